This design comes from an exercise in tuning for a short achievable clock period and few clock cycles per item on the open sky130 flow, not from production work. At most, simulation tests tie the RTL to the original design; equivalence was not proved. The runs stand in the order in which they began. Some may have run side by side, so a run need not build on the results above it, and the first need not be the original design. Some runs may be left out. An edit can pass the tests and still lose a function that they never use. Only the layout flow was run in runs 1 and 2; the RTL was not checked for function there. No activity file was given, so power comes from the tool's default toggle rates.

## design.v

```verilog
`timescale 1ns / 1ps
package pidca_pkg;
    localparam int FRAC_BITS = 24;
    localparam int DATA_W    = 32;
    localparam int ILIM_W    = 31;
    localparam int REG_IDX_W = 3;
    typedef logic signed [DATA_W-1:0] word_t;
    localparam word_t WORD_MAX = {1'b0, {(DATA_W-1){1'b1}}};
    localparam word_t WORD_MIN = {1'b1, {(DATA_W-1){1'b0}}};
    localparam word_t WORD_ZERO = '0;
    typedef enum logic {
        CMD_RUN   = 1'b0,
        CMD_CLEAR = 1'b1
    } cmd_t;
    typedef enum logic [REG_IDX_W-1:0] {
        REG_PROP_GAIN   = 3'd0,
        REG_INTEG_GAIN  = 3'd1,
        REG_DERIV_GAIN  = 3'd2,
        REG_OUT_MIN     = 3'd3,
        REG_OUT_MAX     = 3'd4,
        REG_INTEG_LIMIT = 3'd5
    } reg_idx_t;
    typedef struct packed {
        word_t              prop_gain;
        word_t              integ_gain;
        word_t              deriv_gain;
        word_t              out_min;
        word_t              out_max;
        logic [ILIM_W-1:0]  integ_limit;
    } cfg_t;
    typedef struct packed {
        logic  clr;
        word_t err;
        word_t diff;
    } front_t;
    typedef struct packed {
        logic  clr;
        word_t p;
        word_t d;
        word_t g;
    } prod_t;
    typedef struct packed {
        logic  clr;
        word_t p;
        word_t d;
        word_t acc;
    } integ_t;
    function automatic word_t sat64(input logic signed [2*DATA_W-1:0] v);
        word_t res;
        if ((&v[2*DATA_W-1:DATA_W-1]) || ~(|v[2*DATA_W-1:DATA_W-1])) begin
            res = v[DATA_W-1:0];
        end else if (v[2*DATA_W-1]) begin
            res = WORD_MIN;
        end else begin
            res = WORD_MAX;
        end
        sat64 = res;
    endfunction
    function automatic word_t qmul(input word_t a, input word_t b);
        logic signed [2*DATA_W-1:0] prod;
        logic signed [2*DATA_W-1:0] shifted;
        prod = $signed({{DATA_W{a[DATA_W-1]}}, a}) * $signed({{DATA_W{b[DATA_W-1]}}, b});
        shifted = prod >>> FRAC_BITS;
        qmul = sat64(shifted);
    endfunction
    function automatic word_t qadd(input word_t a, input word_t b);
        logic [DATA_W:0] s;
        word_t res;
        s = {a[DATA_W-1], a} + {b[DATA_W-1], b};
        if (s[DATA_W] != s[DATA_W-1]) begin
            res = s[DATA_W] ? WORD_MIN : WORD_MAX;
        end else begin
            res = s[DATA_W-1:0];
        end
        qadd = res;
    endfunction
    function automatic word_t qsub(input word_t a, input word_t b);
        logic [DATA_W:0] s;
        word_t res;
        s = {a[DATA_W-1], a} - {b[DATA_W-1], b};
        if (s[DATA_W] != s[DATA_W-1]) begin
            res = s[DATA_W] ? WORD_MIN : WORD_MAX;
        end else begin
            res = s[DATA_W-1:0];
        end
        qsub = res;
    endfunction
    function automatic word_t qclamp(input word_t x, input word_t lo, input word_t hi);
        word_t res;
        if (x < lo) begin
            res = lo;
        end else if (x > hi) begin
            res = hi;
        end else begin
            res = x;
        end
        qclamp = res;
    endfunction
endpackage
`timescale 1ns / 1ps
module pidca_front (
    input  logic                clk,
    input  logic                rst_n,
    input  logic                in_valid,
    output logic                in_ready,
    input  logic                in_cmd,
    input  pidca_pkg::word_t    in_err_sample,
    output logic                dn_valid,
    input  logic                dn_ready,
    output pidca_pkg::front_t   dn_data
);
    logic   valid_reg;
    logic   valid_next;
    pidca_pkg::word_t  prev_err_reg;
    pidca_pkg::word_t  prev_err_next;
    pidca_pkg::front_t data_reg;
    pidca_pkg::front_t data_next;
    logic   load;
    logic   is_clear;
    assign in_ready = !valid_reg || dn_ready;
    assign load        = in_valid && in_ready;
    assign is_clear    = (in_cmd == pidca_pkg::CMD_CLEAR);
    always_comb
    begin
        valid_next     = in_ready ? in_valid : valid_reg;
        prev_err_next  = load ? (is_clear ? pidca_pkg::WORD_ZERO : in_err_sample) : prev_err_reg;
        data_next.clr  = is_clear;
        data_next.err  = in_err_sample;
        data_next.diff = pidca_pkg::qsub(in_err_sample, prev_err_reg);
    end
    always_ff @(posedge clk or negedge rst_n)
    begin
        if (!rst_n)
        begin
            valid_reg    <= 1'b0;
            prev_err_reg <= pidca_pkg::WORD_ZERO;
        end
        else
        begin
            valid_reg    <= valid_next;
            prev_err_reg <= prev_err_next;
        end
    end
    always_ff @(posedge clk)
    begin
        if (load)
        begin
            data_reg <= data_next;
        end
    end
    assign dn_valid = valid_reg;
    assign dn_data  = data_reg;
endmodule
`timescale 1ns / 1ps
module pidca_mult (
    input  logic                clk,
    input  logic                rst_n,
    input  pidca_pkg::cfg_t     cfg,
    input  logic                up_valid,
    output logic                up_ready,
    input  pidca_pkg::front_t   up_data,
    output logic                dn_valid,
    input  logic                dn_ready,
    output pidca_pkg::prod_t    dn_data
);
    logic   valid_reg;
    logic   valid_next;
    pidca_pkg::prod_t  data_reg;
    pidca_pkg::prod_t  data_next;
    logic   load;
    assign up_ready = !valid_reg || dn_ready;
    assign load     = up_valid && up_ready;
    always_comb
    begin
        valid_next    = up_ready ? up_valid : valid_reg;
        data_next.clr = up_data.clr;
        data_next.p   = pidca_pkg::qmul(cfg.prop_gain, up_data.err);
        data_next.d   = pidca_pkg::qmul(cfg.deriv_gain, up_data.diff);
        data_next.g   = pidca_pkg::qmul(cfg.integ_gain, up_data.err);
    end
    always_ff @(posedge clk or negedge rst_n)
    begin
        if (!rst_n)
        begin
            valid_reg <= 1'b0;
        end
        else
        begin
            valid_reg <= valid_next;
        end
    end
    always_ff @(posedge clk)
    begin
        if (load)
        begin
            data_reg <= data_next;
        end
    end
    assign dn_valid = valid_reg;
    assign dn_data  = data_reg;
endmodule
`timescale 1ns / 1ps
module pidca_integ (
    input  logic                clk,
    input  logic                rst_n,
    input  pidca_pkg::cfg_t     cfg,
    input  logic                up_valid,
    output logic                up_ready,
    input  pidca_pkg::prod_t    up_data,
    output logic                dn_valid,
    input  logic                dn_ready,
    output pidca_pkg::integ_t   dn_data
);
    logic   valid_reg;
    logic   valid_next;
    pidca_pkg::word_t  acc_reg;
    pidca_pkg::word_t  acc_next;
    pidca_pkg::integ_t data_reg;
    pidca_pkg::integ_t data_next;
    logic   load;
    pidca_pkg::word_t  cand;
    logic   in_range;
    pidca_pkg::word_t  lim_pos;
    pidca_pkg::word_t  lim_neg;
    pidca_pkg::word_t  acc_upd;
    assign up_ready = !valid_reg || dn_ready;
    assign load     = up_valid && up_ready;
    assign lim_pos  = {1'b0, cfg.integ_limit};
    assign lim_neg  = -lim_pos;
    always_comb
    begin
        cand     = pidca_pkg::qadd(pidca_pkg::qadd(up_data.p, acc_reg), up_data.d);
        in_range = (cand >= cfg.out_min) && (cand <= cfg.out_max);
        acc_upd  = pidca_pkg::qclamp(pidca_pkg::qadd(acc_reg, up_data.g), lim_neg, lim_pos);
        if (up_data.clr)
        begin
            acc_next = pidca_pkg::WORD_ZERO;
        end
        else if (in_range)
        begin
            acc_next = acc_upd;
        end
        else
        begin
            acc_next = acc_reg;
        end
        valid_next    = up_ready ? up_valid : valid_reg;
        data_next.clr = up_data.clr;
        data_next.p   = up_data.p;
        data_next.d   = up_data.d;
        data_next.acc = acc_next;
    end
    always_ff @(posedge clk or negedge rst_n)
    begin
        if (!rst_n)
        begin
            valid_reg <= 1'b0;
            acc_reg   <= pidca_pkg::WORD_ZERO;
        end
        else
        begin
            valid_reg <= valid_next;
            if (load)
            begin
                acc_reg <= acc_next;
            end
        end
    end
    always_ff @(posedge clk)
    begin
        if (load)
        begin
            data_reg <= data_next;
        end
    end
    assign dn_valid = valid_reg;
    assign dn_data  = data_reg;
endmodule
`timescale 1ns / 1ps
module pidca_out (
    input  logic                clk,
    input  logic                rst_n,
    input  pidca_pkg::cfg_t     cfg,
    input  logic                up_valid,
    output logic                up_ready,
    input  pidca_pkg::integ_t   up_data,
    output logic                out_valid,
    input  logic                out_ready,
    output pidca_pkg::word_t    out_drive
);
    logic   valid_reg;
    logic   valid_next;
    pidca_pkg::word_t  drive_reg;
    pidca_pkg::word_t  drive_next;
    logic   load;
    assign up_ready = !valid_reg || out_ready;
    assign load     = up_valid && up_ready;
    always_comb
    begin
        valid_next = up_ready ? up_valid : valid_reg;
        if (up_data.clr)
        begin
            drive_next = pidca_pkg::WORD_ZERO;
        end
        else
        begin
            drive_next = pidca_pkg::qclamp(pidca_pkg::qadd(pidca_pkg::qadd(up_data.p, up_data.acc), up_data.d),
                                cfg.out_min, cfg.out_max);
        end
    end
    always_ff @(posedge clk or negedge rst_n)
    begin
        if (!rst_n)
        begin
            valid_reg <= 1'b0;
        end
        else
        begin
            valid_reg <= valid_next;
        end
    end
    always_ff @(posedge clk)
    begin
        if (load)
        begin
            drive_reg <= drive_next;
        end
    end
    assign out_valid = valid_reg;
    assign out_drive = drive_reg;
endmodule
`timescale 1ns / 1ps
module pid_conditional_antiwindup_core (
    input  logic                            clk,
    input  logic                            rst_n,
    input  logic                            in_valid,
    output logic                            in_ready,
    input  logic                            in_cmd,
    input  logic [pidca_pkg::DATA_W-1:0]    in_err_sample,
    output logic                            out_valid,
    input  logic                            out_ready,
    output logic [pidca_pkg::DATA_W-1:0]    out_drive,
    input  logic                            cfg_we,
    input  logic [pidca_pkg::REG_IDX_W-1:0] cfg_idx,
    input  logic [pidca_pkg::DATA_W-1:0]    cfg_wdata
);
    pidca_pkg::cfg_t   cfg_reg;
    pidca_pkg::cfg_t   cfg_next;
    logic   f_valid;
    logic   f_ready;
    pidca_pkg::front_t f_data;
    logic   m_valid;
    logic   m_ready;
    pidca_pkg::prod_t  m_data;
    logic   i_valid;
    logic   i_ready;
    pidca_pkg::integ_t i_data;
    always_comb
    begin
        cfg_next = cfg_reg;
        if (cfg_we)
        begin
            case (cfg_idx)
                pidca_pkg::REG_PROP_GAIN:   cfg_next.prop_gain   = cfg_wdata;
                pidca_pkg::REG_INTEG_GAIN:  cfg_next.integ_gain  = cfg_wdata;
                pidca_pkg::REG_DERIV_GAIN:  cfg_next.deriv_gain  = cfg_wdata;
                pidca_pkg::REG_OUT_MIN:     cfg_next.out_min     = cfg_wdata;
                pidca_pkg::REG_OUT_MAX:     cfg_next.out_max     = cfg_wdata;
                pidca_pkg::REG_INTEG_LIMIT: cfg_next.integ_limit = cfg_wdata[pidca_pkg::ILIM_W-1:0];
                default:         cfg_next = cfg_reg;
            endcase
        end
    end
    always_ff @(posedge clk or negedge rst_n)
    begin
        if (!rst_n)
        begin
            cfg_reg <= '0;
        end
        else
        begin
            cfg_reg <= cfg_next;
        end
    end
    pidca_front u_front (
        .clk      (clk),
        .rst_n    (rst_n),
        .in_valid      (in_valid),
        .in_ready      (in_ready),
        .in_cmd        (in_cmd),
        .in_err_sample (in_err_sample),
        .dn_valid (f_valid),
        .dn_ready (f_ready),
        .dn_data  (f_data)
    );
    pidca_mult u_mult (
        .clk      (clk),
        .rst_n    (rst_n),
        .cfg      (cfg_reg),
        .up_valid (f_valid),
        .up_ready (f_ready),
        .up_data  (f_data),
        .dn_valid (m_valid),
        .dn_ready (m_ready),
        .dn_data  (m_data)
    );
    pidca_integ u_integ (
        .clk      (clk),
        .rst_n    (rst_n),
        .cfg      (cfg_reg),
        .up_valid (m_valid),
        .up_ready (m_ready),
        .up_data  (m_data),
        .dn_valid (i_valid),
        .dn_ready (i_ready),
        .dn_data  (i_data)
    );
    pidca_out u_out (
        .clk      (clk),
        .rst_n    (rst_n),
        .cfg      (cfg_reg),
        .up_valid (i_valid),
        .up_ready (i_ready),
        .up_data  (i_data),
        .out_valid (out_valid),
        .out_ready (out_ready),
        .out_drive (out_drive)
    );
endmodule
```

## run.sh

```bash
#!/bin/bash
# synth_recipe.tcl (not shown) runs the flow's synth.tcl, then flattens the netlist and writes it again
# the make line also repeats each setting of config.mk as NAME=value (left out here)
make -C /OpenROAD-flow-scripts/flow DESIGN_CONFIG=/design/flow/config.mk WORK_HOME=/design/flow/orfs CLKGATE_MAP_FILE= SYNTH_SCRIPT=/design/flow/synth_recipe.tcl finish
```

## config.mk

```make
export PLATFORM = sky130hd
export DESIGN_NAME = pid_conditional_antiwindup_core
export DESIGN_NICKNAME = pid_conditional_antiwindup_core
export VERILOG_FILES = /design/flow/design.v
export SDC_FILE = /design/flow/constraint.sdc
export NUM_CORES = 4
export LEC_CHECK = 0
export CAP_MARGIN = 20
export CORE_MARGIN = 2
export CORE_UTILIZATION = 40
export SLEW_MARGIN = 20
```

## constraint.sdc

```tcl
create_clock -name core_clock -period 11.0 [get_ports {clk}]
set_input_delay 2.2000 -clock core_clock [delete_from_list [all_inputs] [get_ports {clk}]]
set_output_delay 2.2000 -clock core_clock [all_outputs]
set_load 0.01 [all_outputs]
```

==> impl_metrics.prom, run 1 <==
# TYPE chip_impl_metric gauge
chip_impl_metric{name="clock-sinks",unit=""} 550
chip_impl_metric{name="cp_slowest_stage_delay",unit="ns"} 0.75
chip_impl_info{name="status",value="complete, no violations"} 1
chip_impl_metric{name="pre_cts_slack",unit="ns"} 0.0186
chip_impl_metric{name="met2_wire_length",unit="µm"} 201000
chip_impl_metric{name="hpwl",unit="µm"} 364000
chip_impl_metric{name="synth.yosys.seq_area_share",unit=""} 0.106
chip_impl_metric{name="cp_max_fo",unit=""} 32
chip_impl_metric{name="cp.required",unit="ns"} 11.35
chip_impl_metric{name="synthAdderAreaFrac",unit=""} 0.536
chip_impl_metric{name="fin_util",unit=""} 0.431
chip_impl_metric{name="layout.nets",unit=""} 19600
chip_impl_metric{name="synth_top_cell_area_share",unit=""} 0.454
chip_impl_metric{name="first_global_vias",unit=""} 110000
chip_impl_metric{name="avgViaCountPerCell",unit=""} 5.22
chip_impl_info{name="ys.flop_type",value="edfxtp_1"} 1
chip_impl_info{name="critical_path.top_delay_family",value="adder cells"} 1
chip_impl_metric{name="period_share",unit=""} 0.954
chip_impl_metric{name="fin_crit",unit="ns"} 10.49
chip_impl_metric{name="synthesis.area_per_instance",unit="µm²"} 9.24
chip_impl_metric{name="max_clock_buf_depth",unit=""} 3
chip_impl_metric{name="detailedRoute.firstIterationViolations",unit=""} 7910
chip_impl_metric{name="width_of_the_die",unit="µm"} 603
chip_impl_info{name="unrepaired_setup_endpoints_after_global_routing",value="true"} 1
chip_impl_metric{name="largest_register_ff_count",unit=""} 191
chip_impl_metric{name="setup-tns-final",unit="ns"} 0
chip_impl_info{name="layout.cells.most_common_list",value="inv_1 (3,580), fa_1 (3,249), nand2_1 (2,625)"} 1
chip_impl_metric{name="synth.mux.area_fraction",unit=""} 0.0152
chip_impl_metric{name="synth-simple-area-share",unit=""} 0.136
chip_impl_metric{name="layout-drive-gt1-share",unit=""} 0.0547
chip_impl_metric{name="timing.final.ws_setup",unit="ns"} 0.505
chip_impl_metric{name="multiInputGateArea",unit="µm²"} 112000
chip_impl_info{name="crit_path_frequent_cell",value="fa_1"} 1
chip_impl_metric{name="number_of_nets_in_the_synthesized_netlist",unit=""} 19800
chip_impl_metric{name="placement_rows",unit=""} 219
chip_impl_metric{name="drt-met1-wl",unit="µm"} 188000
chip_impl_metric{name="setup-violations-final",unit=""} 0
chip_impl_info{name="crit_slowest_cell",value="edfxtp_1"} 1
chip_impl_metric{name="initial_core_util",unit=""} 0.402
chip_impl_info{name="yosys.area.top_type",value="fa_1"} 1
chip_impl_metric{name="timing.clock.skew",unit="ns"} 0.0576
chip_impl_metric{name="first_pass_grt_wire_length",unit="µm"} 681000
chip_impl_metric{name="async_reset_ff_frac",unit=""} 0.471
chip_impl_metric{name="cts_buffers",unit=""} 68
chip_impl_metric{name="max-cap-violations",unit=""} 0
chip_impl_metric{name="ys.warnings.count",unit=""} 5
chip_impl_metric{name="synth-xor-area-share",unit=""} 0.0210
chip_impl_info{name="clockRootBuffer",value="clkbuf_16"} 1
chip_impl_metric{name="dr_total_vias",unit=""} 105000
chip_impl_info{name="most_common_cell_after_layout_fill_and_taps_aside",value="inv_1"} 1
chip_impl_metric{name="register_area",unit="µm²"} 15200
chip_impl_metric{name="dieArea",unit="µm²"} 363000
chip_impl_metric{name="place_congestion",unit=""} 0.981
chip_impl_info{name="setup.worst_path.class",value="reg -> reg"} 1
chip_impl_metric{name="tightest_slew",unit="ns"} 1.17
chip_impl_metric{name="antenna_violating_nets_post_route",unit=""} 0
chip_impl_metric{name="h-tree-depth",unit=""} 3
chip_impl_metric{name="grtUsageTotal",unit=""} 0.245
chip_impl_metric{name="drc",unit=""} 0
chip_impl_metric{name="cell_area_after_synthesis",unit="µm²"} 143000
chip_impl_metric{name="synthesis.instances",unit=""} 15500
chip_impl_info{name="largest_family_of_logic_cells_by_synthesized_area",value="adder cells"} 1
chip_impl_metric{name="first_pass_iters",unit=""} 6
chip_impl_metric{name="wl_per_cell",unit="µm"} 21.5
chip_impl_metric{name="placement.io_buffers",unit=""} 106
chip_impl_metric{name="synth-edff-count",unit=""} 291
chip_impl_metric{name="grt_antenna_before_repair",unit=""} 19
chip_impl_metric{name="pin_count",unit=""} 107
chip_impl_metric{name="grt_max_degree",unit=""} 145
chip_impl_metric{name="synth.ff_latch_count",unit=""} 550
chip_impl_info{name="synth.area.top_cells",value="fa_1 (45%), inv_1 (9.4%), ha_1 (8.1%)"} 1
chip_impl_metric{name="coreArea",unit="µm²"} 356000
chip_impl_info{name="top_layer_used",value="met5"} 1
chip_impl_metric{name="die_h",unit="µm"} 603
chip_impl_metric{name="timing.slew.headroom",unit=""} 0.221
chip_impl_info{name="worst_hold_path_type",value="reg -> reg"} 1
chip_impl_metric{name="slew_viol_final",unit=""} 0
chip_impl_metric{name="synth-compound-area-share",unit=""} 0.0710
chip_impl_info{name="timing.critical_path.from_type",value="flip-flop"} 1
chip_impl_metric{name="critPathArrivalTime",unit="ns"} 10.85
chip_impl_metric{name="clock_insertion_delay_worst_skew",unit="ns"} 0.69
chip_impl_metric{name="global_route.overflow_total",unit=""} 0
chip_impl_metric{name="totalWireLength",unit="µm"} 434000
chip_impl_metric{name="areaGrowthSynthToFinish",unit="%"} 7.11
chip_impl_metric{name="clk_pin_slew",unit="ns"} 0.06
chip_impl_metric{name="crit_buf_inv",unit=""} 7
chip_impl_metric{name="fin_worst_hold_slack",unit="ns"} 0.423
chip_impl_metric{name="number_of_distinct_standard_cells_referenced_by_the_synthesized_netlist",unit=""} 104
chip_impl_info{name="worst_setup_path_end_kind",value="flip-flop"} 1
chip_impl_metric{name="timing.final.hold_violations",unit=""} 0
chip_impl_metric{name="fmax",unit="MHz"} 95.3
chip_impl_info{name="tritoncts",value="built"} 1
chip_impl_metric{name="dr_wl_met3",unit="µm"} 27500
chip_impl_metric{name="n_fill_cell",unit=""} 35100
[worst reg2reg max path: cells and delay by family, from the launching register on]
family                     cells  cell delay (ns)
AOI/OAI and AO/OA              9             2.77
and+or+nand+nor                4             1.11
buffers and inverters          7             1.16
adders and majority gates      9             4.41
DFF                            1             0.75
[through the flow]
stage,cells,instance area (µm²)
detailed placement,20000,151000
CTS,20100,153000
finish,20200,154000
global placement,20000,151000
global route,20200,153000
floorplan,15500,143000
[metal layers]
| layer | vias up | track usage |
|---|---|---|
| li1 | 46200 | - |
| met1 | 55200 | 0.343 |
| met2 | 3272 | 0.394 |
| met3 | 493 | 0.0297 |
| met4 | 8 | 0.0815 |
| met5 | - | 0 |
[path summary, 6_finish.rpt]
check                                     startpoint  cells after the start                  end  slack (ns)
worst min-delay path            u_front.data_reg[64]                      0  u_mult.data_reg[96]        0.42
worst max-delay path            u_front.data_reg[45]                     29  u_mult.data_reg[21]        0.51
min in group asynchronous                      rst_n                      1      u_out.valid_reg        1.45
worst max register to register  u_front.data_reg[45]                     29  u_mult.data_reg[21]        0.51
max in group asynchronous                      rst_n                      2         cfg_reg[187]        8.05
worst min register to register  u_front.data_reg[64]                      0  u_mult.data_reg[96]        0.42
[Yosys cell counts, types with 35 or more instances]
| master | number |
|---|---|
| nand4_1 | 82 |
| nand2b_1 | 95 |
| nand3b_1 | 46 |
| nor2b_1 | 48 |
| mux2_2 | 176 |
| edfxtp_1 | 291 |
| ha_1 | 929 |
| nand2_1 | 2629 |
| nor3_1 | 65 |
| fa_1 | 3249 |
| a21oi_1 | 421 |
| xor2_1 | 125 |
| and3_1 | 51 |
| nand3_1 | 101 |
| a211oi_1 | 48 |
| o21a_1 | 63 |
| dfrtp_1 | 259 |
| o21bai_1 | 49 |
| nor2_1 | 319 |
| nor4_1 | 35 |
| xnor2_1 | 219 |
| a21o_1 | 264 |
| o21ai_0 | 392 |
| inv_1 | 3581 |
| clkbuf_1 | 716 |
| and2_1 | 711 |
[cell type report]
type | instances | share of cell area
inverter | 3584 | 0.0877
timing repair buffer | 536 | 0.0307
antenna | 13 | 0.000212
tap | 4751 | 0.0387
sequential | 550 | 0.0992
clock inverter | 38 | 0.00285
multi-input combinational | 10600 | 0.729
clock buffer | 86 | 0.0120
[kinds of logic after synthesis]
group	count (synthesis)
adder cells (fa/ha/maj)	4187
flip-flops	550
multiplexers	196
buffers and inverters	4360
XOR/XNOR	344
AO/OA/AOI/OAI	1586
AND/OR/NAND/NOR	4290
[what timing repair did]
item | 4_1_cts | 5_1_grt
pin swaps | 1 | 8
setup buffers | 1 | 10
hold buffers | 0 | 0
resized for setup | 0 | 46
endpoints found under the setup margin | 24 | 127
Power of run 1 is left out: the tool's default activity adds up to more than one toggle a clock period on the data nets, which glitch-free logic cannot reach.
--- run 2: outline of the changes from run 1 ---
design.v: 429 -> 2435 lines; modules unchanged: 0
  pidca_front: edited, 53 -> 46 lines
  pidca_mult: edited, 47 -> 1920 lines, shown in part
  pidca_integ: edited, 76 -> 165 lines
  pidca_out: edited, 52 -> 84 lines
  pid_conditional_antiwindup_core: edited, 97 -> 162 lines
  code outside the modules changed too, not shown
==> module pidca_front as of run 2 <==
module pidca_front (
    input  logic                clk,
    input  logic                rst_n,
    input  logic                adv,
    input  logic                in_valid,
    input  logic                in_cmd,
    input  pidca_pkg::word_t    in_err_sample,
    output logic                dn_valid,
    output logic                dn_clr,
    output pidca_pkg::word_t    dn_err,
    output pidca_pkg::word_t    dn_diff
);
    logic              s0_valid;
    logic              s0_cmd;
    pidca_pkg::word_t  s0_err;
    pidca_pkg::word_t  prev_err_reg;
    always_ff @(posedge clk or negedge rst_n)
    begin
        if (!rst_n)
        begin
            s0_valid     <= 1'b0;
            dn_valid     <= 1'b0;
            prev_err_reg <= pidca_pkg::WORD_ZERO;
        end
        else if (adv)
        begin
            s0_valid <= in_valid;
            dn_valid <= s0_valid;
            if (s0_valid)
            begin
                prev_err_reg <= s0_cmd ? pidca_pkg::WORD_ZERO : s0_err;
            end
        end
    end
    always_ff @(posedge clk)
    begin
        if (adv)
        begin
            s0_cmd  <= in_cmd;
            s0_err  <= in_err_sample;
            dn_clr  <= s0_cmd;
            dn_err  <= s0_err;
            dn_diff <= pidca_pkg::qsub(s0_err, prev_err_reg);
        end
    end
endmodule
==> module pidca_mult, changes in run 2, first 43 of 1964 lines <==
@@ -1,47 +1,1920 @@
 module pidca_mult (
-    input  logic                clk,
-    input  logic                rst_n,
-    input  pidca_pkg::cfg_t     cfg,
-    input  logic                up_valid,
-    output logic                up_ready,
-    input  pidca_pkg::front_t   up_data,
-    output logic                dn_valid,
-    input  logic                dn_ready,
-    output pidca_pkg::prod_t    dn_data
+    input  logic        clk,
+    input  logic        en,
+    input  logic [15:0] one,
+    input  logic [15:0] two,
+    input  logic [15:0] neg,
+    input  logic [31:0] x,
+    output logic [31:0] res,
+    output logic        ovp,
+    output logic        ovn
 );
-    logic   valid_reg;
-    logic   valid_next;
-    pidca_pkg::prod_t  data_reg;
-    pidca_pkg::prod_t  data_next;
-    logic   load;
-    assign up_ready = !valid_reg || dn_ready;
-    assign load     = up_valid && up_ready;
-    always_comb
-    begin
-        valid_next    = up_ready ? up_valid : valid_reg;
-        data_next.clr = up_data.clr;
-        data_next.p   = pidca_pkg::qmul(cfg.prop_gain, up_data.err);
-        data_next.d   = pidca_pkg::qmul(cfg.deriv_gain, up_data.diff);
-        data_next.g   = pidca_pkg::qmul(cfg.integ_gain, up_data.err);
+    wire pp0_0 = (one[0] & x[0]) ^ neg[0];
+    wire pp0_1 = ((one[0] & x[1]) | (two[0] & x[0])) ^ neg[0];
+    wire pp0_2 = ((one[0] & x[2]) | (two[0] & x[1])) ^ neg[0];
+    wire pp0_3 = ((one[0] & x[3]) | (two[0] & x[2])) ^ neg[0];
+    wire pp0_4 = ((one[0] & x[4]) | (two[0] & x[3])) ^ neg[0];
+    wire pp0_5 = ((one[0] & x[5]) | (two[0] & x[4])) ^ neg[0];
+    wire pp0_6 = ((one[0] & x[6]) | (two[0] & x[5])) ^ neg[0];
+    wire pp0_7 = ((one[0] & x[7]) | (two[0] & x[6])) ^ neg[0];
==> module pidca_integ as of run 2 <==
module pidca_integ (
    input  logic                clk,
    input  logic                rst_n,
    input  logic                adv,
    input  pidca_pkg::word_t    out_min,
    input  pidca_pkg::word_t    out_max,
    input  logic                lo_is_min,
    input  logic                hi_is_max,
    input  pidca_pkg::word_t    lim_pos,
    input  pidca_pkg::word_t    lim_neg,
    input  logic                up_valid,
    input  logic                up_clr,
    input  pidca_pkg::word_t    up_p,
    input  pidca_pkg::word_t    up_d,
    input  pidca_pkg::word_t    up_g,
    output logic                dn_valid,
    output logic                dn_clr,
    output pidca_pkg::word_t    dn_u,
    output pidca_pkg::word_t    dn_d,
    output logic                dn_below,
    output logic                dn_above
);
    localparam logic signed [33:0] MIN34 = -34'sd2147483648;
    localparam logic signed [33:0] MAX34 = 34'sd2147483647;
    logic signed [33:0] klo, khi, tlo, thi, tgl, tgh;
    logic              t_valid;
    logic              t_clr;
    pidca_pkg::word_t  t_p, t_d, t_g;
    pidca_pkg::word_t  t_tlo, t_thi, t_tgl, t_tgh;
    logic              t_klo_le_min, t_klo_gt_max, t_tlo_le_min, t_tlo_gt_max;
    logic              t_khi_ge_max, t_khi_lt_min, t_thi_ge_max, t_thi_lt_min;
    logic              t_tgl_gt_max, t_tgl_le_min, t_tgh_lt_min, t_tgh_ge_max;
    always_comb
    begin
        klo = $signed({{2{out_min[31]}}, out_min}) - $signed({{2{up_d[31]}}, up_d});
        khi = $signed({{2{out_max[31]}}, out_max}) - $signed({{2{up_d[31]}}, up_d});
        tlo = $signed({{2{out_min[31]}}, out_min}) - $signed({{2{up_d[31]}}, up_d}) - $signed({{2{up_p[31]}}, up_p});
        thi = $signed({{2{out_max[31]}}, out_max}) - $signed({{2{up_d[31]}}, up_d}) - $signed({{2{up_p[31]}}, up_p});
        tgl = $signed({{2{lim_neg[31]}}, lim_neg}) - $signed({{2{up_g[31]}}, up_g});
        tgh = $signed({{2{lim_pos[31]}}, lim_pos}) - $signed({{2{up_g[31]}}, up_g});
    end
    always_ff @(posedge clk or negedge rst_n)
    begin
        if (!rst_n)
        begin
            t_valid <= 1'b0;
        end
        else if (adv)
        begin
            t_valid <= up_valid;
        end
    end
    always_ff @(posedge clk)
    begin
        if (adv)
        begin
            t_clr        <= up_clr;
            t_p          <= up_p;
            t_d          <= up_d;
            t_g          <= up_g;
            t_tlo        <= tlo[31:0];
            t_thi        <= thi[31:0];
            t_tgl        <= tgl[31:0];
            t_tgh        <= tgh[31:0];
            t_klo_le_min <= (klo <= MIN34);
            t_klo_gt_max <= (klo >  MAX34);
            t_tlo_le_min <= (tlo <= MIN34);
            t_tlo_gt_max <= (tlo >  MAX34);
            t_khi_ge_max <= (khi >= MAX34);
            t_khi_lt_min <= (khi <  MIN34);
            t_thi_ge_max <= (thi >= MAX34);
            t_thi_lt_min <= (thi <  MIN34);
            t_tgl_gt_max <= (tgl >  MAX34);
            t_tgl_le_min <= (tgl <= MIN34);
            t_tgh_lt_min <= (tgh <  MIN34);
            t_tgh_ge_max <= (tgh >= MAX34);
        end
    end
    logic f1_lo, f0_lo, f1_hi, f0_hi;
    logic ge, le, lt, gt;
    pidca_pkg::word_t acc_reg;
    pidca_pkg::word_t acc_next;
    pidca_pkg::word_t acc_sum;
    always_comb
    begin
        f1_lo = lo_is_min | t_klo_le_min | (~t_klo_gt_max & t_tlo_le_min);
        f0_lo = ~f1_lo & (t_klo_gt_max | t_tlo_gt_max);
        f1_hi = hi_is_max | t_khi_ge_max | (~t_khi_lt_min & t_thi_ge_max);
        f0_hi = ~f1_hi & (t_khi_lt_min | t_thi_lt_min);
        ge = f1_lo | (~f0_lo & (acc_reg >= t_tlo));
        le = f1_hi | (~f0_hi & (acc_reg <= t_thi));
        lt = t_tgl_gt_max | (~t_tgl_le_min & (acc_reg < t_tgl));
        gt = t_tgh_lt_min | (~t_tgh_ge_max & (acc_reg > t_tgh));
        acc_sum = acc_reg + t_g;
        if (t_clr)
        begin
            acc_next = pidca_pkg::WORD_ZERO;
        end
        else if (ge && le)
        begin
            acc_next = lt ? lim_neg : (gt ? lim_pos : acc_sum);
        end
        else
        begin
            acc_next = acc_reg;
        end
    end
    logic              a_valid;
    logic              a_clr;
    pidca_pkg::word_t  a_p, a_d, a_tlo, a_thi;
    logic              a_f1_lo, a_f0_lo, a_f1_hi, a_f0_hi;
    always_ff @(posedge clk or negedge rst_n)
    begin
        if (!rst_n)
        begin
            a_valid <= 1'b0;
            acc_reg <= pidca_pkg::WORD_ZERO;
        end
        else if (adv)
        begin
            a_valid <= t_valid;
            if (t_valid)
            begin
                acc_reg <= acc_next;
            end
        end
    end
    always_ff @(posedge clk)
    begin
        if (adv)
        begin
            a_clr   <= t_clr;
            a_p     <= t_p;
            a_d     <= t_d;
            a_tlo   <= t_tlo;
            a_thi   <= t_thi;
            a_f1_lo <= f1_lo;
            a_f0_lo <= f0_lo;
            a_f1_hi <= f1_hi;
            a_f0_hi <= f0_hi;
        end
    end
    always_ff @(posedge clk or negedge rst_n)
    begin
        if (!rst_n)
        begin
            dn_valid <= 1'b0;
        end
        else if (adv)
        begin
            dn_valid <= a_valid;
        end
    end
    always_ff @(posedge clk)
    begin
        if (adv)
        begin
            dn_clr   <= a_clr;
            dn_u     <= pidca_pkg::qadd(a_p, acc_reg);
            dn_d     <= a_d;
            dn_below <= ~(a_f1_lo | (~a_f0_lo & (acc_reg >= a_tlo)));
            dn_above <= ~(a_f1_hi | (~a_f0_hi & (acc_reg <= a_thi)));
        end
    end
endmodule
==> module pidca_out as of run 2 <==
module pidca_out (
    input  logic                clk,
    input  logic                rst_n,
    input  pidca_pkg::word_t    out_min,
    input  pidca_pkg::word_t    out_max,
    input  logic                up_valid,
    input  logic                up_clr,
    input  pidca_pkg::word_t    up_u,
    input  pidca_pkg::word_t    up_d,
    input  logic                up_below,
    input  logic                up_above,
    output logic                adv,
    output logic                out_valid,
    input  logic                out_ready,
    output pidca_pkg::word_t    out_drive
);
    pidca_pkg::word_t  y;
    pidca_pkg::word_t  slot1;
    logic              slot1_valid;
    logic              wr;
    logic              rd;
    logic              s0v_next;
    logic              s1v_next;
    always_comb
    begin
        if (up_clr)
        begin
            y = pidca_pkg::WORD_ZERO;
        end
        else if (up_below)
        begin
            y = out_min;
        end
        else if (up_above)
        begin
            y = out_max;
        end
        else
        begin
            y = pidca_pkg::qadd(up_u, up_d);
        end
    end
    assign wr = adv && up_valid;
    assign rd = out_valid && out_ready;
    always_comb
    begin
        if (rd)
        begin
            s0v_next = slot1_valid || wr;
            s1v_next = slot1_valid && wr;
        end
        else
        begin
            s0v_next = out_valid || wr;
            s1v_next = slot1_valid || (out_valid && wr);
        end
    end
    always_ff @(posedge clk or negedge rst_n)
    begin
        if (!rst_n)
        begin
            out_valid   <= 1'b0;
            slot1_valid <= 1'b0;
            adv         <= 1'b1;
        end
        else
        begin
            out_valid   <= s0v_next;
            slot1_valid <= s1v_next;
            adv         <= !(s0v_next && s1v_next);
        end
    end
    always_ff @(posedge clk)
    begin
        if (rd || !out_valid)
        begin
            out_drive <= slot1_valid ? slot1 : y;
        end
        if (rd ? slot1_valid : (out_valid && !slot1_valid))
        begin
            slot1 <= y;
        end
    end
endmodule
==> module pid_conditional_antiwindup_core as of run 2 <==
module pid_conditional_antiwindup_core (
    input  logic                            clk,
    input  logic                            rst_n,
    input  logic                            in_valid,
    output logic                            in_ready,
    input  logic                            in_cmd,
    input  logic [pidca_pkg::DATA_W-1:0]    in_err_sample,
    output logic                            out_valid,
    input  logic                            out_ready,
    output logic [pidca_pkg::DATA_W-1:0]    out_drive,
    input  logic                            cfg_we,
    input  logic [pidca_pkg::REG_IDX_W-1:0] cfg_idx,
    input  logic [pidca_pkg::DATA_W-1:0]    cfg_wdata
);
    pidca_pkg::word_t  kp_reg, ki_reg, kd_reg, out_min_reg, out_max_reg;
    logic [pidca_pkg::ILIM_W-1:0] ilim_reg;
    always_ff @(posedge clk or negedge rst_n)
    begin
        if (!rst_n)
        begin
            kp_reg      <= '0;
            ki_reg      <= '0;
            kd_reg      <= '0;
            out_min_reg <= '0;
            out_max_reg <= '0;
            ilim_reg    <= '0;
        end
        else if (cfg_we)
        begin
            case (cfg_idx)
                pidca_pkg::REG_PROP_GAIN:   kp_reg      <= cfg_wdata;
                pidca_pkg::REG_INTEG_GAIN:  ki_reg      <= cfg_wdata;
                pidca_pkg::REG_DERIV_GAIN:  kd_reg      <= cfg_wdata;
                pidca_pkg::REG_OUT_MIN:     out_min_reg <= cfg_wdata;
                pidca_pkg::REG_OUT_MAX:     out_max_reg <= cfg_wdata;
                pidca_pkg::REG_INTEG_LIMIT: ilim_reg    <= cfg_wdata[pidca_pkg::ILIM_W-1:0];
                default: ;
            endcase
        end
    end
    logic [47:0]       bp_reg, bi_reg, bd_reg;
    pidca_pkg::word_t  lim_pos_reg, lim_neg_reg;
    logic              lo_is_min_reg, hi_is_max_reg;
    always_ff @(posedge clk or negedge rst_n)
    begin
        if (!rst_n)
        begin
            bp_reg        <= '0;
            bi_reg        <= '0;
            bd_reg        <= '0;
            lim_pos_reg   <= '0;
            lim_neg_reg   <= '0;
            lo_is_min_reg <= 1'b0;
            hi_is_max_reg <= 1'b0;
        end
        else
        begin
            bp_reg        <= pidca_pkg::booth(kp_reg);
            bi_reg        <= pidca_pkg::booth(ki_reg);
            bd_reg        <= pidca_pkg::booth(kd_reg);
            lim_pos_reg   <= {1'b0, ilim_reg};
            lim_neg_reg   <= -{1'b0, ilim_reg};
            lo_is_min_reg <= (out_min_reg == pidca_pkg::WORD_MIN);
            hi_is_max_reg <= (out_max_reg == pidca_pkg::WORD_MAX);
        end
    end
    logic              adv;
    logic              f_valid, f_clr;
    pidca_pkg::word_t  f_err, f_diff;
    assign in_ready = adv;
    pidca_front u_front (
        .clk           (clk),
        .rst_n         (rst_n),
        .adv           (adv),
        .in_valid      (in_valid),
        .in_cmd        (in_cmd),
        .in_err_sample (in_err_sample),
        .dn_valid      (f_valid),
        .dn_clr        (f_clr),
        .dn_err        (f_err),
        .dn_diff       (f_diff)
    );
    pidca_pkg::word_t  p_res, d_res, g_res;
    logic              p_ovp, p_ovn, d_ovp, d_ovn, g_ovp, g_ovn;
    pidca_mult u_mult_p (
        .clk (clk), .en (adv),
        .one (bp_reg[15:0]), .two (bp_reg[31:16]), .neg (bp_reg[47:32]),
        .x (f_err), .res (p_res), .ovp (p_ovp), .ovn (p_ovn)
    );
    pidca_mult u_mult_d (
        .clk (clk), .en (adv),
        .one (bd_reg[15:0]), .two (bd_reg[31:16]), .neg (bd_reg[47:32]),
        .x (f_diff), .res (d_res), .ovp (d_ovp), .ovn (d_ovn)
    );
    pidca_mult u_mult_g (
        .clk (clk), .en (adv),
        .one (bi_reg[15:0]), .two (bi_reg[31:16]), .neg (bi_reg[47:32]),
        .x (f_err), .res (g_res), .ovp (g_ovp), .ovn (g_ovn)
    );
    logic m1_valid, m1_clr, m2_valid, m2_clr;
    always_ff @(posedge clk or negedge rst_n)
    begin
        if (!rst_n)
        begin
            m1_valid <= 1'b0;
            m2_valid <= 1'b0;
        end
        else if (adv)
        begin
            m1_valid <= f_valid;
            m2_valid <= m1_valid;
        end
    end
    always_ff @(posedge clk)
    begin
        if (adv)
        begin
            m1_clr <= f_clr;
            m2_clr <= m1_clr;
        end
    end
    logic              y_valid, y_clr, y_below, y_above;
    pidca_pkg::word_t  y_u, y_d;
    pidca_integ u_integ (
        .clk       (clk),
        .rst_n     (rst_n),
        .adv       (adv),
        .out_min   (out_min_reg),
        .out_max   (out_max_reg),
        .lo_is_min (lo_is_min_reg),
        .hi_is_max (hi_is_max_reg),
        .lim_pos   (lim_pos_reg),
        .lim_neg   (lim_neg_reg),
        .up_valid  (m2_valid),
        .up_clr    (m2_clr),
        .up_p      (pidca_pkg::qsat(p_res, p_ovp, p_ovn)),
        .up_d      (pidca_pkg::qsat(d_res, d_ovp, d_ovn)),
        .up_g      (pidca_pkg::qsat(g_res, g_ovp, g_ovn)),
        .dn_valid  (y_valid),
        .dn_clr    (y_clr),
        .dn_u      (y_u),
        .dn_d      (y_d),
        .dn_below  (y_below),
        .dn_above  (y_above)
    );
    pidca_out u_out (
        .clk       (clk),
        .rst_n     (rst_n),
        .out_min   (out_min_reg),
        .out_max   (out_max_reg),
        .up_valid  (y_valid),
        .up_clr    (y_clr),
        .up_u      (y_u),
        .up_d      (y_d),
        .up_below  (y_below),
        .up_above  (y_above),
        .adv       (adv),
        .out_valid (out_valid),
        .out_ready (out_ready),
        .out_drive (out_drive)
    );
endmodule
==> run 2 against run 1 <==
Design area rose by 8.0%. Flip-flop and latch count rose by 1333. Area after synthesis rose by 6.1%. Register-to-register slack improved by 2.8 ns. Global-route usage rose by 2.3 points. Synthesized cell count fell by 13%.
==> impl_metrics.prom, run 2 <==
# TYPE chip_impl_metric gauge
chip_impl_metric{name="coreArea",unit="µm²"} 379000
chip_impl_metric{name="cts_resized",unit=""} 0
chip_impl_info{name="status",value="complete, no violations"} 1
chip_impl_metric{name="synth.yosys.seq_area_share",unit=""} 0.356
chip_impl_metric{name="grtUsageTotal",unit=""} 0.268
chip_impl_info{name="yosys.cell_count.top_type",value="a22oi_1"} 1
chip_impl_metric{name="cp.required",unit="ns"} 11.82
chip_impl_metric{name="setup-violations-final",unit=""} 0
chip_impl_metric{name="clk_pin_slew",unit="ns"} 0.07
chip_impl_metric{name="cts_hold_buffers_added",unit=""} 0
chip_impl_metric{name="totalWireLength",unit="µm"} 524000
chip_impl_metric{name="avgViaCountPerCell",unit=""} 5.99
chip_impl_metric{name="timing.clock.skew",unit="ns"} 0.126
chip_impl_metric{name="critPathArrivalTime",unit="ns"} 8.47
chip_impl_metric{name="fin_crit",unit="ns"} 7.65
chip_impl_metric{name="drc",unit=""} 0
chip_impl_metric{name="areaGrowthSynthToFinish",unit="%"} 8.98
chip_impl_metric{name="slew_viol_final",unit=""} 0
chip_impl_metric{name="dieArea",unit="µm²"} 385000
chip_impl_metric{name="detailedRoute.firstIterationViolations",unit=""} 12900
chip_impl_info{name="timing.critical_path.from_type",value="flip-flop"} 1
chip_impl_metric{name="antenna_violating_nets_post_route",unit=""} 0
chip_impl_metric{name="place_congestion",unit=""} 0.911
chip_impl_metric{name="timing.slew.headroom",unit=""} 0.227
chip_impl_metric{name="global_route.overflow_total",unit=""} 0
chip_impl_metric{name="cell_area_after_synthesis",unit="µm²"} 152000
chip_impl_info{name="clockRootBuffer",value="clkbuf_16"} 1
chip_impl_info{name="worst_hold_path_type",value="reg -> reg"} 1
chip_impl_metric{name="number_of_nets_in_the_synthesized_netlist",unit=""} 15800
chip_impl_metric{name="synthesis.area_per_instance",unit="µm²"} 11.2
chip_impl_metric{name="n_fill_cell",unit=""} 35100
chip_impl_metric{name="h-tree-depth",unit=""} 4
chip_impl_metric{name="synth-edff-count",unit=""} 1410
chip_impl_info{name="tritoncts",value="built"} 1
chip_impl_metric{name="placement.io_buffers",unit=""} 106
chip_impl_metric{name="max-cap-violations",unit=""} 0
chip_impl_metric{name="hpwl",unit="µm"} 339000
chip_impl_metric{name="multiInputGateArea",unit="µm²"} 89500
chip_impl_metric{name="pin_count",unit=""} 107
chip_impl_metric{name="first_global_vias",unit=""} 112000
chip_impl_metric{name="timing.final.hold_violations",unit=""} 0
chip_impl_metric{name="fin_worst_hold_slack",unit="ns"} 0.408
chip_impl_metric{name="tightest_slew",unit="ns"} 1.16
chip_impl_metric{name="first_pass_grt_wire_length",unit="µm"} 761000
chip_impl_info{name="unrepaired_setup_endpoints_after_global_routing",value="false"} 1
chip_impl_metric{name="synth_top_cell_area_share",unit=""} 0.278
chip_impl_metric{name="number_of_distinct_standard_cells_referenced_by_the_synthesized_netlist",unit=""} 100
chip_impl_metric{name="grt_antenna_before_repair",unit=""} 48
chip_impl_info{name="worst_setup_path_end_kind",value="flip-flop"} 1
chip_impl_metric{name="cp_max_fo",unit=""} 9
chip_impl_info{name="post_synth_most_frequent_cells",value="a22oi_1 (1,497), edfxtp_1 (1,410), fa_1 (1,300)"} 1
chip_impl_metric{name="async_reset_ff_frac",unit=""} 0.251
chip_impl_info{name="yosys.area.top_type",value="edfxtp_1"} 1
chip_impl_metric{name="setup-tns-final",unit="ns"} 0
chip_impl_metric{name="grt_max_degree",unit=""} 161
chip_impl_metric{name="first_pass_iters",unit=""} 7
chip_impl_metric{name="synthesis.instances",unit=""} 13600
chip_impl_metric{name="postCtsSetupBuffers",unit=""} 0
chip_impl_metric{name="synth.ff_latch_count",unit=""} 1883
chip_impl_metric{name="clock-sinks",unit=""} 1883
chip_impl_metric{name="initial_core_util",unit=""} 0.402
chip_impl_metric{name="period_share",unit=""} 0.696
chip_impl_info{name="synth.area.top_cells",value="edfxtp_1 (28%), fa_1 (17%), dfrtp_1 (7.8%)"} 1
chip_impl_info{name="setup.worst_path.class",value="reg -> reg"} 1
chip_impl_metric{name="die_h",unit="µm"} 621
chip_impl_info{name="layout.cells.most_common_list",value="a22oi_1 (1,497), edfxtp_1 (1,410), fa_1 (1,300)"} 1
chip_impl_metric{name="pre_cts_slack",unit="ns"} 3.47
chip_impl_metric{name="register_area",unit="µm²"} 54300
chip_impl_metric{name="layout.nets",unit=""} 15500
chip_impl_info{name="ys.flop_type",value="edfxtp_1"} 1
chip_impl_metric{name="wl_per_cell",unit="µm"} 28.3
chip_impl_metric{name="ys.warnings.count",unit=""} 5
chip_impl_info{name="most_common_cell_after_layout_fill_and_taps_aside",value="a22oi_1"} 1
chip_impl_metric{name="placement_rows",unit=""} 226
chip_impl_metric{name="width_of_the_die",unit="µm"} 621
chip_impl_metric{name="layout-drive-gt1-share",unit=""} 0.0820
chip_impl_metric{name="timing.final.ws_setup",unit="ns"} 3.35
chip_impl_metric{name="dr_total_vias",unit=""} 111000
chip_impl_metric{name="max_clock_buf_depth",unit=""} 4
chip_impl_metric{name="cts_buffers",unit=""} 222
chip_impl_metric{name="clock_insertion_delay_worst_skew",unit="ns"} 0.99
chip_impl_metric{name="fmax",unit="MHz"} 131
[run 2: cell types whose count changed after synthesis, moves of 859 or more]
cell and change:
a22oi_1 +1483, edfxtp_1 +1119, fa_1 -1949, inv_1 -2329, nand2_1 -2243, xor2_1 +859
[run 2: logic make-up after synthesis]
kind of cell / Yosys count / share of synthesized area
AOI/OAI and AO/OA: 3358 / 0.153
buffers and inverters: 2244 / 0.0555
adders and majority gates: 2204 / 0.245
xor gates and xnor gates: 1964 / 0.113
DFF: 1883 / 0.356
and+or+nand+nor: 1645 / 0.0568
muxes: 271 / 0.0198
[run 2: area by class of cell]
| type | count | share of cell area |
|---|---|---|
| Antenna cell | 51 | 0.000770 |
| Clock buffer | 271 | 0.0358 |
| Clock inverter | 142 | 0.00896 |
| Inverter | 1256 | 0.0284 |
| Multi-Input combinational cell | 9442 | 0.540 |
| Sequential cell | 1883 | 0.328 |
| Tap cell | 5016 | 0.0379 |
| Timing Repair Buffer | 420 | 0.0205 |
[run 2: worst max-delay path, cell delays in order, from the launching register on]
cell and delay, ns:
edfxtp_1 0.46, inv_1 0.20, a21oi_1 0.52, ha_1 0.34
nor2b_1 0.14, o31ai_1 0.43, a211o_1 0.23, nand2_1 0.06
a21o_1 0.20, maj3_1 0.36, maj3_1 0.37, xnor2_1 0.37
ha_1 0.37, nor2_1 0.07, a21oi_1 0.20, inv_1 0.06
o31ai_1 0.60, a31oi_2 0.42, xnor2_1 0.25, xnor2_1 0.16
or4_1 0.52, nor4_1 0.37, nand4b_1 0.22, nor4_1 0.36
a21o_1 0.18
[run 2: metal layers]
metal / vias up / GRT usage / part of all wire
met5: - / 0 / 0.0011
li1: 47300 / - / -
met1: 55500 / 0.351 / 0.40
met2: 6264 / 0.417 / 0.45
met4: 44 / 0.127 / 0.054
met3: 1604 / 0.0631 / 0.10
[run 2: through the flow]
stage               cells   util  instance area [µm²]
finish              18500  0.438               166000
global route        18400  0.437               166000
CTS                 18400  0.437               166000
detailed placement  18000  0.418               158000
global placement    18000  0.418               158000
floorplan           13600      -               152000
[run 2: path summary, 6_finish.rpt]
| check | slack [ns] | to | cells after the start | from |
|---|---|---|---|---|
| hold / removal | 0.41 | u_integ.a_d[29] | 0 | u_integ.t_d[29] |
| setup / recovery | 3.35 | u_integ.t_tlo_le_min | 24 | u_mult_d.ovn |
| hold reg to reg | 0.41 | u_integ.a_d[29] | 0 | u_integ.t_d[29] |
| setup reg to reg | 3.35 | u_integ.t_tlo_le_min | 24 | u_mult_d.ovn |
| max in group asynchronous | 7.36 | ilim_reg[7] | 3 | rst_n |
| min in group asynchronous | 1.27 | u_front.prev_err_reg[30] | 1 | rst_n |
Power of run 2 is left out for the same reason.
==> run 3, diff against run 2 <==
--- a/design.v
+++ b/design.v
@@ -36,8 +36,14 @@
         end
         qsub = res;
     endfunction
-    function automatic word_t qsat(input word_t r, input logic ovp, input logic ovn);
-        qsat = ovp ? WORD_MAX : (ovn ? WORD_MIN : r);
+    function automatic word_t sat33(input logic [DATA_W:0] v);
+        word_t res;
+        if (v[DATA_W] != v[DATA_W-1]) begin
+            res = v[DATA_W] ? WORD_MIN : WORD_MAX;
+        end else begin
+            res = v[DATA_W-1:0];
+        end
+        sat33 = res;
     endfunction
     function automatic logic [47:0] booth(input word_t k);
         logic [DATA_W:0] kx;
@@ -55,7 +61,9 @@
 module pidca_front (
     input  logic                clk,
     input  logic                rst_n,
+    input  logic                srst_n,
     input  logic                adv,
+    input  logic                in_rdy,
     input  logic                in_valid,
     input  logic                in_cmd,
     input  pidca_pkg::word_t    in_err_sample,
@@ -65,6 +73,10 @@
     output pidca_pkg::word_t    dn_diff
 );
     logic              s0_valid;
+    logic              s1_valid;
+    logic              s1_clr;
+    pidca_pkg::word_t  s1_err;
+    logic [32:0]       s1_diff;
     logic              s0_cmd;
     pidca_pkg::word_t  s0_err;
     pidca_pkg::word_t  prev_err_reg;
@@ -72,14 +84,25 @@
     begin
         if (!rst_n)
         begin
-            s0_valid     <= 1'b0;
+            s0_valid <= 1'b0;
+        end
+        else if (adv)
+        begin
+            s0_valid <= in_valid && in_rdy;
+        end
+    end
+    always_ff @(posedge clk)
+    begin
+        if (!srst_n)
+        begin
+            s1_valid     <= 1'b0;
             dn_valid     <= 1'b0;
             prev_err_reg <= pidca_pkg::WORD_ZERO;
         end
         else if (adv)
         begin
-            s0_valid <= in_valid;
-            dn_valid <= s0_valid;
+            s1_valid <= s0_valid;
+            dn_valid <= s1_valid;
             if (s0_valid)
             begin
                 prev_err_reg <= s0_cmd ? pidca_pkg::WORD_ZERO : s0_err;
@@ -92,9 +115,12 @@
         begin
             s0_cmd  <= in_cmd;
             s0_err  <= in_err_sample;
-            dn_clr  <= s0_cmd;
-            dn_err  <= s0_err;
-            dn_diff <= pidca_pkg::qsub(s0_err, prev_err_reg);
+            s1_clr  <= s0_cmd;
+            s1_err  <= s0_err;
+            s1_diff <= {s0_err[31], s0_err} - {prev_err_reg[31], prev_err_reg};
+            dn_clr  <= s1_clr;
+            dn_err  <= s1_err;
+            dn_diff <= pidca_pkg::sat33(s1_diff);
         end
     end
 endmodule
@@ -106,9 +132,7 @@
     input  logic [15:0] two,
     input  logic [15:0] neg,
     input  logic [31:0] x,
-    output logic [31:0] res,
-    output logic        ovp,
-    output logic        ovn
+    output logic [31:0] res
 );
     wire pp0_0 = (one[0] & x[0]) ^ neg[0];
     wire pp0_1 = ((one[0] & x[1]) | (two[0] & x[0])) ^ neg[0];
@@ -1883,7 +1907,7 @@
     wire bc988 = (ra[232] & ra[233]) | (ra[232] & bc868) | (ra[233] & bc868);
     wire bs989 = 1'b1 ^ ra[234];
     wire bc990 = 1'b1 & ra[234];
-    logic [63:0] rowa, rowb, prod;
+    logic [63:0] rowa, rowb;
     assign rowa[0] = ra[0];
     assign rowb[0] = ra[1];
     assign rowa[1] = ra[2];
@@ -2012,17 +2036,30 @@
     assign rowb[62] = bc988;
     assign rowa[63] = ra[235];
     assign rowb[63] = bc990;
-    assign prod = rowa + rowb;
+    logic [24:0] lo_sum;
+    assign lo_sum = {1'b0, rowa[23:0]} + {1'b0, rowb[23:0]};
+    logic [39:0] rb_a, rb_b;
+    logic        rb_c;
     always_ff @(posedge clk) if (en) begin
-        res <= prod[55:24];
-        ovp <= ~prod[63] & (|prod[62:55]);
-        ovn <= prod[63] & ~(&prod[62:55]);
+        rb_a <= rowa[63:24];
+        rb_b <= rowb[63:24];
+        rb_c <= lo_sum[24];
+    end
+    logic [40:0] hi_sum;
+    assign hi_sum = {rb_a, 1'b1} + {rb_b, rb_c};
+    logic [39:0] rc;
+    always_ff @(posedge clk) if (en) rc <= hi_sum[40:1];
+    logic ovp, ovn;
+    assign ovp = ~rc[39] & (|rc[38:31]);
+    assign ovn = rc[39] & ~(&rc[38:31]);
+    always_ff @(posedge clk) if (en) begin
+        res <= ovp ? 32'h7fffffff : (ovn ? 32'h80000000 : rc[31:0]);
     end
 endmodule
 `timescale 1ns / 1ps
 module pidca_integ (
     input  logic                clk,
-    input  logic                rst_n,
+    input  logic                srst_n,
     input  logic                adv,
     input  pidca_pkg::word_t    out_min,
     input  pidca_pkg::word_t    out_max,
@@ -2037,65 +2074,115 @@
     input  pidca_pkg::word_t    up_g,
     output logic                dn_valid,
     output logic                dn_clr,
-    output pidca_pkg::word_t    dn_u,
-    output pidca_pkg::word_t    dn_d,
+    output logic [32:0]         dn_w,
+    output logic                dn_ovp,
+    output logic                dn_ovn,
+    output pidca_pkg::word_t    dn_wmax,
+    output pidca_pkg::word_t    dn_wmin,
     output logic                dn_below,
     output logic                dn_above
 );
-    localparam logic signed [33:0] MIN34 = -34'sd2147483648;
-    localparam logic signed [33:0] MAX34 = 34'sd2147483647;
-    logic signed [33:0] klo, khi, tlo, thi, tgl, tgh;
+    function automatic logic lt_min(input logic [33:0] x);
+        lt_min = x[33] & ~(x[32] & x[31]);
+    endfunction
+    function automatic logic gt_max(input logic [33:0] x);
+        gt_max = ~x[33] & (x[32] | x[31]);
+    endfunction
+    function automatic logic [33:0] sx34(input pidca_pkg::word_t x);
+        sx34 = {{2{x[31]}}, x};
+    endfunction
+    logic [33:0] klo, khi, tgl, tgh;
+    always_comb
+    begin
+        klo = sx34(out_min) - sx34(up_d);
+        khi = sx34(out_max) - sx34(up_d);
+        tgl = sx34(lim_neg) - sx34(up_g);
+        tgh = sx34(lim_pos) - sx34(up_g);
+    end
+    logic              t1_valid;
+    logic              t1_clr;
+    pidca_pkg::word_t  t1_p, t1_d, t1_g, t1_tgl, t1_tgh;
+    logic [33:0]       t1_klo, t1_khi;
+    logic              t1_tgl_gt_max, t1_tgl_lt_min, t1_tgh_lt_min, t1_tgh_gt_max;
+    always_ff @(posedge clk)
+    begin
+        if (!srst_n)
+        begin
+            t1_valid <= 1'b0;
+        end
+        else if (adv)
+        begin
+            t1_valid <= up_valid;
+        end
+    end
+    always_ff @(posedge clk)
+    begin
+        if (adv)
+        begin
+            t1_clr        <= up_clr;
+            t1_p          <= up_p;
+            t1_d          <= up_d;
+            t1_g          <= up_g;
+            t1_klo        <= klo;
+            t1_khi        <= khi;
+            t1_tgl        <= tgl[31:0];
+            t1_tgh        <= tgh[31:0];
+            t1_tgl_gt_max <= gt_max(tgl);
+            t1_tgl_lt_min <= lt_min(tgl);
+            t1_tgh_lt_min <= lt_min(tgh);
+            t1_tgh_gt_max <= gt_max(tgh);
+        end
+    end
+    localparam logic [33:0] MIN34 = 34'h380000000;
+    localparam logic [33:0] MAX34 = 34'h07fffffff;
+    logic [33:0] tlo, thi;
+    always_comb
+    begin
+        tlo = t1_klo - sx34(t1_p);
+        thi = t1_khi - sx34(t1_p);
+    end
     logic              t_valid;
     logic              t_clr;
     pidca_pkg::word_t  t_p, t_d, t_g;
     pidca_pkg::word_t  t_tlo, t_thi, t_tgl, t_tgh;
-    logic              t_klo_le_min, t_klo_gt_max, t_tlo_le_min, t_tlo_gt_max;
-    logic              t_khi_ge_max, t_khi_lt_min, t_thi_ge_max, t_thi_lt_min;
-    logic              t_tgl_gt_max, t_tgl_le_min, t_tgh_lt_min, t_tgh_ge_max;
-    always_comb
-    begin
-        klo = $signed({{2{out_min[31]}}, out_min}) - $signed({{2{up_d[31]}}, up_d});
-        khi = $signed({{2{out_max[31]}}, out_max}) - $signed({{2{up_d[31]}}, up_d});
-        tlo = $signed({{2{out_min[31]}}, out_min}) - $signed({{2{up_d[31]}}, up_d}) - $signed({{2{up_p[31]}}, up_p});
-        thi = $signed({{2{out_max[31]}}, out_max}) - $signed({{2{up_d[31]}}, up_d}) - $signed({{2{up_p[31]}}, up_p});
-        tgl = $signed({{2{lim_neg[31]}}, lim_neg}) - $signed({{2{up_g[31]}}, up_g});
-        tgh = $signed({{2{lim_pos[31]}}, lim_pos}) - $signed({{2{up_g[31]}}, up_g});
-    end
-    always_ff @(posedge clk or negedge rst_n)
+    logic              t_klo_le_min, t_klo_gt_max, t_tlo_lt_min, t_tlo_gt_max;
+    logic              t_khi_ge_max, t_khi_lt_min, t_thi_gt_max, t_thi_lt_min;
+    logic              t_tgl_gt_max, t_tgl_lt_min, t_tgh_lt_min, t_tgh_gt_max;
+    always_ff @(posedge clk)
     begin
-        if (!rst_n)
+        if (!srst_n)
         begin
             t_valid <= 1'b0;
         end
         else if (adv)
         begin
-            t_valid <= up_valid;
+            t_valid <= t1_valid;
         end
     end
     always_ff @(posedge clk)
     begin
         if (adv)
         begin
-            t_clr        <= up_clr;
-            t_p          <= up_p;
-            t_d          <= up_d;
-            t_g          <= up_g;
+            t_clr        <= t1_clr;
+            t_p          <= t1_p;
+            t_d          <= t1_d;
+            t_g          <= t1_g;
             t_tlo        <= tlo[31:0];
             t_thi        <= thi[31:0];
-            t_tgl        <= tgl[31:0];
-            t_tgh        <= tgh[31:0];
-            t_klo_le_min <= (klo <= MIN34);
-            t_klo_gt_max <= (klo >  MAX34);
-            t_tlo_le_min <= (tlo <= MIN34);
-            t_tlo_gt_max <= (tlo >  MAX34);
-            t_khi_ge_max <= (khi >= MAX34);
-            t_khi_lt_min <= (khi <  MIN34);
-            t_thi_ge_max <= (thi >= MAX34);
-            t_thi_lt_min <= (thi <  MIN34);
-            t_tgl_gt_max <= (tgl >  MAX34);
-            t_tgl_le_min <= (tgl <= MIN34);
-            t_tgh_lt_min <= (tgh <  MIN34);
-            t_tgh_ge_max <= (tgh >= MAX34);
+            t_tgl        <= t1_tgl;
+            t_tgh        <= t1_tgh;
+            t_klo_le_min <= lt_min(t1_klo) | (t1_klo == MIN34);
+            t_klo_gt_max <= gt_max(t1_klo);
+            t_tlo_lt_min <= lt_min(tlo);
+            t_tlo_gt_max <= gt_max(tlo);
+            t_khi_ge_max <= gt_max(t1_khi) | (t1_khi == MAX34);
+            t_khi_lt_min <= lt_min(t1_khi);
+            t_thi_gt_max <= gt_max(thi);
+            t_thi_lt_min <= lt_min(thi);
+            t_tgl_gt_max <= t1_tgl_gt_max;
+            t_tgl_lt_min <= t1_tgl_lt_min;
+            t_tgh_lt_min <= t1_tgh_lt_min;
+            t_tgh_gt_max <= t1_tgh_gt_max;
         end
     end
     logic f1_lo, f0_lo, f1_hi, f0_hi;
@@ -2105,14 +2192,14 @@
     pidca_pkg::word_t acc_sum;
     always_comb
     begin
-        f1_lo = lo_is_min | t_klo_le_min | (~t_klo_gt_max & t_tlo_le_min);
+        f1_lo = lo_is_min | t_klo_le_min | (~t_klo_gt_max & t_tlo_lt_min);
         f0_lo = ~f1_lo & (t_klo_gt_max | t_tlo_gt_max);
-        f1_hi = hi_is_max | t_khi_ge_max | (~t_khi_lt_min & t_thi_ge_max);
+        f1_hi = hi_is_max | t_khi_ge_max | (~t_khi_lt_min & t_thi_gt_max);
         f0_hi = ~f1_hi & (t_khi_lt_min | t_thi_lt_min);
         ge = f1_lo | (~f0_lo & (acc_reg >= t_tlo));
         le = f1_hi | (~f0_hi & (acc_reg <= t_thi));
-        lt = t_tgl_gt_max | (~t_tgl_le_min & (acc_reg < t_tgl));
-        gt = t_tgh_lt_min | (~t_tgh_ge_max & (acc_reg > t_tgh));
+        lt = t_tgl_gt_max | (~t_tgl_lt_min & (acc_reg < t_tgl));
+        gt = t_tgh_lt_min | (~t_tgh_gt_max & (acc_reg > t_tgh));
         acc_sum = acc_reg + t_g;
         if (t_clr)
         begin
@@ -2131,9 +2218,9 @@
     logic              a_clr;
     pidca_pkg::word_t  a_p, a_d, a_tlo, a_thi;
     logic              a_f1_lo, a_f0_lo, a_f1_hi, a_f0_hi;
-    always_ff @(posedge clk or negedge rst_n)
+    always_ff @(posedge clk)
     begin
-        if (!rst_n)
+        if (!srst_n)
         begin
             a_valid <= 1'b0;
             acc_reg <= pidca_pkg::WORD_ZERO;
@@ -2162,26 +2249,56 @@
             a_f0_hi <= f0_hi;
         end
     end
-    always_ff @(posedge clk or negedge rst_n)
+    logic              y1_valid;
+    logic              y1_clr;
+    logic [32:0]       y1_s;
+    pidca_pkg::word_t  y1_d;
+    logic              y1_below, y1_above;
+    always_ff @(posedge clk)
     begin
-        if (!rst_n)
+        if (!srst_n)
+        begin
+            y1_valid <= 1'b0;
+        end
+        else if (adv)
+        begin
+            y1_valid <= a_valid;
+        end
+    end
+    always_ff @(posedge clk)
+    begin
+        if (adv)
+        begin
+            y1_clr   <= a_clr;
+            y1_s     <= {a_p[31], a_p} + {acc_reg[31], acc_reg};
+            y1_d     <= a_d;
+            y1_below <= ~(a_f1_lo | (~a_f0_lo & (acc_reg >= a_tlo)));
+            y1_above <= ~(a_f1_hi | (~a_f0_hi & (acc_reg <= a_thi)));
+        end
+    end
+    always_ff @(posedge clk)
+    begin
+        if (!srst_n)
         begin
             dn_valid <= 1'b0;
         end
         else if (adv)
         begin
-            dn_valid <= a_valid;
+            dn_valid <= y1_valid;
         end
     end
     always_ff @(posedge clk)
     begin
         if (adv)
         begin
-            dn_clr   <= a_clr;
-            dn_u     <= pidca_pkg::qadd(a_p, acc_reg);
-            dn_d     <= a_d;
-            dn_below <= ~(a_f1_lo | (~a_f0_lo & (acc_reg >= a_tlo)));
-            dn_above <= ~(a_f1_hi | (~a_f0_hi & (acc_reg <= a_thi)));
+            dn_clr   <= y1_clr;
+            dn_w     <= {y1_s[31], y1_s[31:0]} + {y1_d[31], y1_d};
+            dn_ovp   <= ~y1_s[32] & y1_s[31];
+            dn_ovn   <= y1_s[32] & ~y1_s[31];
+            dn_wmax  <= y1_d[31] ? (y1_d + pidca_pkg::WORD_MAX) : pidca_pkg::WORD_MAX;
+            dn_wmin  <= y1_d[31] ? pidca_pkg::WORD_MIN : {1'b1, y1_d[30:0]};
+            dn_below <= y1_below;
+            dn_above <= y1_above;
         end
     end
 endmodule
@@ -2189,26 +2306,35 @@
 module pidca_out (
     input  logic                clk,
     input  logic                rst_n,
+    input  logic                srst_n,
     input  pidca_pkg::word_t    out_min,
     input  pidca_pkg::word_t    out_max,
     input  logic                up_valid,
     input  logic                up_clr,
-    input  pidca_pkg::word_t    up_u,
-    input  pidca_pkg::word_t    up_d,
+    input  logic [32:0]         up_w,
+    input  logic                up_ovp,
+    input  logic                up_ovn,
+    input  pidca_pkg::word_t    up_wmax,
+    input  pidca_pkg::word_t    up_wmin,
     input  logic                up_below,
     input  logic                up_above,
     output logic                adv,
+    output logic                in_rdy,
     output logic                out_valid,
     input  logic                out_ready,
     output pidca_pkg::word_t    out_drive
 );
     pidca_pkg::word_t  y;
-    pidca_pkg::word_t  slot1;
-    logic              slot1_valid;
+    pidca_pkg::word_t  mem0, mem1;
+    logic              hp;
+    logic              wp;
+    logic              nz;
+    logic              full;
     logic              wr;
     logic              rd;
-    logic              s0v_next;
-    logic              s1v_next;
+    logic              nz_next;
+    logic              full_next;
+    logic              none_left;
     always_comb
     begin
         if (up_clr)
@@ -2225,50 +2351,61 @@
         end
         else
         begin
-            y = pidca_pkg::qadd(up_u, up_d);
+            y = up_ovp ? up_wmax : (up_ovn ? up_wmin : pidca_pkg::sat33(up_w));
         end
     end
     assign wr = adv && up_valid;
-    assign rd = out_valid && out_ready;
+    assign rd = nz && out_ready;
+    assign none_left = !nz || (!full && rd);
     always_comb
     begin
         if (rd)
         begin
-            s0v_next = slot1_valid || wr;
-            s1v_next = slot1_valid && wr;
+            nz_next   = full || wr;
+            full_next = full && wr;
         end
         else
         begin
-            s0v_next = out_valid || wr;
-            s1v_next = slot1_valid || (out_valid && wr);
+            nz_next   = nz || wr;
+            full_next = full || (nz && wr);
         end
     end
     always_ff @(posedge clk or negedge rst_n)
     begin
         if (!rst_n)
         begin
-            out_valid   <= 1'b0;
-            slot1_valid <= 1'b0;
-            adv         <= 1'b1;
+            out_valid <= 1'b0;
+            in_rdy    <= 1'b0;
         end
         else
         begin
-            out_valid   <= s0v_next;
-            slot1_valid <= s1v_next;
-            adv         <= !(s0v_next && s1v_next);
+            out_valid <= srst_n && nz_next;
+            in_rdy    <= !(srst_n && full_next);
         end
     end
     always_ff @(posedge clk)
     begin
-        if (rd || !out_valid)
+        nz   <= srst_n && nz_next;
+        full <= srst_n && full_next;
+        adv  <= !(srst_n && full_next);
+        hp   <= srst_n && (hp ^ rd);
+        wp   <= srst_n && (wp ^ wr);
+    end
+    always_ff @(posedge clk)
+    begin
+        if (wr && !wp)
         begin
-            out_drive <= slot1_valid ? slot1 : y;
+            mem0 <= y;
         end
-        if (rd ? slot1_valid : (out_valid && !slot1_valid))
+        if (wr && wp)
         begin
-            slot1 <= y;
+            mem1 <= y;
         end
     end
+    always_ff @(posedge clk)
+    begin
+        out_drive <= none_left ? y : ((hp ^ rd) ? mem1 : mem0);
+    end
 endmodule
 `timescale 1ns / 1ps
 module pid_conditional_antiwindup_core (
@@ -2285,66 +2422,73 @@
     input  logic [pidca_pkg::REG_IDX_W-1:0] cfg_idx,
     input  logic [pidca_pkg::DATA_W-1:0]    cfg_wdata
 );
-    pidca_pkg::word_t  kp_reg, ki_reg, kd_reg, out_min_reg, out_max_reg;
-    logic [pidca_pkg::ILIM_W-1:0] ilim_reg;
+    logic srst_n;
     always_ff @(posedge clk or negedge rst_n)
     begin
         if (!rst_n)
         begin
-            kp_reg      <= '0;
-            ki_reg      <= '0;
-            kd_reg      <= '0;
-            out_min_reg <= '0;
-            out_max_reg <= '0;
-            ilim_reg    <= '0;
-        end
-        else if (cfg_we)
-        begin
-            case (cfg_idx)
-                pidca_pkg::REG_PROP_GAIN:   kp_reg      <= cfg_wdata;
-                pidca_pkg::REG_INTEG_GAIN:  ki_reg      <= cfg_wdata;
-                pidca_pkg::REG_DERIV_GAIN:  kd_reg      <= cfg_wdata;
-                pidca_pkg::REG_OUT_MIN:     out_min_reg <= cfg_wdata;
-                pidca_pkg::REG_OUT_MAX:     out_max_reg <= cfg_wdata;
-                pidca_pkg::REG_INTEG_LIMIT: ilim_reg    <= cfg_wdata[pidca_pkg::ILIM_W-1:0];
-                default: ;
-            endcase
+            srst_n <= 1'b0;
+        end
+        else
+        begin
+            srst_n <= 1'b1;
         end
     end
+    logic                            cw_we;
+    logic [pidca_pkg::REG_IDX_W-1:0] cw_idx;
+    pidca_pkg::word_t                cw_data;
+    always_ff @(posedge clk)
+    begin
+        cw_we   <= cfg_we;
+        cw_idx  <= cfg_idx;
+        cw_data <= cfg_wdata;
+    end
     logic [47:0]       bp_reg, bi_reg, bd_reg;
-    pidca_pkg::word_t  lim_pos_reg, lim_neg_reg;
+    pidca_pkg::word_t  out_min_reg, out_max_reg;
     logic              lo_is_min_reg, hi_is_max_reg;
-    always_ff @(posedge clk or negedge rst_n)
+    pidca_pkg::word_t  lim_pos_reg, lim_neg_reg;
+    always_ff @(posedge clk)
     begin
-        if (!rst_n)
+        if (!srst_n)
         begin
             bp_reg        <= '0;
             bi_reg        <= '0;
             bd_reg        <= '0;
+            out_min_reg   <= '0;
+            out_max_reg   <= '0;
             lim_pos_reg   <= '0;
-            lim_neg_reg   <= '0;
-            lo_is_min_reg <= 1'b0;
-            hi_is_max_reg <= 1'b0;
         end
-        else
+        else if (cw_we)
         begin
-            bp_reg        <= pidca_pkg::booth(kp_reg);
-            bi_reg        <= pidca_pkg::booth(ki_reg);
-            bd_reg        <= pidca_pkg::booth(kd_reg);
-            lim_pos_reg   <= {1'b0, ilim_reg};
-            lim_neg_reg   <= -{1'b0, ilim_reg};
-            lo_is_min_reg <= (out_min_reg == pidca_pkg::WORD_MIN);
-            hi_is_max_reg <= (out_max_reg == pidca_pkg::WORD_MAX);
+            case (cw_idx)
+                pidca_pkg::REG_PROP_GAIN:   bp_reg <= pidca_pkg::booth(cw_data);
+                pidca_pkg::REG_INTEG_GAIN:  bi_reg <= pidca_pkg::booth(cw_data);
+                pidca_pkg::REG_DERIV_GAIN:  bd_reg <= pidca_pkg::booth(cw_data);
+                pidca_pkg::REG_OUT_MIN:     out_min_reg <= cw_data;
+                pidca_pkg::REG_OUT_MAX:     out_max_reg <= cw_data;
+                pidca_pkg::REG_INTEG_LIMIT: lim_pos_reg <= {1'b0, cw_data[pidca_pkg::ILIM_W-1:0]};
+                default: ;
+            endcase
         end
     end
+    always_ff @(posedge clk)
+    begin
+        lim_neg_reg   <= -lim_pos_reg;
+        lo_is_min_reg <= (out_min_reg == pidca_pkg::WORD_MIN);
+        hi_is_max_reg <= (out_max_reg == pidca_pkg::WORD_MAX);
+    end
     logic              adv;
+    logic              in_rdy;
     logic              f_valid, f_clr;
-    pidca_pkg::word_t  f_err, f_diff;
-    assign in_ready = adv;
+    pidca_pkg::word_t  f_err;
+    pidca_pkg::word_t  f_diff;
+    assign in_ready = in_rdy;
     pidca_front u_front (
         .clk           (clk),
         .rst_n         (rst_n),
+        .srst_n        (srst_n),
         .adv           (adv),
+        .in_rdy        (in_rdy),
         .in_valid      (in_valid),
         .in_cmd        (in_cmd),
         .in_err_sample (in_err_sample),
@@ -2354,49 +2498,46 @@
         .dn_diff       (f_diff)
     );
     pidca_pkg::word_t  p_res, d_res, g_res;
-    logic              p_ovp, p_ovn, d_ovp, d_ovn, g_ovp, g_ovn;
     pidca_mult u_mult_p (
         .clk (clk), .en (adv),
         .one (bp_reg[15:0]), .two (bp_reg[31:16]), .neg (bp_reg[47:32]),
-        .x (f_err), .res (p_res), .ovp (p_ovp), .ovn (p_ovn)
+        .x (f_err), .res (p_res)
     );
     pidca_mult u_mult_d (
         .clk (clk), .en (adv),
         .one (bd_reg[15:0]), .two (bd_reg[31:16]), .neg (bd_reg[47:32]),
-        .x (f_diff), .res (d_res), .ovp (d_ovp), .ovn (d_ovn)
+        .x (f_diff), .res (d_res)
     );
     pidca_mult u_mult_g (
         .clk (clk), .en (adv),
         .one (bi_reg[15:0]), .two (bi_reg[31:16]), .neg (bi_reg[47:32]),
-        .x (f_err), .res (g_res), .ovp (g_ovp), .ovn (g_ovn)
+        .x (f_err), .res (g_res)
     );
-    logic m1_valid, m1_clr, m2_valid, m2_clr;
-    always_ff @(posedge clk or negedge rst_n)
+    logic [3:0] m_valid, m_clr;
+    always_ff @(posedge clk)
     begin
-        if (!rst_n)
+        if (!srst_n)
         begin
-            m1_valid <= 1'b0;
-            m2_valid <= 1'b0;
+            m_valid <= '0;
         end
         else if (adv)
         begin
-            m1_valid <= f_valid;
-            m2_valid <= m1_valid;
+            m_valid <= {m_valid[2:0], f_valid};
         end
     end
     always_ff @(posedge clk)
     begin
         if (adv)
         begin
-            m1_clr <= f_clr;
-            m2_clr <= m1_clr;
+            m_clr <= {m_clr[2:0], f_clr};
         end
     end
-    logic              y_valid, y_clr, y_below, y_above;
-    pidca_pkg::word_t  y_u, y_d;
+    logic              y_valid, y_clr, y_below, y_above, y_ovp, y_ovn;
+    logic [32:0]       y_w;
+    pidca_pkg::word_t  y_wmax, y_wmin;
     pidca_integ u_integ (
         .clk       (clk),
-        .rst_n     (rst_n),
+        .srst_n    (srst_n),
         .adv       (adv),
         .out_min   (out_min_reg),
         .out_max   (out_max_reg),
@@ -2404,30 +2545,38 @@
         .hi_is_max (hi_is_max_reg),
         .lim_pos   (lim_pos_reg),
         .lim_neg   (lim_neg_reg),
-        .up_valid  (m2_valid),
-        .up_clr    (m2_clr),
-        .up_p      (pidca_pkg::qsat(p_res, p_ovp, p_ovn)),
-        .up_d      (pidca_pkg::qsat(d_res, d_ovp, d_ovn)),
-        .up_g      (pidca_pkg::qsat(g_res, g_ovp, g_ovn)),
+        .up_valid  (m_valid[3]),
+        .up_clr    (m_clr[3]),
+        .up_p      (p_res),
+        .up_d      (d_res),
+        .up_g      (g_res),
         .dn_valid  (y_valid),
         .dn_clr    (y_clr),
-        .dn_u      (y_u),
-        .dn_d      (y_d),
+        .dn_w      (y_w),
+        .dn_ovp    (y_ovp),
+        .dn_ovn    (y_ovn),
+        .dn_wmax   (y_wmax),
+        .dn_wmin   (y_wmin),
         .dn_below  (y_below),
         .dn_above  (y_above)
     );
     pidca_out u_out (
         .clk       (clk),
         .rst_n     (rst_n),
+        .srst_n    (srst_n),
         .out_min   (out_min_reg),
         .out_max   (out_max_reg),
         .up_valid  (y_valid),
         .up_clr    (y_clr),
-        .up_u      (y_u),
-        .up_d      (y_d),
+        .up_w      (y_w),
+        .up_ovp    (y_ovp),
+        .up_ovn    (y_ovn),
+        .up_wmax   (y_wmax),
+        .up_wmin   (y_wmin),
         .up_below  (y_below),
         .up_above  (y_above),
         .adv       (adv),
+        .in_rdy    (in_rdy),
         .out_valid (out_valid),
         .out_ready (out_ready),
         .out_drive (out_drive)
==> flow/run.sh (new file) <==
#!/bin/bash
set -euo pipefail
cd "$(dirname "$0")/.."
SETUP_MARGIN=8
bash standard.sh SETUP_SLACK_MARGIN=$SETUP_MARGIN finish > flow_standard.log 2>&1
==> standard.sh (new file) <==
#!/bin/bash
# synth_recipe.tcl (not shown) runs the flow's synth.tcl, then flattens the netlist and writes it again
# the make line also repeats each setting of config.mk as NAME=value (left out here)
make -C /OpenROAD-flow-scripts/flow DESIGN_CONFIG=/design/flow/config.mk WORK_HOME=/design/flow/orfs CLKGATE_MAP_FILE= SYNTH_SCRIPT=/design/flow/synth_recipe.tcl "${@:-finish}"
--- a/config.mk
+++ b/config.mk
@@ -7,5 +7,7 @@
 export LEC_CHECK = 0
 export CAP_MARGIN = 20
 export CORE_MARGIN = 2
-export CORE_UTILIZATION = 40
+export CORE_UTILIZATION = 72
+export CTS_CLUSTER_DIAMETER = 80
+export CTS_CLUSTER_SIZE = 25
 export SLEW_MARGIN = 20
removed: run.sh
==> run 3 against run 2 <==
The flow now stops in global routing (5_1_grt). Area after synthesis rose by 13%. Synthesized cell count rose by 9.0%.
==> impl_metrics.prom, run 3 <==
# TYPE chip_impl_metric gauge
chip_impl_info{name="status",value="stopped before the end"} 1
chip_impl_info{name="outcome.stop_stage",value="global routing (5_1_grt)"} 1
chip_impl_info{name="error_that_stopped_the_run",value="[ERROR GRT-0229] Vertical edge usage exceeds the maximum allowed. (37, 30) usage=65535 limit=2200"} 1
chip_impl_metric{name="placement_rows",unit=""} 179
chip_impl_info{name="clockRootBuffer",value="clkbuf_16"} 1
chip_impl_metric{name="synth.yosys.seq_area_share",unit=""} 0.428
chip_impl_metric{name="synth-compound-area-share",unit=""} 0.141
chip_impl_metric{name="pin_count",unit=""} 107
chip_impl_metric{name="placement.io_buffers",unit=""} 106
chip_impl_metric{name="cts_hold_buffers_added",unit=""} 0
chip_impl_metric{name="async_reset_ff_frac",unit=""} 0.00154
chip_impl_metric{name="ys.warnings.count",unit=""} 5
chip_impl_info{name="post_synth_most_frequent_cells",value="edfxtp_1 (2,169), a22oi_1 (1,491), fa_1 (1,303)"} 1
chip_impl_info{name="worstEndpointType",value="sequential cell input"} 1
chip_impl_info{name="grt-worst-endpoint",value="u_mult_p.rb_c$_DFFE_PP_/D"} 1
chip_impl_metric{name="synth_top_cell_area_share",unit=""} 0.378
chip_impl_metric{name="initial_core_util",unit=""} 0.724
chip_impl_metric{name="synth-edff-count",unit=""} 2169
chip_impl_info{name="synth.area.top_cells",value="edfxtp_1 (38%), fa_1 (15%), a22oi_1 (6.5%)"} 1
chip_impl_metric{name="clock-sinks",unit=""} 2594
chip_impl_metric{name="grt_max_degree",unit=""} 189
chip_impl_metric{name="synthesis.instances",unit=""} 14800
chip_impl_metric{name="number_of_distinct_standard_cells_referenced_by_the_synthesized_netlist",unit=""} 84
chip_impl_metric{name="synth-xor-area-share",unit=""} 0.102
chip_impl_metric{name="hpwl",unit="µm"} 365000
chip_impl_metric{name="h-tree-depth",unit=""} 4
chip_impl_metric{name="number_of_nets_in_the_synthesized_netlist",unit=""} 17000
chip_impl_metric{name="synthAdderAreaFrac",unit=""} 0.215
chip_impl_metric{name="synth.mux.area_fraction",unit=""} 0.00722
chip_impl_metric{name="pre_cts_slack",unit="ns"} 6.47
chip_impl_info{name="yosys.area.top_type",value="edfxtp_1"} 1
chip_impl_metric{name="cts_buffers",unit=""} 149
chip_impl_info{name="ys.flop_type",value="edfxtp_1"} 1
chip_impl_metric{name="synth-simple-area-share",unit=""} 0.0550
chip_impl_metric{name="width_of_the_die",unit="µm"} 493
chip_impl_metric{name="max_clock_buf_depth",unit=""} 3
chip_impl_metric{name="cell_area_after_synthesis",unit="µm²"} 172000
chip_impl_info{name="largest_family_of_logic_cells_by_synthesized_area",value="adder cells"} 1
chip_impl_metric{name="synth.ff_latch_count",unit=""} 2594
chip_impl_metric{name="die_h",unit="µm"} 493
chip_impl_metric{name="place_inst",unit=""} 17200
chip_impl_info{name="yosys.cell_count.top_type",value="edfxtp_1"} 1
chip_impl_metric{name="synthesis.area_per_instance",unit="µm²"} 11.6
chip_impl_metric{name="place_congestion",unit=""} 0.979
[run 3: worst max-delay path by stage]
stage / from / end / slack [ns]
after floorplan: u_out.adv / u_integ.acc_reg[12] / -5.02
after global placement: u_front.dn_err[26] / u_mult_g.ra[115] / 6.59
after detailed placement: u_front.dn_err[26] / u_mult_g.ra[115] / 6.47
after CTS: u_out.in_rdy / in_ready / 7.32
[run 3: repair_timing]
item                                    in CTS
resized for setup                         2263
pin swaps                                  859
endpoints found under the setup margin    1699
setup buffers                              568
gates cloned                                94
[run 3: per-stage QoR]
step | utilization | cell area (µm²) | TNS, ns | hold WS, ns
3_5_place_dp | 0.739 | 176000 | 0 | 0.405
2_1_floorplan | - | 172000 | -9529.01 | 0.388
3_3_place_gp | 0.739 | 176000 | 0 | 0.400
4_1_cts | 0.827 | 197000 | 0 | 0.412
[run 3: cells by family after synthesis]
group / count (synthesis)
XOR/XNOR: 1996
AND/OR/NAND/NOR: 2005
AO/OA/AOI/OAI: 3515
multiplexers: 122
flip-flops: 2594
buffers and inverters: 2371
adder cells (fa/ha/maj): 2180
other: 1
Testbench counts for the RTL of run 3, summed over its fixed seeds: cycles 24,208, items 24,000.
==> run 4, diff against run 3 <==
==> flow/run.sh (replaced) <==
#!/bin/bash
set -euo pipefail
cd "$(dirname "$0")/.."
SETUP_MARGIN=7.6
bash standard.sh SETUP_SLACK_MARGIN=$SETUP_MARGIN finish > flow_standard.log 2>&1
--- a/config.mk
+++ b/config.mk
@@ -7,7 +7,7 @@
 export LEC_CHECK = 0
 export CAP_MARGIN = 20
 export CORE_MARGIN = 2
-export CORE_UTILIZATION = 72
+export CORE_UTILIZATION = 64
 export CTS_CLUSTER_DIAMETER = 80
 export CTS_CLUSTER_SIZE = 25
 export SLEW_MARGIN = 20
==> run 4 against run 3 <==
The run now finishes clean. Area after synthesis did not move. Synthesized cell count did not move.
==> impl_metrics.prom, run 4 <==
# TYPE chip_impl_metric gauge
chip_impl_metric{name="cell_area_after_synthesis",unit="µm²"} 172000
chip_impl_metric{name="max_clock_buf_depth",unit=""} 4
chip_impl_metric{name="synth.ff_latch_count",unit=""} 2594
chip_impl_metric{name="synthesis.area_per_instance",unit="µm²"} 11.6
chip_impl_info{name="worst_hold_path_type",value="reg -> reg"} 1
chip_impl_info{name="unrepaired_setup_endpoints_after_global_routing",value="true"} 1
chip_impl_metric{name="period_share",unit=""} 0.332
chip_impl_info{name="post_synth_most_frequent_cells",value="edfxtp_1 (2,169), a22oi_1 (1,491), fa_1 (1,303)"} 1
chip_impl_metric{name="pre_cts_slack",unit="ns"} 6.34
chip_impl_metric{name="drc",unit=""} 0
chip_impl_metric{name="fmax",unit="MHz"} 274
chip_impl_info{name="timing.critical_path.from_type",value="flip-flop"} 1
chip_impl_info{name="startpoint_of_the_most_critical_hold_path",value="lim_pos_reg[0]"} 1
chip_impl_metric{name="fin_worst_hold_slack",unit="ns"} 0.406
chip_impl_info{name="critPathLaunch",value="u_front.dn_err[26]"} 1
chip_impl_metric{name="tightest_slew",unit="ns"} 1.34
chip_impl_info{name="clockRootBuffer",value="clkbuf_16"} 1
chip_impl_metric{name="dieArea",unit="µm²"} 273000
chip_impl_info{name="critical_path.reg2reg.startpoint",value="u_front.dn_err[26]"} 1
chip_impl_metric{name="first_pass_iters",unit=""} 17
chip_impl_metric{name="leakagePower",unit="nW"} 79.7
chip_impl_metric{name="fin_crit",unit="ns"} 3.66
chip_impl_metric{name="number_of_distinct_standard_cells_referenced_by_the_synthesized_netlist",unit=""} 84
chip_impl_info{name="status",value="complete, no violations"} 1
chip_impl_info{name="tritoncts",value="built"} 1
chip_impl_metric{name="synth_top_cell_area_share",unit=""} 0.378
chip_impl_metric{name="initial_core_util",unit=""} 0.643
chip_impl_metric{name="areaGrowthSynthToFinish",unit="%"} 11.8
chip_impl_metric{name="critPathArrivalTime",unit="ns"} 4.32
chip_impl_metric{name="wl_per_cell",unit="µm"} 32.7
chip_impl_metric{name="placement.io_buffers",unit=""} 106
chip_impl_metric{name="hpwl",unit="µm"} 373000
chip_impl_metric{name="cp_max_fo",unit=""} 5
chip_impl_metric{name="final_cell_count_no_fill",unit=""} 18500
chip_impl_metric{name="synth.yosys.seq_area_share",unit=""} 0.428
chip_impl_metric{name="first_global_vias",unit=""} 127000
chip_impl_metric{name="clock-sinks",unit=""} 2594
chip_impl_metric{name="place_inst",unit=""} 17600
chip_impl_metric{name="width_of_the_die",unit="µm"} 523
chip_impl_metric{name="timing.final.ws_setup",unit="ns"} 7.34
chip_impl_metric{name="die_h",unit="µm"} 523
chip_impl_info{name="ys.flop_type",value="edfxtp_1"} 1
chip_impl_metric{name="layout-drive-gt1-share",unit=""} 0.130
chip_impl_metric{name="timing.clock.skew",unit="ns"} 0.0487
chip_impl_metric{name="totalWireLength",unit="µm"} 603000
chip_impl_info{name="yosys.area.top_type",value="edfxtp_1"} 1
chip_impl_metric{name="avgViaCountPerCell",unit=""} 6.90
chip_impl_metric{name="coreArea",unit="µm²"} 268000
chip_impl_metric{name="antenna_violating_nets_post_route",unit=""} 0
chip_impl_metric{name="pin_count",unit=""} 107
chip_impl_info{name="synth.area.top_cells",value="edfxtp_1 (38%), fa_1 (15%), a22oi_1 (6.5%)"} 1
chip_impl_metric{name="detailedRoute.firstIterationViolations",unit=""} 19100
chip_impl_metric{name="grt_max_degree",unit=""} 190
chip_impl_metric{name="dr_total_vias",unit=""} 127000
chip_impl_metric{name="place_congestion",unit=""} 0.996
chip_impl_metric{name="synthesis.instances",unit=""} 14800
chip_impl_metric{name="cts_buffers",unit=""} 152
chip_impl_metric{name="setup-violations-final",unit=""} 0
chip_impl_metric{name="cp.required",unit="ns"} 11.66
chip_impl_info{name="yosys.cell_count.top_type",value="edfxtp_1"} 1
chip_impl_metric{name="clk_pin_slew",unit="ns"} 0.11
chip_impl_metric{name="ys.warnings.count",unit=""} 5
chip_impl_info{name="setup.worst_path.class",value="reg -> reg"} 1
chip_impl_metric{name="grtUsageTotal",unit=""} 0.429
chip_impl_metric{name="number_of_nets_in_the_synthesized_netlist",unit=""} 17000
chip_impl_metric{name="cellPowerDensity",unit="nW/µm²"} 205
chip_impl_metric{name="slew_viol_final",unit=""} 0
chip_impl_metric{name="global_route.overflow_total",unit=""} 0
chip_impl_metric{name="irDropWorstVdd",unit="mV"} 0.247
chip_impl_info{name="most_common_cell_after_layout_fill_and_taps_aside",value="edfxtp_1"} 1
chip_impl_info{name="worst_setup_path_end_kind",value="flip-flop"} 1
chip_impl_metric{name="cts_hold_buffers_added",unit=""} 0
chip_impl_metric{name="max-cap-violations",unit=""} 0
chip_impl_metric{name="power",unit="mW"} 39.5
chip_impl_metric{name="layout.nets",unit=""} 17000
chip_impl_info{name="layout.cells.most_common_list",value="edfxtp_1 (2,169), a22oi_1 (1,300), inv_1 (1,231)"} 1
chip_impl_metric{name="placement_rows",unit=""} 190
chip_impl_metric{name="timing.slew.headroom",unit=""} 0.108
chip_impl_metric{name="async_reset_ff_frac",unit=""} 0.00154
chip_impl_metric{name="h-tree-depth",unit=""} 4
chip_impl_metric{name="first_pass_grt_wire_length",unit="µm"} 852000
chip_impl_metric{name="clock_insertion_delay_worst_skew",unit="ns"} 0.93
chip_impl_metric{name="grt_antenna_before_repair",unit=""} 52
chip_impl_metric{name="synth-edff-count",unit=""} 2169
chip_impl_metric{name="timing.final.hold_violations",unit=""} 0
run 4: cell counts after synthesis:
Identical to the previous run, type by type.
run 4: layout make-up:
class / instances / area (µm²)
Antenna cell: 49 / 123
Clock buffer: 209 / 4160
Clock inverter: 66 / 887
Fill cell: 18100 / 75100
Inverter: 1266 / 4760
Multi-Input combinational cell: 9821 / 93400
Sequential cell: 2594 / 74000
Tap cell: 3552 / 4440
Timing Repair Buffer: 895 / 10800
run 4: worst max-delay path, stage by stage (launching register included):
cell	delay (ns)
edfxtp_1	0.45
buf_12	0.19
buf_16	0.16
a22oi_2	0.20
xnor2_1	0.12
fa_1	0.57
inv_1	0.07
fa_1	0.56
inv_2	0.05
fa_2	0.57
fa_2	0.43
run 4: through the flow:
step / TNS [ns] / util / instance area (µm²)
after CTS: 0 / 0.701 / 188000
after floorplan: -9529.01 / - / 172000
after detailed placement: 0 / 0.658 / 176000
final: 0 / 0.719 / 193000
after global routing: 0 / 0.719 / 192000
after global placement: 0 / 0.658 / 176000
run 4: final timing paths:
path / endpoint / cells after the start / slack [ns]
setup / recovery: u_mult_p.ra[123] / 10 / 7.34
hold / removal: lim_neg_reg[0] / 0 / 0.41
setup reg to reg: u_mult_p.ra[123] / 10 / 7.34
hold reg to reg: lim_neg_reg[0] / 0 / 0.41
max in group asynchronous: srst_n / 1 / 9.33
min in group asynchronous: u_out.in_rdy / 1 / 1.49
run 4: power breakdown:
group | internal (mW) | total, mW | switching, mW
logic | 6.45 | 16.5 | 10.1
clock network | 2.88 | 6.54 | 3.66
registers | 14.5 | 16.4 | 1.89
run 4: cell families (layout without fill, tap and decap cells):
group / count (synthesis) / after routing / share of synthesized area
DFF: 2594 / 2594 / 0.428
other: 1 / 50 / 0.0000218
buffers and inverters: 2371 / 2436 / 0.0517
and+or+nand+nor: 2005 / 2005 / 0.0550
AOI/OAI and AO/OA: 3515 / 3517 / 0.141
adders and majority gates: 2180 / 2180 / 0.215
muxes: 122 / 122 / 0.00722
xor gates and xnor gates: 1996 / 1996 / 0.102
run 4: routing by layer:
layer | GRT usage | wire length (µm)
met5 | 0.0125 | 1140
met4 | 0.325 | 59600
met3 | 0.155 | 82700
met2 | 0.643 | 261000
met1 | 0.506 | 199000
run 4: what timing repair did:
item / 4_1_cts / 5_1_grt
resized for setup: 935 / 638
pin swaps: 226 / 354
cloned: 50 / 25
setup endpoints to repair: 858 / 767
hold endpoints to repair: 0 / 0
setup buffers: 219 / 194
==> run 5, diff against run 4 <==
--- a/design.v
+++ b/design.v
@@ -70,6 +70,7 @@
     output logic                dn_valid,
     output logic                dn_clr,
     output pidca_pkg::word_t    dn_err,
+    output pidca_pkg::word_t    dn_err_n,
     output pidca_pkg::word_t    dn_diff
 );
     logic              s0_valid;
@@ -120,6 +121,7 @@
             s1_diff <= {s0_err[31], s0_err} - {prev_err_reg[31], prev_err_reg};
             dn_clr  <= s1_clr;
             dn_err  <= s1_err;
+            dn_err_n <= ~s1_err;
             dn_diff <= pidca_pkg::sat33(s1_diff);
         end
     end
@@ -2036,19 +2038,19 @@
     assign rowb[62] = bc988;
     assign rowa[63] = ra[235];
     assign rowb[63] = bc990;
-    logic [24:0] lo_sum;
-    assign lo_sum = {1'b0, rowa[23:0]} + {1'b0, rowb[23:0]};
-    logic [39:0] rb_a, rb_b;
+    logic [20:0] lo_sum;
+    assign lo_sum = {1'b0, rowa[19:0]} + {1'b0, rowb[19:0]};
+    logic [43:0] rb_a, rb_b;
     logic        rb_c;
     always_ff @(posedge clk) if (en) begin
-        rb_a <= rowa[63:24];
-        rb_b <= rowb[63:24];
-        rb_c <= lo_sum[24];
+        rb_a <= rowa[63:20];
+        rb_b <= rowb[63:20];
+        rb_c <= lo_sum[20];
     end
-    logic [40:0] hi_sum;
+    logic [44:0] hi_sum;
     assign hi_sum = {rb_a, 1'b1} + {rb_b, rb_c};
     logic [39:0] rc;
-    always_ff @(posedge clk) if (en) rc <= hi_sum[40:1];
+    always_ff @(posedge clk) if (en) rc <= hi_sum[44:5];
     logic ovp, ovn;
     assign ovp = ~rc[39] & (|rc[38:31]);
     assign ovn = rc[39] & ~(&rc[38:31]);
@@ -2481,6 +2483,7 @@
     logic              in_rdy;
     logic              f_valid, f_clr;
     pidca_pkg::word_t  f_err;
+    pidca_pkg::word_t  f_err_n;
     pidca_pkg::word_t  f_diff;
     assign in_ready = in_rdy;
     pidca_front u_front (
@@ -2495,6 +2498,7 @@
         .dn_valid      (f_valid),
         .dn_clr        (f_clr),
         .dn_err        (f_err),
+        .dn_err_n      (f_err_n),
         .dn_diff       (f_diff)
     );
     pidca_pkg::word_t  p_res, d_res, g_res;
@@ -2511,7 +2515,7 @@
     pidca_mult u_mult_g (
         .clk (clk), .en (adv),
         .one (bi_reg[15:0]), .two (bi_reg[31:16]), .neg (bi_reg[47:32]),
-        .x (f_err), .res (g_res)
+        .x (~f_err_n), .res (g_res)
     );
     logic [3:0] m_valid, m_clr;
     always_ff @(posedge clk)
--- a/config.mk
+++ b/config.mk
@@ -7,7 +7,7 @@
 export LEC_CHECK = 0
 export CAP_MARGIN = 20
 export CORE_MARGIN = 2
-export CORE_UTILIZATION = 64
+export CORE_UTILIZATION = 67
 export CTS_CLUSTER_DIAMETER = 80
 export CTS_CLUSTER_SIZE = 25
 export SLEW_MARGIN = 20
==> run 5 against run 4 <==
Still clean. Non-clock buffer count is 87 lower. Via count is 0.15% lower. Sequential power hardly changed. Fmax is 0.33% lower. Sequential share of layout area is 1.2 points higher. Critical path type is now reg -> out.
==> impl_metrics.prom, run 5 <==
# TYPE chip_impl_metric gauge
chip_impl_metric{name="fmax",unit="MHz"} 273
chip_impl_info{name="clockRootBuffer",value="clkbuf_16"} 1
chip_impl_metric{name="power.switching_fraction",unit=""} 0.390
chip_impl_metric{name="crit_buf_inv",unit=""} 1
chip_impl_info{name="critical_path.top_delay_family",value="flip-flops"} 1
chip_impl_metric{name="rr_worst_depth",unit=""} 14
chip_impl_metric{name="clk_pin_slew",unit="ns"} 0.10
chip_impl_info{name="tritoncts",value="built"} 1
chip_impl_metric{name="totalWireLength",unit="µm"} 572000
chip_impl_metric{name="setup-tns-final",unit="ns"} 0
chip_impl_metric{name="drc",unit=""} 0
chip_impl_metric{name="layout-drive-gt1-share",unit=""} 0.118
chip_impl_metric{name="cts_hold_buffers_added",unit=""} 0
chip_impl_metric{name="hpwl",unit="µm"} 354000
chip_impl_metric{name="coreArea",unit="µm²"} 255000
chip_impl_metric{name="cp.required",unit="ns"} 8.80
chip_impl_info{name="post_synth_most_frequent_cells",value="edfxtp_1 (2,225), fa_1 (1,300), inv_1 (1,281)"} 1
chip_impl_metric{name="dr_total_vias",unit=""} 127000
chip_impl_metric{name="rrSetupSlack",unit="ns"} 7.36
chip_impl_metric{name="critPathArrivalTime",unit="ns"} 1.47
chip_impl_metric{name="timing.slew.headroom",unit=""} 0.122
chip_impl_metric{name="grtUsageTotal",unit=""} 0.416
chip_impl_info{name="yosys.cell_count.top_type",value="edfxtp_1"} 1
chip_impl_metric{name="period_share",unit=""} 0.333
chip_impl_metric{name="placement.io_buffers",unit=""} 106
chip_impl_metric{name="setup-violations-final",unit=""} 0
chip_impl_info{name="reg2reg_to",value="u_integ.t_thi_lt_min"} 1
chip_impl_metric{name="seq_power_share",unit=""} 0.426
chip_impl_metric{name="timing.clock.skew",unit="ns"} 0.0555
chip_impl_metric{name="h-tree-depth",unit=""} 4
chip_impl_info{name="worst_hold_path_type",value="reg -> reg"} 1
chip_impl_metric{name="layout.nets",unit=""} 16900
chip_impl_info{name="layout.cells.most_common_list",value="edfxtp_1 (2,225), fa_1 (1,269), inv_1 (1,241)"} 1
chip_impl_metric{name="fin_crit",unit="ns"} 3.67
chip_impl_metric{name="synthesis.instances",unit=""} 14700
chip_impl_metric{name="max-cap-violations",unit=""} 0
chip_impl_info{name="status",value="complete, no violations"} 1
chip_impl_metric{name="ys.warnings.count",unit=""} 5
chip_impl_metric{name="cellPowerDensity",unit="nW/µm²"} 204
chip_impl_metric{name="leakagePower",unit="nW"} 79.6
chip_impl_metric{name="placement_rows",unit=""} 185
chip_impl_metric{name="path_depth",unit=""} 1
chip_impl_info{name="synth.area.top_cells",value="edfxtp_1 (39%), fa_1 (15%), ha_1 (6.4%)"} 1
chip_impl_metric{name="fin_worst_hold_slack",unit="ns"} 0.400
chip_impl_metric{name="timing.final.hold_violations",unit=""} 0
chip_impl_metric{name="synth.ff_latch_count",unit=""} 2650
chip_impl_metric{name="die_h",unit="µm"} 510
chip_impl_metric{name="clock-sinks",unit=""} 2650
chip_impl_metric{name="number_of_nets_in_the_synthesized_netlist",unit=""} 17000
chip_impl_metric{name="clock_insertion_delay_worst_skew",unit="ns"} 0.93
chip_impl_metric{name="fin_util",unit=""} 0.750
chip_impl_info{name="startpoint_of_the_most_critical_hold_path",value="u_integ.t_p[18]"} 1
chip_impl_info{name="most_common_cell_after_layout_fill_and_taps_aside",value="edfxtp_1"} 1
chip_impl_metric{name="max_clock_buf_depth",unit=""} 3
chip_impl_metric{name="multiInputGateArea",unit="µm²"} 91000
chip_impl_metric{name="grt_max_degree",unit=""} 202
chip_impl_metric{name="synthesis.area_per_instance",unit="µm²"} 11.7
chip_impl_metric{name="dieArea",unit="µm²"} 260000
chip_impl_info{name="yosys.area.top_type",value="edfxtp_1"} 1
chip_impl_info{name="unrepaired_setup_endpoints_after_global_routing",value="true"} 1
chip_impl_metric{name="register_area",unit="µm²"} 75700
chip_impl_metric{name="grt_antenna_before_repair",unit=""} 48
chip_impl_metric{name="cp_slowest_stage_delay",unit="ns"} 0.44
chip_impl_metric{name="number_of_distinct_standard_cells_referenced_by_the_synthesized_netlist",unit=""} 89
chip_impl_metric{name="cell_area_after_synthesis",unit="µm²"} 172000
chip_impl_metric{name="switching_power",unit="mW"} 15.2
chip_impl_metric{name="place_congestion",unit=""} 1.00
chip_impl_metric{name="hold_path_depth",unit=""} 0
chip_impl_metric{name="antenna_violating_nets_post_route",unit=""} 0
chip_impl_info{name="ys.flop_type",value="edfxtp_1"} 1
chip_impl_metric{name="n_fill_cell",unit=""} 16400
chip_impl_info{name="crit_slowest_cell",value="dfrtp_1"} 1
chip_impl_metric{name="synth-edff-count",unit=""} 2225
chip_impl_metric{name="cell_internal_pwr",unit="mW"} 23.8
chip_impl_metric{name="cts_buffers",unit=""} 150
chip_impl_metric{name="pin_count",unit=""} 107
chip_impl_metric{name="combinational_fraction_of_design_power",unit=""} 0.405
chip_impl_metric{name="areaGrowthSynthToFinish",unit="%"} 11.1
chip_impl_info{name="worst_setup_path_end_kind",value="output pin"} 1
chip_impl_info{name="ordered_list_of_cells_on_the_worst_path",value="buf_6"} 1
chip_impl_info{name="setup.worst_path.class",value="reg -> out"} 1
chip_impl_metric{name="width_of_the_die",unit="µm"} 510
chip_impl_metric{name="async_reset_ff_frac",unit=""} 0.00151
chip_impl_metric{name="avgViaCountPerCell",unit=""} 7.01
chip_impl_metric{name="synth.yosys.seq_area_share",unit=""} 0.439
chip_impl_info{name="timing.hold.worst_endpoint",value="u_integ.a_p[18]"} 1
chip_impl_metric{name="first_global_vias",unit=""} 125000
chip_impl_info{name="critical_path.reg2reg.startpoint",value="u_integ.t1_khi[0]"} 1
chip_impl_metric{name="clock_power_share",unit=""} 0.169
chip_impl_metric{name="first_pass_grt_wire_length",unit="µm"} 797000
chip_impl_metric{name="wl_per_cell",unit="µm"} 31.5
chip_impl_metric{name="detailedRoute.firstIterationViolations",unit=""} 20100
chip_impl_metric{name="slew_viol_final",unit=""} 0
chip_impl_info{name="timing.critical_path.from_type",value="flip-flop"} 1
chip_impl_metric{name="global_route.overflow_total",unit=""} 0
chip_impl_metric{name="cp_max_fo",unit=""} 2
chip_impl_metric{name="first_pass_iters",unit=""} 12
chip_impl_metric{name="synth_top_cell_area_share",unit=""} 0.389
chip_impl_metric{name="irDropWorstVdd",unit="mV"} 0.224
chip_impl_metric{name="tightest_slew",unit="ns"} 1.32
chip_impl_metric{name="initial_core_util",unit=""} 0.675
-- run 5: layout make-up --
class | count | area share
clock buffer | 193 | 0.0210
inverter | 1283 | 0.0254
timing repair buffer | 808 | 0.0526
antenna | 24 | 0.000315
clock inverter | 78 | 0.00577
tap | 3366 | 0.0221
sequential | 2650 | 0.396
multi-input combinational | 9741 | 0.477
-- run 5: power groups by stage --
stage	sequential [mW]	clock, mW	combinational [mW]
final	16.6	6.58	15.8
after global routing	16.8	6.93	16.8
after CTS	16.5	6.60	14.2
after detailed placement	16.7	0	13.6
after global placement	16.6	0	13.1
after floorplan	15.7	0	8.99
-- run 5: worst max path at each step --
stage | from | endpoint | slack, ns
2_1_floorplan | u_out.adv | u_integ.acc_reg[31] | -5.41
3_3_place_gp | u_integ.acc_reg[14] | u_integ.acc_reg[31] | 6.48
3_5_place_dp | u_integ.acc_reg[14] | u_integ.acc_reg[27] | 6.48
4_1_cts | u_out.in_rdy | in_ready | 7.31
5_1_grt | u_integ.t1_p[4] | u_integ.t_thi_lt_min | 7.28
6_report | u_out.in_rdy | in_ready | 7.33
-- run 5: metal layers --
layer  vias up  GRT usage  wire length (µm)
li1      51500          -                 -
met1     62300      0.554            203000
met2     10400      0.606            240000
met3      2972      0.134             83800
met4        24      0.233             44100
met5         -    0.00585               310
-- run 5: cell families after synthesis --
kind of cell | after synthesis | synth area share
AOI/OAI and AO/OA | 3440 | 0.133
xor gates and xnor gates | 1989 | 0.101
adders and majority gates | 2177 | 0.215
buffers and inverters | 2325 | 0.0508
DFF | 2650 | 0.439
muxes | 85 | 0.00506
other | 1 | 0.0000218
and+or+nand+nor | 2048 | 0.0560
-- run 5: through the flow --
step | setup WS (ns) | cells | area, µm² | total power, mW
finish | 7.33 | 18100 | 191000 | 39.0
global route | 7.28 | 18100 | 191000 | 40.5
CTS | 7.31 | 17900 | 185000 | 37.3
detailed placement | 6.48 | 17500 | 176000 | 30.3
global placement | 6.48 | 17500 | 176000 | 29.7
floorplan | -5.41 | 14700 | 172000 | 24.7
-- run 5: timing repair --
action / in CTS / in global routing
setup buffers: 129 / 176
pin swaps: 129 / 280
gates resized for setup: 805 / 726
cloned: 18 / 57
setup endpoints to repair: 845 / 533
endpoints found under the hold margin: 0 / 0
Testbench counts for the RTL of run 5, summed over its fixed seeds: cycles 24,208, items 24,000.

[separate check: timing with driven ports]
The flow's constraints put no driver on any port. The routed layouts listed below were extracted and timed again, unchanged, in two steps. Step 1 sets driving cells, clkbuf_16 on the clock port and buf_2 on the other inputs (assumed; they add their load-dependent delay and slew). Step 2, shift: input delay + t, output delay - t, t = (earliest + latest rising clock arrival at the registers) / 2. This alone moves slack from input paths to output paths. Slacks: ideal ports / drivers / drivers and shift; pairs: ideal ports / drivers.
run	t (ns)	setup WS [ns]	worst setup path after step 2	worst data-port slew with drivers (ns)
run 1	0.724	0.505 / 0.505 / 0.505	register to register	0.21
run 2	1.042	3.349 / 3.349 / 3.349	register to register	0.06
run 4	1.015	7.345 / 7.280 / 6.945	input to register	0.13
run 5	0.989	7.332 / 7.245 / 6.899	input to register	0.12
After both steps setup and hold are still met in every run listed. The setup slack of run 5, which loses most, moves by -0.087 ns with the drivers and by -0.433 ns with both steps.
